This design comes from an exercise in tuning for small area on the open sky130 flow, not from production work. Where RTL was checked, it was by simulation tests only, not by an equivalence proof against the original. The runs stand in the order in which they began. Some may have run side by side, so a run need not build on the results above it, and the first need not be the original design. Some runs may be left out. An edit can pass the tests and still lose a function that they never use. No functional check of the RTL was part of runs 1 and 2. Power and IR drop assume default switching activity.

File: flow/run.sh
#!/bin/bash
# synth_recipe.tcl (not shown) runs the flow's synth.tcl, then flattens the netlist and writes it again
# the make line also repeats each setting of config.mk as NAME=value (left out here)
make -C /OpenROAD-flow-scripts/flow DESIGN_CONFIG=/design/flow/config.mk WORK_HOME=/design/flow/orfs CLKGATE_MAP_FILE= SYNTH_SCRIPT=/design/flow/synth_recipe.tcl finish
File: flow/constraint.sdc
create_clock -name core_clock -period 12.0 [get_ports {clk}]
set_input_delay 2.4000 -clock core_clock [delete_from_list [all_inputs] [get_ports {clk}]]
set_output_delay 2.4000 -clock core_clock [all_outputs]
set_load 0.01 [all_outputs]
File: flow/design.v
`timescale 1ns/10ps
package decode_pkg;
    localparam int XLEN       = 64;
    localparam int REG_ADDR_W = 5;
    typedef logic [XLEN-1:0]       xlen_t;
    typedef logic [31:0]           inst_t;
    typedef logic [REG_ADDR_W-1:0] reg_addr_t;
    typedef logic [13:0]           alu_op_t;      
    typedef logic [5:0]            shifter_op_t;  
    typedef logic [3:0]            mem_size_t;    
    localparam int ALU_ADD  = 0;
    localparam int ALU_SUB  = 1;
    localparam int ALU_SLT  = 2;
    localparam int ALU_SLTU = 3;
    localparam int ALU_AND  = 4;
    localparam int ALU_OR   = 6;
    localparam int ALU_XOR  = 7;
    localparam int ALU_LUI  = 8;
    localparam int ALU_MUL  = 9;
    localparam int ALU_DIV  = 10;
    localparam int ALU_DIVU = 11;
    localparam int ALU_REM  = 12;
    localparam int ALU_REMU = 13;
    localparam int SH_SLL  = 0;
    localparam int SH_SRL  = 1;
    localparam int SH_SRA  = 2;
    localparam int SH_SLLW = 3;
    localparam int SH_SRLW = 4;
    localparam int SH_SRAW = 5;
    localparam logic [6:0] OPC_OP        = 7'b0110011;
    localparam logic [6:0] OPC_OP_32     = 7'b0111011;
    localparam logic [6:0] OPC_OP_IMM    = 7'b0010011;
    localparam logic [6:0] OPC_OP_IMM_32 = 7'b0011011;
    localparam logic [6:0] OPC_LOAD      = 7'b0000011;
    localparam logic [6:0] OPC_STORE     = 7'b0100011;
    localparam logic [6:0] OPC_BRANCH    = 7'b1100011;
    localparam logic [6:0] OPC_JAL       = 7'b1101111;
    localparam logic [6:0] OPC_JALR      = 7'b1100111;
    localparam logic [6:0] OPC_LUI       = 7'b0110111;
    localparam logic [6:0] OPC_AUIPC     = 7'b0010111;
    localparam logic [6:0] F7_BASE   = 7'b0000000;
    localparam logic [6:0] F7_ALT    = 7'b0100000;
    localparam logic [6:0] F7_MULDIV = 7'b0000001;
    localparam xlen_t LINK_OFFSET = 64'd4;  
endpackage
`timescale 1ns/10ps
module decode_stage_reg (
    input  logic                clk,
    input  logic                reset,
    input  logic                fs_to_ds_valid,
    input  decode_pkg::xlen_t   fs_pc,
    input  decode_pkg::inst_t   instruction,
    input  logic                es_allowin,
    input  logic                block1,
    input  logic                block2,
    input  logic                es_load_related1,
    input  logic                es_load_related2,
    input  logic                is_trans,
    output logic                ds_valid,
    output decode_pkg::xlen_t   ds_pc,
    output decode_pkg::inst_t   ds_inst,
    output logic                ds_allowin,
    output logic                ds_to_es_valid,
    output logic                ds_load_block,
    output logic                es_related_cancel,
    output logic                branch_taken_cancel
);
    logic trans_pending;  
    logic accept;
    assign ds_load_block       = block1 | block2;
    assign es_related_cancel   = es_load_related1 | es_load_related2;
    assign ds_allowin          = !ds_valid || (!ds_load_block && es_allowin);
    assign ds_to_es_valid      = ds_valid && !ds_load_block;
    assign accept              = fs_to_ds_valid && ds_allowin;
    assign branch_taken_cancel = (is_trans || trans_pending) && accept;
    always_ff @(posedge clk) begin
        if (reset) begin
            ds_valid <= 1'b0;
        end else if (branch_taken_cancel) begin
            ds_valid <= 1'b0;  
        end else if (ds_allowin) begin
            ds_valid <= fs_to_ds_valid;
        end
    end
    always_ff @(posedge clk) begin
        if (accept) begin
            ds_pc   <= fs_pc;
            ds_inst <= instruction;
        end
    end
    always_ff @(posedge clk) begin
        if (reset) begin
            trans_pending <= 1'b0;
        end else if (is_trans && !branch_taken_cancel && ds_valid && !ds_load_block) begin
            trans_pending <= 1'b1;
        end else if (accept) begin
            trans_pending <= 1'b0;
        end
    end
endmodule
`timescale 1ns/10ps
module inst_decoder (
    input  decode_pkg::inst_t         ds_inst,
    output decode_pkg::reg_addr_t     rs1,
    output decode_pkg::reg_addr_t     rs2,
    output decode_pkg::reg_addr_t     rf_dest,
    output logic                      rf_we,
    output decode_pkg::xlen_t         imm,
    output logic                      rs1_used,
    output logic                      rs2_used,
    output decode_pkg::alu_op_t       alu_op,
    output decode_pkg::shifter_op_t   shifter_op,
    output logic                      is_alu,
    output logic                      rwi_type,
    output logic                      load,
    output logic                      loadu,
    output logic                      store,
    output decode_pkg::mem_size_t     dwhb,
    output logic                      use_pc_op1,
    output logic                      op2_sel_reg,
    output logic                      link,
    output logic                      is_jal,
    output logic                      is_jalr,
    output logic [2:0]                br_funct3,
    output logic                      is_branch_op
);
    logic [6:0] opcode;
    logic [6:0] funct7;
    logic [7:0] f3;  
    logic op_r, op_rw, op_i, op_iw, op_ld, op_st, op_br, op_lui, op_auipc;
    logic f7_base, f7_alt, f7_md;
    logic i_fmt, u_fmt;
    assign opcode    = ds_inst[6:0];
    assign funct7    = ds_inst[31:25];
    assign f3        = 8'b1 << ds_inst[14:12];
    assign rs1       = ds_inst[19:15];
    assign rs2       = ds_inst[24:20];
    assign rf_dest   = ds_inst[11:7];
    assign br_funct3 = ds_inst[14:12];
    assign op_r     = opcode == decode_pkg::OPC_OP;
    assign op_rw    = opcode == decode_pkg::OPC_OP_32;
    assign op_i     = opcode == decode_pkg::OPC_OP_IMM;
    assign op_iw    = opcode == decode_pkg::OPC_OP_IMM_32;
    assign op_ld    = opcode == decode_pkg::OPC_LOAD;
    assign op_st    = opcode == decode_pkg::OPC_STORE;
    assign op_br    = opcode == decode_pkg::OPC_BRANCH;
    assign op_lui   = opcode == decode_pkg::OPC_LUI;
    assign op_auipc = opcode == decode_pkg::OPC_AUIPC;
    assign is_jal   = opcode == decode_pkg::OPC_JAL;
    assign is_jalr  = opcode == decode_pkg::OPC_JALR;
    assign f7_base = funct7 == decode_pkg::F7_BASE;
    assign f7_alt  = funct7 == decode_pkg::F7_ALT;
    assign f7_md   = funct7 == decode_pkg::F7_MULDIV;
    assign i_fmt = op_i || op_iw || op_ld || is_jalr;
    assign u_fmt = op_lui || op_auipc;
    always_comb begin
        if (i_fmt) begin
            imm = {{52{ds_inst[31]}}, ds_inst[31:20]};
        end else if (op_st) begin
            imm = {{52{ds_inst[31]}}, ds_inst[31:25], ds_inst[11:7]};
        end else if (op_br) begin
            imm = {{52{ds_inst[31]}}, ds_inst[7], ds_inst[30:25], ds_inst[11:8], 1'b0};
        end else if (u_fmt) begin
            imm = {{32{ds_inst[31]}}, ds_inst[31:12], 12'b0};
        end else if (is_jal) begin
            imm = {{44{ds_inst[31]}}, ds_inst[19:12], ds_inst[20], ds_inst[30:21], 1'b0};
        end else begin
            imm = '0;
        end
    end
    always_comb begin
        alu_op = '0;
        alu_op[decode_pkg::ALU_ADD] = ((op_r || op_rw) && f7_base && f3[0])
                                   || ((op_i || op_iw) && f3[0])
                                   || op_auipc || is_jal || is_jalr;
        alu_op[decode_pkg::ALU_SUB]  = (op_r || op_rw) && f7_alt && f3[0];
        alu_op[decode_pkg::ALU_SLT]  = (op_r && f7_base && f3[2]) || (op_i && f3[2]);
        alu_op[decode_pkg::ALU_SLTU] = (op_r && f7_base && f3[3]) || (op_i && f3[3]);
        alu_op[decode_pkg::ALU_XOR]  = (op_r && f7_base && f3[4]) || (op_i && f3[4]);
        alu_op[decode_pkg::ALU_OR]   = (op_r && f7_base && f3[6]) || (op_i && f3[6]);
        alu_op[decode_pkg::ALU_AND]  = (op_r && f7_base && f3[7]) || (op_i && f3[7]);
        alu_op[decode_pkg::ALU_LUI]  = op_lui;
        alu_op[decode_pkg::ALU_MUL]  = (op_r || op_rw) && f7_md && f3[0];
        alu_op[decode_pkg::ALU_DIV]  = (op_r || op_rw) && f7_md && f3[4];
        alu_op[decode_pkg::ALU_DIVU] = (op_r || op_rw) && f7_md && f3[5];
        alu_op[decode_pkg::ALU_REM]  = (op_r || op_rw) && f7_md && f3[6];
        alu_op[decode_pkg::ALU_REMU] = (op_r || op_rw) && f7_md && f3[7];
    end
    always_comb begin
        shifter_op = '0;
        shifter_op[decode_pkg::SH_SLL]  = (op_r && f7_base && f3[1])
                                       || (op_i && f3[1] && funct7[6:1] == 6'b000000);
        shifter_op[decode_pkg::SH_SRL]  = (op_r && f7_base && f3[5])
                                       || (op_i && f3[5] && funct7[6:1] == 6'b000000);
        shifter_op[decode_pkg::SH_SRA]  = (op_r && f7_alt && f3[5])
                                       || (op_i && f3[5] && funct7[6:1] == 6'b010000);
        shifter_op[decode_pkg::SH_SLLW] = (op_rw || op_iw) && f7_base && f3[1];
        shifter_op[decode_pkg::SH_SRLW] = (op_rw || op_iw) && f7_base && f3[5];
        shifter_op[decode_pkg::SH_SRAW] = (op_rw || op_iw) && f7_alt && f3[5];
    end
    assign is_alu   = |alu_op;
    assign rwi_type = op_rw || (op_iw && f3[0]);  
    assign rf_we    = !(op_br || op_st);
    assign rs1_used = !(op_lui || op_auipc || is_jal);
    assign rs2_used = op_r || op_rw || op_br || op_st;
    assign load    = op_ld && (f3[0] || f3[1] || f3[2] || f3[3]);
    assign loadu   = op_ld && (f3[4] || f3[5] || f3[6]);
    assign store   = op_st && (f3[0] || f3[1] || f3[2] || f3[3]);
    assign dwhb[0] = (op_ld && (f3[0] || f3[4])) || (op_st && f3[0]);
    assign dwhb[1] = (op_ld && (f3[1] || f3[5])) || (op_st && f3[1]);
    assign dwhb[2] = (op_ld && (f3[2] || f3[6])) || (op_st && f3[2]);
    assign dwhb[3] = (op_ld || op_st) && f3[3];
    assign use_pc_op1   = op_auipc || is_jal || is_jalr;
    assign op2_sel_reg  = op_r || op_rw || op_st;
    assign link         = is_jal || is_jalr;
    assign is_branch_op = op_br;
endmodule
`timescale 1ns/10ps
module operand_forward (
    input  decode_pkg::reg_addr_t src,
    input  logic                  src_used,
    input  decode_pkg::xlen_t     rf_data,
    input  logic                  es_valid,
    input  logic                  es_rf_we,
    input  decode_pkg::reg_addr_t es_rf_dest,
    input  logic                  es_res_from_mem,
    input  decode_pkg::xlen_t     es_result,
    input  logic                  ms_valid,
    input  logic                  ms_rf_we,
    input  decode_pkg::reg_addr_t ms_rf_dest,
    input  logic                  ms_res_from_mem,
    input  logic                  ms_ls_result_valid,
    input  decode_pkg::xlen_t     ms_final_result,
    input  logic                  ws_valid,
    input  logic                  ws_rf_we,
    input  decode_pkg::reg_addr_t ws_rf_dest,
    input  decode_pkg::xlen_t     ws_final_result,
    output decode_pkg::xlen_t     fwd_data,
    output logic                  es_hit,
    output logic                  block,
    output logic                  es_load_related
);
    logic src_nz;
    logic ms_hit;
    logic ws_hit;
    assign src_nz = src != '0;  
    assign es_hit = src_nz && es_valid && es_rf_we && (src == es_rf_dest);
    assign ms_hit = src_nz && ms_valid && ms_rf_we && (src == ms_rf_dest);
    assign ws_hit = src_nz && ws_valid && ws_rf_we && (src == ws_rf_dest);
    assign fwd_data = es_hit ? es_result       :
                      ms_hit ? ms_final_result :
                      ws_hit ? ws_final_result : rf_data;
    assign es_load_related = src_used && es_hit && es_res_from_mem;
    assign block = es_load_related
                || (src_used && ms_hit && ms_res_from_mem && !ms_ls_result_valid);
endmodule
`timescale 1ns/10ps
module branch_unit (
    input  logic              ds_valid,
    input  decode_pkg::xlen_t ds_pc,
    input  decode_pkg::xlen_t imm,
    input  decode_pkg::xlen_t op1,
    input  decode_pkg::xlen_t op2,
    input  logic              es_hit1,
    input  logic              es_hit2,
    input  logic              es_allowin,
    input  logic              is_jal,
    input  logic              is_jalr,
    input  logic              is_branch_op,
    input  logic [2:0]        br_funct3,
    input  logic              use_pc_op1,
    input  logic              op2_sel_reg,
    input  logic              link,
    output logic              is_trans,
    output decode_pkg::xlen_t trans_addr,
    output decode_pkg::xlen_t oprand1,
    output decode_pkg::xlen_t oprand2,
    output decode_pkg::xlen_t ls_addr
);
    logic              cond;
    logic              es_busy;
    logic              br_taken;
    decode_pkg::xlen_t target;
    always_comb begin
        case (br_funct3)
            3'b000:  cond = op1 == op2;
            3'b001:  cond = op1 != op2;
            3'b100:  cond = $signed(op1) < $signed(op2);
            3'b101:  cond = $signed(op1) >= $signed(op2);
            3'b110:  cond = op1 < op2;
            3'b111:  cond = op1 >= op2;
            default: cond = 1'b0;
        endcase
    end
    assign es_busy  = (es_hit1 || es_hit2) && !es_allowin;
    assign br_taken = is_branch_op && cond && !es_busy;
    assign is_trans = (is_jal || is_jalr || br_taken) && ds_valid;
    assign target     = (is_jalr ? op1 : ds_pc) + imm;
    assign trans_addr = {target[decode_pkg::XLEN-1:2], 2'b00};
    assign oprand1 = use_pc_op1 ? ds_pc : op1;
    assign oprand2 = link        ? decode_pkg::LINK_OFFSET :
                     op2_sel_reg ? op2 : imm;
    assign ls_addr = op1 + imm;
endmodule
`timescale 1ns/10ps
module decode_stage (
    input  logic                      clk,
    input  logic                      reset,
    input  decode_pkg::inst_t         instruction,
    input  decode_pkg::xlen_t         fs_pc,
    input  logic                      fs_to_ds_valid,
    input  logic                      es_allowin,
    input  logic                      es_valid,
    input  logic                      ms_valid,
    input  logic                      ws_valid,
    input  logic                      es_rf_we,
    input  logic                      ms_rf_we,
    input  logic                      ws_rf_we,
    input  decode_pkg::reg_addr_t     es_rf_dest,
    input  decode_pkg::reg_addr_t     ms_rf_dest,
    input  decode_pkg::reg_addr_t     ws_rf_dest,
    input  logic                      es_res_from_mem,
    input  logic                      ms_res_from_mem,
    input  logic                      ms_ls_result_valid,
    input  decode_pkg::xlen_t         es_result,
    input  decode_pkg::xlen_t         ms_final_result,
    input  decode_pkg::xlen_t         ws_final_result,
    input  decode_pkg::xlen_t         rf_src1,
    input  decode_pkg::xlen_t         rf_src2,
    output logic                      ds_to_es_valid,
    output logic                      ds_allowin,
    output decode_pkg::xlen_t         ds_pc,
    output decode_pkg::inst_t         ds_inst,
    output decode_pkg::reg_addr_t     rs1,
    output decode_pkg::reg_addr_t     rs2,
    output decode_pkg::reg_addr_t     rf_dest,
    output logic                      rf_we,
    output decode_pkg::xlen_t         oprand1,
    output decode_pkg::xlen_t         oprand2,
    output decode_pkg::alu_op_t       alu_op,
    output decode_pkg::shifter_op_t   shifter_op,
    output logic                      is_alu,
    output logic                      rwi_type,
    output logic                      load,
    output logic                      loadu,
    output logic                      store,
    output decode_pkg::mem_size_t     dwhb,
    output decode_pkg::xlen_t         ls_addr,
    output logic                      ds_load_block,
    output logic                      es_related_cancel,
    output logic                      is_trans,
    output decode_pkg::xlen_t         trans_addr,
    output logic                      branch_taken_cancel
);
    logic              ds_valid;
    logic              block1, block2;
    logic              es_load_related1, es_load_related2;
    logic              es_hit1, es_hit2;
    logic              rs1_used, rs2_used;
    logic              use_pc_op1, op2_sel_reg, link;
    logic              is_jal, is_jalr, is_branch_op;
    logic [2:0]        br_funct3;
    decode_pkg::xlen_t imm;
    decode_pkg::xlen_t op1, op2;  
    decode_stage_reg u_stage_reg (
        .clk, .reset, .fs_to_ds_valid, .fs_pc, .instruction, .es_allowin,
        .block1, .block2, .es_load_related1, .es_load_related2, .is_trans,
        .ds_valid, .ds_pc, .ds_inst, .ds_allowin, .ds_to_es_valid,
        .ds_load_block, .es_related_cancel, .branch_taken_cancel
    );
    inst_decoder u_decoder (
        .ds_inst, .rs1, .rs2, .rf_dest, .rf_we, .imm, .rs1_used, .rs2_used,
        .alu_op, .shifter_op, .is_alu, .rwi_type, .load, .loadu, .store, .dwhb,
        .use_pc_op1, .op2_sel_reg, .link, .is_jal, .is_jalr, .br_funct3, .is_branch_op
    );
    operand_forward u_fwd1 (
        .src(rs1), .src_used(rs1_used), .rf_data(rf_src1),
        .es_valid, .es_rf_we, .es_rf_dest, .es_res_from_mem, .es_result,
        .ms_valid, .ms_rf_we, .ms_rf_dest, .ms_res_from_mem, .ms_ls_result_valid,
        .ms_final_result, .ws_valid, .ws_rf_we, .ws_rf_dest, .ws_final_result,
        .fwd_data(op1), .es_hit(es_hit1), .block(block1), .es_load_related(es_load_related1)
    );
    operand_forward u_fwd2 (
        .src(rs2), .src_used(rs2_used), .rf_data(rf_src2),
        .es_valid, .es_rf_we, .es_rf_dest, .es_res_from_mem, .es_result,
        .ms_valid, .ms_rf_we, .ms_rf_dest, .ms_res_from_mem, .ms_ls_result_valid,
        .ms_final_result, .ws_valid, .ws_rf_we, .ws_rf_dest, .ws_final_result,
        .fwd_data(op2), .es_hit(es_hit2), .block(block2), .es_load_related(es_load_related2)
    );
    branch_unit u_branch (
        .ds_valid, .ds_pc, .imm, .op1, .op2, .es_hit1, .es_hit2, .es_allowin,
        .is_jal, .is_jalr, .is_branch_op, .br_funct3, .use_pc_op1, .op2_sel_reg, .link,
        .is_trans, .trans_addr, .oprand1, .oprand2, .ls_addr
    );
endmodule
File: flow/config.mk
export PLATFORM = sky130hd
export DESIGN_NAME = decode_stage
export DESIGN_NICKNAME = decode_stage
export VERILOG_FILES = /design/flow/design.v
export SDC_FILE = /design/flow/constraint.sdc
export NUM_CORES = 4
export LEC_CHECK = 0
export CAP_MARGIN = 20
export CORE_AREA = 10 10 310 310
export DIE_AREA = 0 0 320 320
export SETUP_SLACK_MARGIN = 0.3
export SLEW_MARGIN = 20
==> results of run 1 <==
stage by stage:
| stage | total power, mW | cells | setup WS (ns) | instance area (um2) |
|---|---|---|---|---|
| floorplan | 0.8518 | 2667 | 2.616 | 18950 |
| global route | 1.864 | 4570 | 0.2020 | 29090 |
| finish | 1.779 | 4586 | 0.3962 | 29130 |
| detailed placement | 1.436 | 4543 | 0.2464 | 28680 |
| global placement | 1.436 | 4543 | 0.2433 | 28670 |
| CTS | 1.785 | 4560 | 0.3071 | 29000 |
layer usage:
metal | vias up | GRT usage | part of all wire
li1 | 11250 | - | -
met1 | 11820 | 0.3188 | 0.41
met2 | 1120 | 0.4171 | 0.45
met3 | 168 | 0.1136 | 0.12
met4 | 56 | 0.06440 | 0.021
met5 | - | 0 | 0.0025
cells in the mapped netlist (5+ instances only):
| cell type | count |
|---|---|
| a311oi_1 | 5 |
| a21o_1 | 116 |
| and2_1 | 16 |
| nor3_1 | 40 |
| nand3_1 | 48 |
| o31ai_1 | 10 |
| xnor2_1 | 103 |
| mux2i_1 | 129 |
| inv_1 | 109 |
| a211oi_1 | 162 |
| nor2_1 | 268 |
| nand2b_1 | 20 |
| buf_1 | 18 |
| nor4_1 | 8 |
| o21a_1 | 11 |
| nor2b_1 | 26 |
| a21oi_1 | 328 |
| a31oi_1 | 22 |
| o2111ai_1 | 5 |
| o221ai_1 | 6 |
| nand2_1 | 260 |
| and3_1 | 19 |
| buf_4 | 19 |
| or2_2 | 10 |
| edfxtp_1 | 96 |
| o21ai_1 | 10 |
| nand4_1 | 50 |
| or3_1 | 10 |
| o21bai_1 | 22 |
| xor2_1 | 48 |
| nand3b_1 | 5 |
| clkbuf_1 | 163 |
| ha_1 | 189 |
| o21ai_0 | 217 |
| and4_1 | 7 |
registers in the layout, summed over array words and instances (netlist names):
name                       flops
u_stage_reg.trans_pending      1
u_stage_reg.ds_pc             64
u_stage_reg.ds_valid           1
u_stage_reg.ds_inst           32
path summary, 6_finish.rpt:
kind	slack, ns	cells past startpoint	to	start
setup / recovery	0.40	20	ls_addr[40]	ms_rf_dest[0]
hold / removal	0.58	2	u_stage_reg.trans_pending	u_stage_reg.trans_pending
setup reg to reg	5.21	20	u_stage_reg.ds_valid	u_stage_reg.ds_inst[24]
hold reg to reg	0.58	2	u_stage_reg.trans_pending	u_stage_reg.trans_pending
layout make-up:
cell class | count | area (um2) | area share
Multi-Input combinational cell | 2255 | 14920 | 0.5124
Timing Repair Buffer | 916 | 9036 | 0.3102
Sequential cell | 98 | 2923 | 0.1003
Tap cell | 1165 | 1458 | 0.05005
Inverter | 110 | 415.4 | 0.01426
Clock buffer | 9 | 225.2 | 0.007732
Clock inverter | 7 | 81.33 | 0.002792
Antenna cell | 26 | 65.06 | 0.002234
cell families after synthesis:
logic type / synth area share
DFF: 0.1543
and+or+nand+nor: 0.1946
AOI/OAI and AO/OA: 0.3203
adders and majority gates: 0.1259
xor gates and xnor gates: 0.06980
muxes: 0.06874
buffers and inverters: 0.06624
other: 0.0001979
power by group through the flow:
stage | Sequential, mW | Clock, mW | Combinational, mW
final | 0.438 | 0.340 | 1.00
after global routing | 0.440 | 0.356 | 1.07
after CTS | 0.438 | 0.351 | 0.997
after detailed placement | 0.445 | 0 | 0.991
after global placement | 0.445 | 0 | 0.991
after floorplan | 0.433 | 0 | 0.419
cell usage in the layout, fill, tap and decap left out, types with 6 or more instances in the layout:
master	count
a211oi_1	159
a21o_1	116
a21oi_1	326
a31oi_1	20
and2_1	16
and3_1	18
and4_1	7
buf_4	69
clkbuf_16	9
clkdlybuf4s50_1	843
diode_2	26
edfxtp_1	96
ha_1	185
inv_1	108
mux2i_1	129
nand2_1	260
nand2b_1	20
nand3_1	47
nand4_1	50
nor2_1	267
nor2b_1	26
nor3_1	34
nor3_2	6
nor4_1	8
o21a_1	10
o21ai_0	212
o21ai_1	12
o21bai_1	22
o221ai_1	6
o31ai_1	10
or2_2	9
or3_1	10
xnor2_1	103
xor2_1	48
critical path, stage by stage:
cell and delay [ns]:
clkdlybuf4s50_1 0.56, inv_1 0.10, a221o_1 0.35, or4_4 0.69, o21bai_1 0.41, o21ai_0 0.35
ha_1 0.33, fa_1 0.47, a21o_1 0.18, a21oi_1 0.34, nand4b_1 0.23, a21o_1 0.23
o211ai_1 0.23, a41o_1 0.30, a21o_1 0.23, a221oi_2 0.34, o21ai_0 0.25, a311oi_1 0.36
xnor2_1 0.17, clkdlybuf4s50_1 0.66
what timing repair did:
action,4_1_cts,5_1_grt
pin swaps,1,1
hold endpoints to repair,0,0
setup buffers,1,0
setup endpoints to repair,1,21
resized for setup,2,16
==> impl_metrics.ini, run 1 <==
[cells_and_area]
utilization = 0.3281
area_delta_synth_final_pct = 53.73
nets = 4024
drive_above_1_share = 0.04389
fill_cells = 9563

[grt]
antenna_found_initial = 70
grt_overflow = 0
track_usage = 0.2613
grt_max_degree = 77
grt_pass1_wl_um = 191500
first_global_vias = 23700

[pwr]
p_int_mw = 1.029
clkPwrFrac = 0.191
pwr-share-seq = 0.246
combPwrFrac = 0.563
irDropWorstVdd_v = 0.00008225
power_density_nw_per_um2 = 61.09
switching_share = 0.4216
p_leak_nw = 11.77
power.switching_mw = 0.7502

[worst_setup_path]
end_kind = output port
path_class = in2out
worstPathArrival_ns = 9.20
crit_fanout = 27
crit_path_start_kind = primary input
cp.required_ns = 9.60

[logic_synthesis]
yosys_warnings = 3
yosysTopAreaCell = edfxtp_1
yosysSeqAreaShare = 0.1543
async_reset_ff_frac = 0
netlist-cell-type-count = 83
synth.top_cell.area_share = 0.1521
yosys-top-cells-area = edfxtp_1, ha_1, a21oi_1
synth_edf_count = 96
synth_ff_type = edfxtp_1
synth_seq_cells = 98
syn_area_per_cell_um2 = 7.110
syn-cell-area_um2 = 18950
synthCells = 2665

[sta]
hold_slack_ns = 0.5786
tns_ns = 0
tightest_slew_ns = 1.152
drv_slew = 0
period_share = 0.9670
finalHoldViolations = 0
relSlewSlack = 0.2277
rsz0062_at_grt = yes
fin_skew_ns = 0.02901
final-setup-viol-count = 0
fin_crit_ns = 11.60
fmax_ghz = 0.08618

[detailed_routing]
drc = 0
dr_total_vias = 24410
drtIter0Drc = 2002
viasPerCell = 5.323
routedWlPerCell_um = 30.74
drt_pass1_iterations = 5
finalWirelength_um = 141000
ant_nets = 0

[floorplanning]
core_um2 = 88780
fp.dieW_um = 320
die-height_um = 320
die_area_um2 = 102400
num_io_pins = 847
rows = 109
initial_core_util = 0.2134

[status]
status = timing/DRC/antenna clean

[place]
portBuffers = 843
hpwl_um = 121800
place.gp.congestion = 0.9641

[run]
cap_viol_max_count = 0

[clock_tree]
cts.sinks = 98
clk_latency_ns = 0.44
numCtsBuffers = 9
clk_pin_slew_ns = 0.11
clockBufferDepth = 2
cts.htree.levels = 3
ctsHoldBuffers = 0
root_buffer = clkbuf_16
cts_tree = done

[worst_hold_path]
hp-class = reg2reg
==> run 2, diff against run 1 <==
--- a/flow/design.v
+++ b/flow/design.v
@@ -51,24 +51,17 @@
     input  decode_pkg::xlen_t   fs_pc,
     input  decode_pkg::inst_t   instruction,
     input  logic                es_allowin,
-    input  logic                block1,
-    input  logic                block2,
-    input  logic                es_load_related1,
-    input  logic                es_load_related2,
+    input  logic                ds_load_block,
     input  logic                is_trans,
     output logic                ds_valid,
     output decode_pkg::xlen_t   ds_pc,
     output decode_pkg::inst_t   ds_inst,
     output logic                ds_allowin,
     output logic                ds_to_es_valid,
-    output logic                ds_load_block,
-    output logic                es_related_cancel,
     output logic                branch_taken_cancel
 );
     logic trans_pending;  
     logic accept;
-    assign ds_load_block       = block1 | block2;
-    assign es_related_cancel   = es_load_related1 | es_load_related2;
     assign ds_allowin          = !ds_valid || (!ds_load_block && es_allowin);
     assign ds_to_es_valid      = ds_valid && !ds_load_block;
     assign accept              = fs_to_ds_valid && ds_allowin;
@@ -77,7 +70,7 @@
         if (reset) begin
             ds_valid <= 1'b0;
         end else if (branch_taken_cancel) begin
-            ds_valid <= 1'b0;  
+            ds_valid <= 1'b0;
         end else if (ds_allowin) begin
             ds_valid <= fs_to_ds_valid;
         end
@@ -105,7 +98,8 @@
     output decode_pkg::reg_addr_t     rs2,
     output decode_pkg::reg_addr_t     rf_dest,
     output logic                      rf_we,
-    output decode_pkg::xlen_t         imm,
+    output logic [30:0]               imm_lo,    
+    output logic                      imm_s,     
     output logic                      rs1_used,
     output logic                      rs2_used,
     output decode_pkg::alu_op_t       alu_op,
@@ -153,19 +147,20 @@
     assign f7_md   = funct7 == decode_pkg::F7_MULDIV;
     assign i_fmt = op_i || op_iw || op_ld || is_jalr;
     assign u_fmt = op_lui || op_auipc;
+    assign imm_s = ds_inst[31] && (i_fmt || op_st || op_br || u_fmt || is_jal);
     always_comb begin
         if (i_fmt) begin
-            imm = {{52{ds_inst[31]}}, ds_inst[31:20]};
+            imm_lo = {{19{ds_inst[31]}}, ds_inst[31:20]};
         end else if (op_st) begin
-            imm = {{52{ds_inst[31]}}, ds_inst[31:25], ds_inst[11:7]};
+            imm_lo = {{19{ds_inst[31]}}, ds_inst[31:25], ds_inst[11:7]};
         end else if (op_br) begin
-            imm = {{52{ds_inst[31]}}, ds_inst[7], ds_inst[30:25], ds_inst[11:8], 1'b0};
+            imm_lo = {{19{ds_inst[31]}}, ds_inst[7], ds_inst[30:25], ds_inst[11:8], 1'b0};
         end else if (u_fmt) begin
-            imm = {{32{ds_inst[31]}}, ds_inst[31:12], 12'b0};
+            imm_lo = {ds_inst[30:12], 12'b0};
         end else if (is_jal) begin
-            imm = {{44{ds_inst[31]}}, ds_inst[19:12], ds_inst[20], ds_inst[30:21], 1'b0};
+            imm_lo = {{11{ds_inst[31]}}, ds_inst[19:12], ds_inst[20], ds_inst[30:21], 1'b0};
         end else begin
-            imm = '0;
+            imm_lo = '0;
         end
     end
     always_comb begin
@@ -199,13 +194,13 @@
         shifter_op[decode_pkg::SH_SRAW] = (op_rw || op_iw) && f7_alt && f3[5];
     end
     assign is_alu   = |alu_op;
-    assign rwi_type = op_rw || (op_iw && f3[0]);  
+    assign rwi_type = op_rw || (op_iw && f3[0]);
     assign rf_we    = !(op_br || op_st);
     assign rs1_used = !(op_lui || op_auipc || is_jal);
     assign rs2_used = op_r || op_rw || op_br || op_st;
-    assign load    = op_ld && (f3[0] || f3[1] || f3[2] || f3[3]);
-    assign loadu   = op_ld && (f3[4] || f3[5] || f3[6]);
-    assign store   = op_st && (f3[0] || f3[1] || f3[2] || f3[3]);
+    assign load    = op_ld && !ds_inst[14];
+    assign loadu   = op_ld && ds_inst[14] && !(ds_inst[13] && ds_inst[12]);
+    assign store   = op_st && !ds_inst[14];
     assign dwhb[0] = (op_ld && (f3[0] || f3[4])) || (op_st && f3[0]);
     assign dwhb[1] = (op_ld && (f3[1] || f3[5])) || (op_st && f3[1]);
     assign dwhb[2] = (op_ld && (f3[2] || f3[6])) || (op_st && f3[2]);
@@ -241,24 +236,72 @@
     output logic                  es_load_related
 );
     logic src_nz;
-    logic ms_hit;
-    logic ws_hit;
+    logic ms_hit, ws_hit;
+    logic sel_es, sel_ms, sel_ws, sel_rf;
     assign src_nz = src != '0;  
     assign es_hit = src_nz && es_valid && es_rf_we && (src == es_rf_dest);
     assign ms_hit = src_nz && ms_valid && ms_rf_we && (src == ms_rf_dest);
     assign ws_hit = src_nz && ws_valid && ws_rf_we && (src == ws_rf_dest);
-    assign fwd_data = es_hit ? es_result       :
-                      ms_hit ? ms_final_result :
-                      ws_hit ? ws_final_result : rf_data;
+    assign sel_es = es_hit;
+    assign sel_ms = !es_hit && ms_hit;
+    assign sel_ws = !es_hit && !ms_hit && ws_hit;
+    assign sel_rf = !es_hit && !ms_hit && !ws_hit;
+    assign fwd_data = ({64{sel_es}} & es_result)
+                    | ({64{sel_ms}} & ms_final_result)
+                    | ({64{sel_ws}} & ws_final_result)
+                    | ({64{sel_rf}} & rf_data);
     assign es_load_related = src_used && es_hit && es_res_from_mem;
     assign block = es_load_related
                 || (src_used && ms_hit && ms_res_from_mem && !ms_ls_result_valid);
 endmodule
 `timescale 1ns/10ps
-module branch_unit (
+module add_sx #(parameter int STYLE = 1) (
+    input  decode_pkg::xlen_t a,
+    input  logic [30:0]       b,
+    input  logic              bs,
+    output decode_pkg::xlen_t y
+);
+    if (STYLE == 0) begin : g_builtin
+        assign y = a + {{33{bs}}, b};
+    end else begin : g_prefix
+        logic [30:0] g, p, gg, pp;
+        logic        c31, d;
+        logic [32:0] x, q;
+        always_comb begin
+            g = a[30:0] & b;
+            p = a[30:0] ^ b;
+            gg = g;
+            pp = p;
+            for (int l = 0; l < 5; l++) begin
+                for (int i = (2 << l) - 1; i < 31; i += (2 << l)) begin
+                    gg[i] = gg[i] | (pp[i] & gg[i - (1 << l)]);
+                    pp[i] = pp[i] & pp[i - (1 << l)];
+                end
+            end
+            for (int l = 3; l >= 0; l--) begin
+                for (int i = (3 << l) - 1; i < 31; i += (2 << l)) begin
+                    gg[i] = gg[i] | (pp[i] & gg[i - (1 << l)]);
+                    pp[i] = pp[i] & pp[i - (1 << l)];
+                end
+            end
+        end
+        assign y[0]    = p[0];
+        assign y[30:1] = p[30:1] ^ gg[29:0];
+        assign c31     = gg[30];
+        assign x = a[63:31] ^ {33{bs}};
+        assign d = c31 ^ bs;
+        always_comb begin
+            q[0] = 1'b1;
+            for (int i = 1; i < 33; i++) q[i] = q[i-1] & x[i-1];
+        end
+        assign y[63:31] = a[63:31] ^ ({33{d}} & q);
+    end
+endmodule
+module branch_unit #(parameter int CMP_STYLE = 1, parameter int ADD_STYLE = 1) (
     input  logic              ds_valid,
     input  decode_pkg::xlen_t ds_pc,
-    input  decode_pkg::xlen_t imm,
+    input  logic [30:0]       imm_lo,
+    input  logic              imm_s,
     input  decode_pkg::xlen_t op1,
     input  decode_pkg::xlen_t op2,
     input  logic              es_hit1,
@@ -277,30 +320,42 @@
     output decode_pkg::xlen_t oprand2,
     output decode_pkg::xlen_t ls_addr
 );
-    logic              cond;
+    logic              cond, eq, lt;
     logic              es_busy;
     logic              br_taken;
-    decode_pkg::xlen_t target;
+    decode_pkg::xlen_t imm;
+    decode_pkg::xlen_t pc_target;
+    assign imm = {{33{imm_s}}, imm_lo};
+    if (CMP_STYLE == 0) begin : g_cmp_builtin
+        logic lts, ltu;
+        assign eq  = op1 == op2;
+        assign lts = $signed(op1) < $signed(op2);
+        assign ltu = op1 < op2;
+        assign lt  = br_funct3[1] ? ltu : lts;
+    end else begin : g_cmp_one
+        logic sg;
+        assign sg = !br_funct3[1];
+        assign eq = op1 == op2;
+        assign lt = {op1[63] ^ sg, op1[62:0]} < {op2[63] ^ sg, op2[62:0]};
+    end
     always_comb begin
         case (br_funct3)
-            3'b000:  cond = op1 == op2;
-            3'b001:  cond = op1 != op2;
-            3'b100:  cond = $signed(op1) < $signed(op2);
-            3'b101:  cond = $signed(op1) >= $signed(op2);
-            3'b110:  cond = op1 < op2;
-            3'b111:  cond = op1 >= op2;
+            3'b000:  cond = eq;
+            3'b001:  cond = !eq;
+            3'b100, 3'b110: cond = lt;
+            3'b101, 3'b111: cond = !lt;
             default: cond = 1'b0;
         endcase
     end
     assign es_busy  = (es_hit1 || es_hit2) && !es_allowin;
     assign br_taken = is_branch_op && cond && !es_busy;
     assign is_trans = (is_jal || is_jalr || br_taken) && ds_valid;
-    assign target     = (is_jalr ? op1 : ds_pc) + imm;
-    assign trans_addr = {target[decode_pkg::XLEN-1:2], 2'b00};
+    add_sx #(.STYLE(ADD_STYLE)) u_ls_add (.a(op1),   .b(imm_lo), .bs(imm_s), .y(ls_addr));
+    add_sx #(.STYLE(ADD_STYLE)) u_pc_add (.a(ds_pc), .b(imm_lo), .bs(imm_s), .y(pc_target));
+    assign trans_addr = {is_jalr ? ls_addr[63:2] : pc_target[63:2], 2'b00};
     assign oprand1 = use_pc_op1 ? ds_pc : op1;
     assign oprand2 = link        ? decode_pkg::LINK_OFFSET :
                      op2_sel_reg ? op2 : imm;
-    assign ls_addr = op1 + imm;
 endmodule
 `timescale 1ns/10ps
 module decode_stage (
@@ -360,16 +415,18 @@
     logic              use_pc_op1, op2_sel_reg, link;
     logic              is_jal, is_jalr, is_branch_op;
     logic [2:0]        br_funct3;
-    decode_pkg::xlen_t imm;
+    logic [30:0]       imm_lo;
+    logic              imm_s;
     decode_pkg::xlen_t op1, op2;  
+    assign ds_load_block     = block1 | block2;
+    assign es_related_cancel = es_load_related1 | es_load_related2;
     decode_stage_reg u_stage_reg (
         .clk, .reset, .fs_to_ds_valid, .fs_pc, .instruction, .es_allowin,
-        .block1, .block2, .es_load_related1, .es_load_related2, .is_trans,
-        .ds_valid, .ds_pc, .ds_inst, .ds_allowin, .ds_to_es_valid,
-        .ds_load_block, .es_related_cancel, .branch_taken_cancel
+        .ds_load_block, .is_trans,
+        .ds_valid, .ds_pc, .ds_inst, .ds_allowin, .ds_to_es_valid, .branch_taken_cancel
     );
     inst_decoder u_decoder (
-        .ds_inst, .rs1, .rs2, .rf_dest, .rf_we, .imm, .rs1_used, .rs2_used,
+        .ds_inst, .rs1, .rs2, .rf_dest, .rf_we, .imm_lo, .imm_s, .rs1_used, .rs2_used,
         .alu_op, .shifter_op, .is_alu, .rwi_type, .load, .loadu, .store, .dwhb,
         .use_pc_op1, .op2_sel_reg, .link, .is_jal, .is_jalr, .br_funct3, .is_branch_op
     );
@@ -388,7 +445,7 @@
         .fwd_data(op2), .es_hit(es_hit2), .block(block2), .es_load_related(es_load_related2)
     );
     branch_unit u_branch (
-        .ds_valid, .ds_pc, .imm, .op1, .op2, .es_hit1, .es_hit2, .es_allowin,
+        .ds_valid, .ds_pc, .imm_lo, .imm_s, .op1, .op2, .es_hit1, .es_hit2, .es_allowin,
         .is_jal, .is_jalr, .is_branch_op, .br_funct3, .use_pc_op1, .op2_sel_reg, .link,
         .is_trans, .trans_addr, .oprand1, .oprand2, .ls_addr
     );
==> flow/flow/run.sh (new file) <==
#!/bin/bash
# Standard ORFS layout, but the port buffers use the smallest buffer cell.
set -euo pipefail
export BUFFER_PORTS_ARGS="-buffer_cell sky130_fd_sc_hd__buf_1"
bash standard.sh > make_finish.log 2>&1
==> flow/standard.sh (new file) <==
#!/bin/bash
# synth_recipe.tcl (not shown) runs the flow's synth.tcl, then flattens the netlist and writes it again
# the make line also repeats each setting of config.mk as NAME=value (left out here)
make -C /OpenROAD-flow-scripts/flow DESIGN_CONFIG=/design/flow/config.mk WORK_HOME=/design/flow/orfs CLKGATE_MAP_FILE= SYNTH_SCRIPT=/design/flow/synth_recipe.tcl "${@:-finish}"
--- a/flow/config.mk
+++ b/flow/config.mk
@@ -6,7 +6,6 @@
 export NUM_CORES = 4
 export LEC_CHECK = 0
 export CAP_MARGIN = 20
-export CORE_AREA = 10 10 310 310
-export DIE_AREA = 0 0 320 320
-export SETUP_SLACK_MARGIN = 0.3
+export CORE_AREA = 5 5 195 195
+export DIE_AREA = 0 0 200 200
 export SLEW_MARGIN = 20
removed: flow/run.sh
==> run 2 against run 1 <==
The run now fails in I/O pin placement; area after synthesis down 12%; synthesized cell count is 19% lower.
==> impl_metrics.ini, run 2 <==
[logic_synthesis]
synth_seq_cells = 98
async_reset_ff_frac = 0
synthAdderAreaFrac = 0.1295
yosys-top-cells-area = edfxtp_1, ha_1, a21oi_1
synthCells = 2155
synth_comb_area_leader = compound AO/OA/AOI/OAI gates
synth.top_cell.area_share = 0.1739
muxShareOfSynthArea = 0.08965
yosys_warnings = 4
post-synth-top-count-cell = nor2_1
syn_area_per_cell_um2 = 7.694
syn-cell-area_um2 = 16580
synth_commonest_cells = nor2_1, a21oi_1, nand2_1
synth_ff_type = edfxtp_1
yosysSeqAreaShare = 0.1763
yosys.area_share.simple = 0.1981
netlist-cell-type-count = 91
synth_edf_count = 96
yosysTopAreaCell = edfxtp_1
synth_xor_area_frac = 0.07494
synth_compound_area_frac = 0.2629

[floorplanning]
rows = 69
die-height_um = 200
initial_core_util = 0.4661
fp.dieW_um = 200

[status]
lastStage = I/O pin placement
status = did not finish
error = [ERROR PPL-0024] Number of IO pins (847) exceeds maximum number of available positions (718). Increase the die perimeter from 800.00um to 1151.92um.
-- run 2: changes by cell type after synthesis, moves of 40 or more --
cell      before  now
a211oi_1     162  107
a22oi_1        1   41
ha_1         189  122
a21oi_1      328  207
clkbuf_1     163  113
mux2_2         1   51
nand2_1      260  150
o21ai_0      217  124
a21o_1       116   38
-- run 2: cell families after synthesis --
logic type | after synthesis
compound gates | 677
xor+xnor | 141
simple gates | 679
mux | 142
fa+ha+maj | 153
flops | 98
other cells | 1
buf+inv | 264
==> run 3, diff against run 2 <==
--- a/flow/design.v
+++ b/flow/design.v
@@ -290,10 +290,16 @@
         assign c31     = gg[30];
         assign x = a[63:31] ^ {33{bs}};
         assign d = c31 ^ bs;
+        logic [31:0] r;
         always_comb begin
-            q[0] = 1'b1;
-            for (int i = 1; i < 33; i++) q[i] = q[i-1] & x[i-1];
+            r = x[31:0];
+            for (int l = 0; l < 5; l++) begin
+                for (int i = 0; i < 32; i++) begin
+                    if ((i >> l) & 1) r[i] = r[i] & r[((i >> l) << l) - 1];
+                end
+            end
         end
+        assign q = {r, 1'b1};
         assign y[63:31] = a[63:31] ^ ({33{d}} & q);
     end
 endmodule
@@ -332,11 +338,23 @@
         assign lts = $signed(op1) < $signed(op2);
         assign ltu = op1 < op2;
         assign lt  = br_funct3[1] ? ltu : lts;
-    end else begin : g_cmp_one
+    end else begin : g_cmp_tree
         logic sg;
+        logic [63:0] e, l;
         assign sg = !br_funct3[1];
-        assign eq = op1 == op2;
-        assign lt = {op1[63] ^ sg, op1[62:0]} < {op2[63] ^ sg, op2[62:0]};
+        always_comb begin
+            e = ~(op1 ^ op2);
+            l = ~op1 & op2;
+            l[63] = ~(op1[63] ^ sg) & (op2[63] ^ sg);
+            for (int k = 0; k < 6; k++) begin
+                for (int i = 0; i < 64; i += (2 << k)) begin
+                    l[i] = l[i + (1 << k)] | (e[i + (1 << k)] & l[i]);
+                    e[i] = e[i + (1 << k)] & e[i];
+                end
+            end
+        end
+        assign eq = e[0];
+        assign lt = l[0];
     end
     always_comb begin
         case (br_funct3)
==> flow/flow/run.sh (replaced) <==
#!/bin/bash
# Standard ORFS synthesis, then the combinational logic re-mapped for area
# (flip-flops untouched), then the standard ORFS layout with the smallest
# buffer cell on the ports and pins packed one track apart.
set -euo pipefail
HERE=$(pwd)
RES=$HERE/orfs/results/$FLOW_PLATFORM/decode_stage/base
export BUFFER_PORTS_ARGS="-buffer_cell sky130_fd_sc_hd__buf_1"

bash standard.sh synth > make_synth.log 2>&1
cp $RES/1_2_yosys.v $HERE/synth_standard.v

printf 'set_driving_cell sky130_fd_sc_hd__buf_1\nset_load 5\n' > $HERE/remap.constr
DONT_USE_CELLS=$(make -s -C $FLOW_HOME DESIGN_CONFIG=$FLOW_CONFIG print-DONT_USE_CELLS 2>/dev/null | sed 's/^DONT_USE_CELLS: *//' || true)
export DONT_USE_CELLS
REMAP_LIB=$FLOW_HOME/platforms/$FLOW_PLATFORM/lib/sky130_fd_sc_hd__tt_025C_1v80.lib \
REMAP_NETLIST=$HERE/synth_standard.v REMAP_TOP=$FLOW_TOP \
REMAP_SCRIPT=$HERE/flow/remap.abc REMAP_CONSTR=$HERE/remap.constr \
REMAP_OUT=$HERE/synth_remap.v \
  yosys -c flow/remap.tcl > remap.log 2>&1
cp $HERE/synth_remap.v $RES/1_2_yosys.v

bash standard.sh > make_finish.log 2>&1
==> flow/flow/remap.abc (new file) <==
strash
balance -l; resub -K 6 -l; rewrite -l; resub -K 6 -N 2 -l; refactor -l; resub -K 8 -l; balance -l; resub -K 8 -N 2 -l; rewrite -l; resub -K 10 -l; rewrite -z -l; resub -K 10 -N 2 -l; balance -l; resub -K 12 -l; refactor -z -l; resub -K 12 -N 2 -l; rewrite -z -l; balance -l
&get -n
&st
&dch
&nf -F 8 -A 4 -a
&put
topo
stime -c
buffer -c
upsize -c
dnsize -c
topo
stime -c

&get -n
&st
&dch
&nf -F 8 -A 4 -a
&put
topo
stime -c
buffer -c
upsize -c
dnsize -c
topo
stime -c

&get -n
&st
&dch
&nf -F 8 -A 4 -a
&put
topo
stime -c
buffer -c
upsize -c
dnsize -c
topo
stime -c

&get -n
&st
&dch
&nf -F 8 -A 4 -a
&put
topo
stime -c
buffer -c
upsize -c
dnsize -c
topo
stime -c

&get -n
&st
&dch
&nf -F 8 -A 4 -a
&put
topo
stime -c
buffer -c
upsize -c
dnsize -c
topo
stime -c

&get -n
&st
&dch
&nf -F 8 -A 4 -a
&put
topo
stime -c
buffer -c
upsize -c
dnsize -c
topo
stime -c

&get -n
&st
&dch
&nf -F 8 -A 4 -a
&put
topo
stime -c
buffer -c
upsize -c
dnsize -c
topo
stime -c

&get -n
&st
&dch
&nf -F 8 -A 4 -a
&put
topo
stime -c
buffer -c
upsize -c
dnsize -c
topo
stime -c

==> flow/flow/remap.tcl (new file) <==
# Re-map the combinational logic of the standard synthesis netlist with an
# area-oriented ABC script. Flip-flops and tie cells are kept as they are,
# with their instance names, so the registers match the standard synthesis.
yosys -import
set lib $::env(REMAP_LIB)
set net $::env(REMAP_NETLIST)
read_liberty -ignore_miss_func $lib
read_verilog $net
hierarchy -top $::env(REMAP_TOP)
set keep {}
foreach c [split [exec grep -o {sky130_fd_sc_hd__[a-z0-9_]*} $net | sort -u] "\n"] {
  if {[regexp {df|dl|sdf|edf|conb} $c]} { lappend keep $c }
}
foreach c $keep { setattr -mod -set keep_hierarchy 1 $c }
flatten
opt_clean
set du {}
foreach c $::env(DONT_USE_CELLS) { lappend du -dont_use $c }
# the *_0 cells below have the area of their *_1 versions but a weaker drive
foreach c {a21boi_0 and2_0 o21ai_0 o311ai_0 or2_0} { lappend du -dont_use sky130_fd_sc_hd__$c }
abc -script $::env(REMAP_SCRIPT) -liberty $lib {*}$du -D 12000 -constr $::env(REMAP_CONSTR)
opt_clean -purge
stat -liberty $lib
select $::env(REMAP_TOP)
write_verilog -noattr -selected -noexpr $::env(REMAP_OUT)
==> flow/config.mk (replaced) <==
export PLATFORM = sky130hd
export DESIGN_NAME = decode_stage
export DESIGN_NICKNAME = decode_stage
export VERILOG_FILES = /design/flow/design.v
export SDC_FILE = /design/flow/constraint.sdc
export NUM_CORES = 4
export LEC_CHECK = 0
export CAP_MARGIN = 25
export CORE_AREA = 5 5 245 245
export DIE_AREA = 0 0 250 250
export SETUP_SLACK_MARGIN = 0.2
export SLEW_MARGIN = 25
==> run 3 against run 2 <==
The run now finishes clean; area after synthesis is 14% lower; synthesized cell count fell by 13%.
==> impl_metrics.ini, run 3 <==
[sta]
finalHoldViolations = 0
rsz0062_at_grt = yes
fin_crit_ns = 11.58
period_share = 0.9650
relSlewSlack = 0.2502
fmax_ghz = 0.08636
fin_ws_ns = 0.4205
tns_ns = 0
drv_slew = 0
final-setup-viol-count = 0
tightest_slew_ns = 1.124
fin_skew_ns = 0.02886

[detailed_routing]
dr_total_vias = 20440
met3_wirelength_um = 10800
dr_wl_met2_um = 49240
finalWirelength_um = 106100
routedWlPerCell_um = 30.51
ant_nets = 0
drt_pass1_iterations = 8
top_layer = met5
viasPerCell = 5.880
drtIter0Drc = 2820
met1_length_um = 39600
drc = 0

[cells_and_area]
final_common_cell = buf_1
nets = 3120
most-common-layout-cells = buf_1, nand2_1, nor2_1
largest-register = u_stage_reg.ds_pc
largest_reg_flops = 64
utilization = 0.3306
stdcell_count = 3476
area_delta_synth_final_pct = 32.28
drive_above_1_share = 0.1041
reg_top3 = u_stage_reg.ds_pc (64), u_stage_reg.ds_inst (32)

[worst_setup_path]
path_class = in2out
max_stage_delay_ns = 0.42
cp.required_ns = 9.60
critical_path_buf_inv_count = 4
slowest_stage = maj3_4
end_kind = output port
crit_top_cell = a311o_1
cpLargestDelayFamily = compound AO/OA/AOI/OAI gates
crit_path_start_kind = primary input
worstPathArrival_ns = 9.18
crit_fanout = 8

[logic_synthesis]
syn_area_per_cell_um2 = 7.626
yosys_warnings = 4
synthCells = 1880
syn-cell-area_um2 = 14340

[pwr]
combPwrFrac = 0.438
switching_share = 0.4575
power_density_nw_per_um2 = 74.11
clkPwrFrac = 0.243
pwr-share-seq = 0.319
power_mw = 1.406
p_int_mw = 0.7626
irDropWorstVdd_v = 0.00006731
power.switching_mw = 0.6430
p_leak_nw = 6.473

[floorplanning]
core_um2 = 57370
fp.dieW_um = 250
rows = 88
die_area_um2 = 62500
die-height_um = 250
num_io_pins = 847
initial_core_util = 0.2499

[grt]
first_global_vias = 18880
antenna_found_initial = 49
track_usage = 0.3134
grt_pass1_wl_um = 143800
grt_max_degree = 70
grt_overflow = 0

[clock_tree]
clk_latency_ns = 0.42
cts.htree.levels = 3
root_buffer = clkbuf_16
cts.sinks = 98
ctsHoldBuffers = 0
clk_pin_slew_ns = 0.08
clockBufferDepth = 2
cts_tree = done
numCtsBuffers = 9

[place]
portBuffers = 843
place.gp.congestion = 0.9968
placedCellCount = 3422
place_worst_setup_slack_ns = 0.1895
hpwl_um = 86870

[run]
cap_viol_max_count = 0

[status]
status = timing/DRC/antenna clean

[worst_hold_path]
hp-class = reg2reg
## run 3: power by group through the flow
stage | clock, mW | sequential [mW] | combinational (mW)
floorplan | 0 | 0.441 | 0.323
global placement | 0 | 0.454 | 0.597
detailed placement | 0 | 0.455 | 0.597
CTS | 0.345 | 0.447 | 0.600
global route | 0.354 | 0.450 | 0.652
finish | 0.341 | 0.448 | 0.616
## run 3: what timing repair did
item                                    CTS  global route
pin swaps                                 0            17
gates cloned                              0             0
endpoints found under the hold margin     0             0
endpoints found under the setup margin    5            64
setup buffers                             0             8
gates resized for setup                   1            20
## run 3: metrics by stage
stage	instance area [um2]	hold slack (ns)
floorplan	14350	0.4827
global placement	18420	0.5073
detailed placement	18430	0.5011
CTS	18730	0.5146
global route	18960	0.5778
finish	18970	0.5137
## run 3: final timing paths
path                             startpoint                         to  slack [ns]  cells after the start
setup / recovery              ms_rf_dest[0]             trans_addr[45]        0.42                     29
hold / removal    u_stage_reg.trans_pending  u_stage_reg.trans_pending        0.51                      2
setup reg to reg    u_stage_reg.ds_inst[20]       u_stage_reg.ds_valid        4.73                     24
hold reg to reg   u_stage_reg.trans_pending  u_stage_reg.trans_pending        0.51                      2
## run 3: layer usage
layer / up-vias / global-route usage
met3: 312 / 0.07493
met1: 9759 / 0.3787
met4: 6 / 0.1633
met5: - / 0
met2: 1566 / 0.5181
li1: 8795 / -
## run 3: layout make-up
class                   instances  area, um2
repair buffers                912       3742
clock inverters                 7      61.31
well taps                     765      957.2
diodes                         30      75.07
clock buffers                   9      225.2
flip-flops and latches         98       2923
multi-input cells            1613      10820
fillers                      6464      38400
inverters                      42      157.7
## run 3: worst register-to-register path: stages, from the launching register on
cell and delay, ns:
edfxtp_1 0.47, buf_4 0.25, or3_1 0.38, nor3_1 0.65, nor2_1 0.12, nand4_1 0.32, nand2b_1 0.30, nor2_4 0.60
a222oi_1 0.23, a21boi_1 0.22, xnor2_1 0.18, o21ai_1 0.08, nand4b_1 0.16, or4_1 0.45, nor4_1 0.32, nand4_1 0.38
nor4_1 0.62, nand2_1 0.14, xor2_1 0.25, nor4_1 0.08, a311oi_1 0.29, o31ai_1 0.18, a21oi_1 0.33, nand2_1 0.09
a21oi_1 0.14
==> run 4, diff against run 3 <==
--- a/flow/flow/remap.tcl
+++ b/flow/flow/remap.tcl
@@ -16,8 +16,6 @@
 opt_clean
 set du {}
 foreach c $::env(DONT_USE_CELLS) { lappend du -dont_use $c }
-# the *_0 cells below have the area of their *_1 versions but a weaker drive
-foreach c {a21boi_0 and2_0 o21ai_0 o311ai_0 or2_0} { lappend du -dont_use sky130_fd_sc_hd__$c }
 abc -script $::env(REMAP_SCRIPT) -liberty $lib {*}$du -D 12000 -constr $::env(REMAP_CONSTR)
 opt_clean -purge
 stat -liberty $lib
==> flow/config.mk (replaced) <==
export PLATFORM = sky130hd
export DESIGN_NAME = decode_stage
export DESIGN_NICKNAME = decode_stage
export VERILOG_FILES = /design/flow/design.v
export SDC_FILE = /design/flow/constraint.sdc
export NUM_CORES = 4
export LEC_CHECK = 0
export CAP_MARGIN = 10
export CORE_AREA = 5 5 245 245
export DIE_AREA = 0 0 250 250
export SLEW_MARGIN = 10
==> run 4 against run 3 <==
Final cell count increased by 1.1%; wire length rose by 1.6%; fmax down 0.64%; sequential share of layout area shrank 0.077 points; non-clock buffer count increased by 30; sequential cell count did not move; total power down 0.84%; sequential power hardly changed; hold slack improved by 0.017 ns; critical path depth is 1 higher; register-to-register slack better by 0.13 ns; highest routed layer unchanged.
==> impl_metrics.ini, run 4 <==
[worst_setup_path]
worstPathArrival_ns = 9.25
cp.required_ns = 9.60
max_stage_delay_ns = 0.43
end_kind = output port
crit_top_cell = a311o_1
slowest_stage = maj3_4
crit_fanout = 12
crit_path_start_kind = primary input
path_class = in2out

[cells_and_area]
largest-register = u_stage_reg.ds_pc
reg_top3 = u_stage_reg.ds_pc (64), u_stage_reg.ds_inst (32)
fin_area_um2 = 19060
area_delta_synth_final_pct = 35.28
utilization = 0.3323
largest_reg_flops = 64
nets = 3150
final_common_cell = buf_1
drive_above_1_share = 0.09996
stdcell_count = 3514
most-common-layout-cells = buf_1, nand2_1, nor2_1

[detailed_routing]
routedWlPerCell_um = 30.68
dr_total_vias = 20840
ant_nets = 0
finalWirelength_um = 107800
drt_pass1_iterations = 11
viasPerCell = 5.932
drc = 0
drtIter0Drc = 3139

[clock_tree]
cts.sinks = 98
clk_pin_slew_ns = 0.08
numCtsBuffers = 9
cts_tree = done
ctsHoldBuffers = 0
clk_latency_ns = 0.41
cts.htree.levels = 3
clockBufferDepth = 2
root_buffer = clkbuf_16

[floorplanning]
core_um2 = 57370
fp.dieW_um = 250
die-height_um = 250
num_io_pins = 847
rows = 88
die_area_um2 = 62500
initial_core_util = 0.2456

[grt]
grt_max_degree = 56
grt_overflow = 0
first_global_vias = 19090
track_usage = 0.3185
grt.met3_usage = 0.07868
antenna_found_initial = 58
gr-usage-met2 = 0.5148
busiest_layer = met2
met1_usage = 0.3812
grt_pass1_wl_um = 145600

[pwr]
power_density_nw_per_um2 = 73.12
p_leak_nw = 6.555
irDropWorstVdd_v = 0.00006981

[sta]
final-setup-viol-count = 0
tightest_slew_ns = 1.122
fin_crit_ns = 11.65
tns_ns = 0
relSlewSlack = 0.2513
finalHoldViolations = 0
period_share = 0.9711
drv_slew = 0
fin_skew_ns = 0.02742
fmax_ghz = 0.08581
rsz0062_at_grt = yes

[logic_synthesis]
syn_area_per_cell_um2 = 7.499
yosys_warnings = 4
syn-cell-area_um2 = 14090
synthCells = 1879

[place]
portBuffers = 843
placedCellCount = 3458
place.gp.congestion = 1.028
placed_area_um2 = 18590
hpwl_um = 88540

[run]
cap_viol_max_count = 0

[status]
status = timing/DRC/antenna clean

[worst_hold_path]
hp-class = reg2reg
==> run 4: timing repair <==
action,in CTS,in global routing
gates resized for setup,0,13
endpoints found under the hold margin,0,0
setup buffers,0,2
endpoints found under the setup margin,0,64
==> run 4: area by class of cell <==
class | instances | area (um2)
Fill cell | 6505 | 38300
Multi-Input combinational cell | 1613 | 10690
Timing Repair Buffer | 942 | 3948
Sequential cell | 98 | 2923
Tap cell | 765 | 957.2
Clock buffer | 9 | 225.2
Inverter | 42 | 157.7
Antenna cell | 38 | 95.09
Clock inverter | 7 | 61.31
==> run 4: worst paths after layout <==
kind / from / to / slack (ns) / cells past startpoint
worst max-delay path: es_rf_dest[2] / trans_addr[60] / 0.35 / 30
worst min-delay path: u_stage_reg.trans_pending / u_stage_reg.trans_pending / 0.53 / 2
worst max register to register: u_stage_reg.ds_inst[20] / u_stage_reg.ds_valid / 4.86 / 24
worst min register to register: u_stage_reg.trans_pending / u_stage_reg.trans_pending / 0.53 / 2
==> run 4: metal layers <==
layer,routed length (um),vias to the layer above
li1,-,8881
met1,38920,9865
met2,49260,1747
met3,12100,343
met4,7457,8
met5,70,-
==> run 4: per-stage QoR <==
stage          setup WS (ns)  hold slack (ns)  total power [mW]
5_1_grt             -0.07855           0.5668             1.446
6_report              0.3464           0.5309             1.394
4_1_cts              0.03778           0.5177             1.383
2_1_floorplan          1.201           0.4827            0.7542
3_5_place_dp         0.06150           0.5026             1.051
3_3_place_gp          0.1526           0.5012             1.052
==> run 4: critical path: cells and delay by family <==
kind / cells / cell delay, ns
fa+ha+maj: 2 / 0.67
compound gates: 16 / 3.91
xor+xnor: 2 / 0.39
buf+inv: 5 / 0.82
mux: 1 / 0.29
simple gates: 4 / 0.73
==> run 4: where the power goes <==
part           switching (mW)  internal, mW
sequential             0.0434         0.401
clock                   0.186         0.146
combinational           0.400         0.218
==> run 5, diff against run 4 <==
--- a/flow/flow/run.sh
+++ b/flow/flow/run.sh
@@ -1,7 +1,7 @@
 #!/bin/bash
 # Standard ORFS synthesis, then the combinational logic re-mapped for area
 # (flip-flops untouched), then the standard ORFS layout with the smallest
-# buffer cell on the ports and pins packed one track apart.
+# buffer cell on the ports.
 set -euo pipefail
 HERE=$(pwd)
 RES=$HERE/orfs/results/$FLOW_PLATFORM/decode_stage/base
@@ -11,7 +11,9 @@
 cp $RES/1_2_yosys.v $HERE/synth_standard.v
 
 printf 'set_driving_cell sky130_fd_sc_hd__buf_1\nset_load 5\n' > $HERE/remap.constr
-DONT_USE_CELLS=$(make -s -C $FLOW_HOME DESIGN_CONFIG=$FLOW_CONFIG print-DONT_USE_CELLS 2>/dev/null | sed 's/^DONT_USE_CELLS: *//' || true)
+# the re-mapping and the layout use the small buffers only
+EXTRA_DONT_USE="sky130_fd_sc_hd__buf_4 sky130_fd_sc_hd__buf_6 sky130_fd_sc_hd__buf_8 sky130_fd_sc_hd__buf_12 sky130_fd_sc_hd__buf_16"
+DONT_USE_CELLS=$(DONT_USE_CELLS="$EXTRA_DONT_USE" make -s -C $FLOW_HOME DESIGN_CONFIG=$FLOW_CONFIG print-DONT_USE_CELLS 2>/dev/null | sed 's/^DONT_USE_CELLS: *//' || true)
 export DONT_USE_CELLS
 REMAP_LIB=$FLOW_HOME/platforms/$FLOW_PLATFORM/lib/sky130_fd_sc_hd__tt_025C_1v80.lib \
 REMAP_NETLIST=$HERE/synth_standard.v REMAP_TOP=$FLOW_TOP \
--- a/flow/flow/remap.tcl
+++ b/flow/flow/remap.tcl
@@ -16,6 +16,8 @@
 opt_clean
 set du {}
 foreach c $::env(DONT_USE_CELLS) { lappend du -dont_use $c }
+# the *_0 cells below have the area of their *_1 versions but a weaker drive
+foreach c {a21boi_0 and2_0 o21ai_0 o311ai_0 or2_0} { lappend du -dont_use sky130_fd_sc_hd__$c }
 abc -script $::env(REMAP_SCRIPT) -liberty $lib {*}$du -D 12000 -constr $::env(REMAP_CONSTR)
 opt_clean -purge
 stat -liberty $lib
--- a/flow/config.mk
+++ b/flow/config.mk
@@ -5,7 +5,8 @@
 export SDC_FILE = /design/flow/constraint.sdc
 export NUM_CORES = 4
 export LEC_CHECK = 0
-export CAP_MARGIN = 10
+export CAP_MARGIN = 25
 export CORE_AREA = 5 5 245 245
 export DIE_AREA = 0 0 250 250
-export SLEW_MARGIN = 10
+export SETUP_SLACK_MARGIN = 0.2
+export SLEW_MARGIN = 25
==> run 5 against run 4 <==
Still clean; non-clock buffer count fell by 33; final area decreased by 0.76%; area after synthesis is 0.16% lower; total power is 0.33% higher; die area did not move; global-route usage is 0.33 points lower; hold slack worse by 0.011 ns; sequential cell count did not move; final cell count down 1.3%; via count down 0.71%; clock skew fell by 0.0094 ns; combinational power is essentially flat; highest routed layer unchanged.
==> impl_metrics.ini, run 5 <==
[pwr]
irDropWorstVdd_v = 0.00007381
p_leak_nw = 6.442
power_density_nw_per_um2 = 73.93

[cells_and_area]
fin_area_um2 = 18920
nets = 3118
utilization = 0.3297
largest_reg_flops = 64
final_common_cell = buf_1
area_delta_synth_final_pct = 34.47
most-common-layout-cells = buf_1, nand2_1, nor2_1
reg_top3 = u_stage_reg.ds_pc (64), u_stage_reg.ds_inst (32)
drive_above_1_share = 0.09183
largest-register = u_stage_reg.ds_pc

[grt]
grt.met3_usage = 0.08316
grt_overflow = 0
antenna_found_initial = 43
busiest_layer = met2
track_usage = 0.3153
first_global_vias = 19190
gr-usage-met2 = 0.5132
grt_max_degree = 70
met1_usage = 0.3798
grt_pass1_wl_um = 145600

[worst_setup_path]
crit_fanout = 11
r2r-end = u_stage_reg.ds_valid
path_class = in2out
worstPathArrival_ns = 9.13
crit_top_cell = buf_4
slowest_stage = maj3_4
critical_path_buf_inv_count = 6
critPathLaunch = ms_rf_dest[0]
max_stage_delay_ns = 0.42
end_kind = output port
ff2ff_path_depth = 22
reg2reg_setup_slack_ns = 4.80
cpLargestDelayFamily = compound AO/OA/AOI/OAI gates
crit_path_start_kind = primary input
timing.rr.start = u_stage_reg.ds_inst[20]
crit_cells = 31
cp.required_ns = 9.60

[worst_hold_path]
hp-class = reg2reg
hp-start = u_stage_reg.trans_pending
hold_end = u_stage_reg.trans_pending
hold_depth = 2

[detailed_routing]
drc = 0
viasPerCell = 5.965
finalWirelength_um = 106800
drt_pass1_iterations = 12
drtIter0Drc = 3138
dr_total_vias = 20700
routedWlPerCell_um = 30.78
ant_nets = 0

[logic_synthesis]
synthCells = 1880
yosys_warnings = 4
syn_area_per_cell_um2 = 7.483
syn-cell-area_um2 = 14070

[floorplanning]
initial_core_util = 0.2452
die-height_um = 250
die_area_um2 = 62500
fp.dieW_um = 250
num_io_pins = 847
rows = 88
core_um2 = 57370

[sta]
tightest_slew_ns = 1.107
finalHoldViolations = 0
rsz0062_at_grt = no
fin_crit_ns = 11.53
drv_slew = 0
relSlewSlack = 0.2570
fin_skew_ns = 0.01800
period_share = 0.9611
final-setup-viol-count = 0
fmax_ghz = 0.08671

[clock_tree]
cts.htree.levels = 3
cts.sinks = 98
numCtsBuffers = 9
clk_latency_ns = 0.41
root_buffer = clkbuf_16
cts_tree = done
clk_pin_slew_ns = 0.08
clockBufferDepth = 2

[place]
portBuffers = 843
placed_area_um2 = 18260
place.gp.congestion = 1.023
hpwl_um = 86480

[run]
cap_viol_max_count = 0

[status]
status = timing/DRC/antenna clean
## run 5: cell count changes in the layout (fill, tap and decap cells not counted), sizes merged
| cell | change |
|---|---|
| o2111ai | +1 |
| clkinv | +1 |
| buf | -33 |
| diode | -12 |
| inv | -1 |
## run 5: area by class of cell
class / count / area [um2]
antenna: 26 / 65.06
inverter: 42 / 157.7
clock buffer: 9 / 225.2
sequential: 98 / 2923
tap: 765 / 957.2
fill: 6458 / 38450
clock inverter: 7 / 66.31
multi-input combinational: 1614 / 10800
timing repair buffer: 909 / 3721
## run 5: metal layers
layer  part of all wire  wire [um]  vias up
li1                   -          -     8781
met1               0.36      38890     9744
met2               0.45      48240     1794
met3               0.11      12230      376
met4              0.069       7419        2
met5            0.00019         20        -
## run 5: report_power, final
part           internal [mW]  switching, mW  leakage (nW)  total [mW]
clock                  0.146          0.187         0.142       0.333
combinational          0.214          0.403          5.35       0.618
sequential             0.401         0.0460         0.945       0.447
total                  0.762          0.637          6.44        1.40
## run 5: what timing repair did
item                       4_1_cts  5_1_grt
gates cloned                     0        1
setup endpoints to repair       24       64
gates resized for setup          3       26
hold buffers                     0        0
pin swaps                        1       13
setup buffers                    1       12
## run 5: metrics by stage
stage                     worst slack (ns)  total power [mW]  cells   TNS (ns)  hold WS [ns]
after floorplan                      1.126            0.7581   1882          0        0.4827
after global placement             0.06449             1.046   3414          0        0.5010
after detailed placement         -0.007433             1.045   3414  -0.007433        0.4988
after CTS                           0.2235             1.377   3431          0        0.5127
after global routing                0.1508             1.448   3468          0        0.5307
final                               0.4672             1.398   3470          0        0.5198
## run 5: worst reg2reg max path: stages, from the launching register on
cell	delay, ns
edfxtp_1	0.69
or3_1	0.46
nor3_1	0.70
nor2_1	0.11
nand4_1	0.30
nand2b_1	0.31
nor2b_4	0.65
a21boi_1	0.31
xnor2_1	0.19
o21ai_1	0.07
nand4b_1	0.16
or4_1	0.46
nor4_1	0.39
nand4_1	0.35
nor4_1	0.69
nand2_1	0.15
xor2_1	0.19
nor4_1	0.07
a311oi_1	0.26
o31ai_1	0.18
a21oi_1	0.25
nand2_1	0.08
a21oi_1	0.13
## run 5: how the worst max path moves through the flow
stage	slack, ns	to
after floorplan	1.13	trans_addr[40]
after global placement	0.06	trans_addr[59]
after detailed placement	-0.007	trans_addr[59]
after CTS	0.22	trans_addr[44]
after global routing	0.15	trans_addr[59]
final	0.47	trans_addr[44]
==> run 6, diff against run 5 <==
--- a/flow/config.mk
+++ b/flow/config.mk
@@ -8,5 +8,6 @@
 export CAP_MARGIN = 25
 export CORE_AREA = 5 5 245 245
 export DIE_AREA = 0 0 250 250
+export PLACE_DENSITY = 0.7
 export SETUP_SLACK_MARGIN = 0.2
 export SLEW_MARGIN = 25
==> run 6 against run 5 <==
Combinational power hardly changed; clock skew is 0.0042 ns higher; register-to-register slack worse by 0.39 ns; global-route usage is 0.25 points higher; final area is 0.29% lower; synthesized cell count stayed put; via count is 1.3% higher.
==> impl_metrics.ini, run 6 <==
[clock_tree]
clockBufferDepth = 2
cts_tree = done
cts.sinks = 98
clk_pin_slew_ns = 0.07
numCtsBuffers = 9
cts.htree.levels = 3
root_buffer = clkbuf_16
clk_latency_ns = 0.40

[floorplanning]
num_io_pins = 847
rows = 88
initial_core_util = 0.2452
die_area_um2 = 62500
die-height_um = 250
fp.dieW_um = 250
core_um2 = 57370

[worst_setup_path]
ff2ff_path_depth = 20
crit_fanout = 16
end_kind = output port
crit_path_start_kind = primary input
path_class = in2out
cp.required_ns = 9.60
worstPathArrival_ns = 9.20
max_stage_delay_ns = 0.46
slowest_stage = o22ai_4

[pwr]
p_leak_nw = 6.429
power_density_nw_per_um2 = 74.18
irDropWorstVdd_v = 0.00006461

[run]
cap_viol_max_count = 0

[cells_and_area]
multi_input_area_um2 = 10700
fill_cells = 6442
largest-register = u_stage_reg.ds_pc
area_delta_synth_final_pct = 34.07
regArea_um2 = 2923
drive_above_1_share = 0.08959
final_common_cell = buf_1
nets = 3119
most-common-layout-cells = buf_1, nand2_1, nor2_1
reg_top3 = u_stage_reg.ds_pc (64), u_stage_reg.ds_inst (32)
largest_reg_flops = 64

[sta]
drv_slew = 0
period_share = 0.9663
fmax_ghz = 0.08624
finalHoldViolations = 0
tightest_slew_ns = 1.128
relSlewSlack = 0.2477
rsz0062_at_grt = yes
final-setup-viol-count = 0
fin_crit_ns = 11.60
fin_skew_ns = 0.02223
hold_slack_ns = 0.5335
tns_ns = 0

[place]
place.gp.congestion = 1.024
hpwl_um = 89160
portBuffers = 843

[detailed_routing]
drt_pass1_iterations = 9
viasPerCell = 6.023
dr_total_vias = 20970
ant_nets = 0
drc = 0
drtIter0Drc = 3289
routedWlPerCell_um = 31.12
finalWirelength_um = 108300

[status]
status = timing/DRC/antenna clean

[logic_synthesis]
synthCells = 1880
syn-cell-area_um2 = 14070
yosys_warnings = 4
syn_area_per_cell_um2 = 7.483

[grt]
track_usage = 0.3177
grt_max_degree = 71
grt_overflow = 0
grt_pass1_wl_um = 144900
first_global_vias = 19010
antenna_found_initial = 57

[worst_hold_path]
hp-class = reg2reg
hold_depth = 2
==> run 6: cell count changes in the layout (fill, tap and decap cells not counted), moves of 2 or more <==
cell	change
diode_2	+11
xnor2_1	+4
o311ai_2	-2
xnor2_2	-5
clkinv_4	-3
buf_1	-3
buf_4	+6
o311ai_1	+2
==> run 6: metal layers <==
metal | global-route usage | wire (um) | vias up
li1 | - | - | 8802
met1 | 0.3787 | 38280 | 9821
met2 | 0.4977 | 47090 | 1910
met3 | 0.09556 | 13810 | 423
met4 | 0.2044 | 9062 | 10
met5 | 0 | 66 | -
==> run 6: power by group <==
part | total (mW) | switching (mW) | internal, mW
registers | 0.445 | 0.0435 | 0.401
logic | 0.616 | 0.402 | 0.214
clock network | 0.339 | 0.176 | 0.163
==> run 6: repair_timing <==
item	in CTS	in global routing
pin swaps	1	14
cloned	0	0
gates resized for setup	1	16
setup endpoints to repair	3	64
setup buffers	1	6
hold buffers	0	0
==> run 6: path summary, 6_finish.rpt <==
kind | from | end | slack (ns)
max reg2reg | u_stage_reg.ds_inst[20] | u_stage_reg.ds_valid | 4.41
min | u_stage_reg.trans_pending | u_stage_reg.trans_pending | 0.53
max | ms_rf_dest[1] | trans_addr[63] | 0.40
min reg2reg | u_stage_reg.trans_pending | u_stage_reg.trans_pending | 0.53
==> run 6: metrics by stage <==
stage | util | cells | power [mW] | setup slack (ns) | cell area (um2)
2_1_floorplan | - | 1882 | 0.7581 | 1.126 | 14070
3_3_place_gp | 0.3192 | 3422 | 1.042 | 0.2144 | 18310
4_1_cts | 0.3244 | 3438 | 1.386 | 0.2276 | 18610
5_1_grt | 0.3284 | 3472 | 1.449 | 0.1964 | 18840
6_report | 0.3288 | 3481 | 1.399 | 0.4048 | 18860
3_5_place_dp | 0.3192 | 3422 | 1.045 | 0.1008 | 18310
==> run 6: layout make-up <==
| type | instances | area share |
|---|---|---|
| Tap cell | 765 | 0.05075 |
| Timing Repair Buffer | 911 | 0.1980 |
| Multi-Input combinational cell | 1613 | 0.5675 |
| Sequential cell | 98 | 0.1550 |
| Inverter | 42 | 0.008359 |
| Clock buffer | 9 | 0.01194 |
| Antenna cell | 37 | 0.004909 |
| Clock inverter | 6 | 0.003516 |
==> run 6: critical path, delay by kind of cell <==
kind | cells | cell delay (ns)
xor gates and xnor gates | 3 | 0.63
adders and majority gates | 1 | 0.42
muxes | 1 | 0.23
AOI/OAI and AO/OA | 15 | 3.87
and+or+nand+nor | 5 | 1.05
buffers and inverters | 4 | 0.61
==> run 7, diff against run 6 <==
--- a/flow/flow/run.sh
+++ b/flow/flow/run.sh
@@ -1,11 +1,13 @@
 #!/bin/bash
 # Standard ORFS synthesis, then the combinational logic re-mapped for area
 # (flip-flops untouched), then the standard ORFS layout with the smallest
-# buffer cell on the ports.
+# buffer cell on the ports and small buffers for repair.
 set -euo pipefail
 HERE=$(pwd)
 RES=$HERE/orfs/results/$FLOW_PLATFORM/decode_stage/base
 export BUFFER_PORTS_ARGS="-buffer_cell sky130_fd_sc_hd__buf_1"
+# clock tree without dummy loads
+export CTS_ARGS="-sink_clustering_enable -repair_clock_nets -dont_use_dummy_load"
 
 bash standard.sh synth > make_synth.log 2>&1
 cp $RES/1_2_yosys.v $HERE/synth_standard.v
==> run 7 against run 6 <==
Still clean on timing, DRC and antenna; register-to-register slack gained 0.05 ns; critical endpoint unchanged; largest cell class unchanged; sequential cell count did not move; count of clock-buffer cells in the layout stayed put.
==> impl_metrics.ini, run 7 <==
[sta]
period_share = 0.9610
final-setup-viol-count = 0
finalHoldViolations = 0
tns_ns = 0
tightest_slew_ns = 1.125
fin_crit_ns = 11.53
fmax_ghz = 0.08671
drv_slew = 0
rsz0062_at_grt = no
relSlewSlack = 0.2501
fin_skew_ns = 0.02693

[worst_setup_path]
r2r-end = u_stage_reg.ds_valid
cp.required_ns = 9.60
crit_path_start_kind = primary input
slowest_stage = maj3_4
ff2ff_path_depth = 20
end_kind = output port
reg2reg_setup_slack_ns = 4.46
max_stage_delay_ns = 0.44
crit_fanout = 9
worstPathArrival_ns = 9.13
crit_top_cell = a311o_1
timing.rr.start = u_stage_reg.ds_inst[20]
path_class = in2out

[logic_synthesis]
syn-cell-area_um2 = 14070
synthCells = 1880
syn_area_per_cell_um2 = 7.483
yosys_warnings = 4

[grt]
grt_overflow = 0
track_usage = 0.3180
grt_max_degree = 71
antenna_found_initial = 58
first_global_vias = 19010
grt_pass1_wl_um = 145000

[worst_hold_path]
hp-class = reg2reg
hold_end = u_stage_reg.trans_pending
hp-start = u_stage_reg.trans_pending
hold_depth = 2

[cells_and_area]
area_delta_synth_final_pct = 33.69
final_common_cell = buf_1
reg_top3 = u_stage_reg.ds_pc (64), u_stage_reg.ds_inst (32)
largest_reg_flops = 64
most-common-layout-cells = buf_1, nand2_1, nor2_1
utilization = 0.3278
fin_area_um2 = 18810
nets = 3119
drive_above_1_share = 0.08792
largest-register = u_stage_reg.ds_pc

[pwr]
power_density_nw_per_um2 = 72.04
p_leak_nw = 6.399
irDropWorstVdd_v = 0.00006404

[detailed_routing]
top_layer = met5
met1_length_um = 38470
viasPerCell = 6.027
routedWlPerCell_um = 31.14
ant_nets = 0
drc = 0
drtIter0Drc = 3307
dr_total_vias = 20980
met3_wirelength_um = 13550
drt_pass1_iterations = 10
finalWirelength_um = 108400
dr_wl_met2_um = 47250

[clock_tree]
numCtsBuffers = 9
clk_pin_slew_ns = 0.07
root_buffer = clkbuf_16
clk_latency_ns = 0.40
clockBufferDepth = 2
ctsHoldBuffers = 0
cts.htree.levels = 3
cts.sinks = 98
cts_tree = done

[floorplanning]
die-height_um = 250
num_io_pins = 847
die_area_um2 = 62500
initial_core_util = 0.2452
fp.dieW_um = 250
rows = 88
core_um2 = 57370

[place]
place.gp.congestion = 1.024
placed_area_um2 = 18310
portBuffers = 843
hpwl_um = 89160

[run]
cap_viol_max_count = 0

[status]
status = timing/DRC/antenna clean
[run 7: how the worst max path moves through the flow]
stage / from / endpoint / slack (ns) / cells past startpoint
global placement: ms_rf_dest[1] / trans_addr[58] / 0.21 / 28
CTS: ms_rf_dest[1] / trans_addr[58] / 0.23 / 28
floorplan: ms_rf_dest[1] / trans_addr[40] / 1.13 / 28
finish: ms_rf_dest[1] / trans_addr[63] / 0.47 / 30
detailed placement: ms_rf_dest[1] / trans_addr[58] / 0.10 / 28
global route: ms_rf_dest[1] / trans_addr[63] / 0.20 / 28
[run 7: area by class of cell]
cell class | count | area, um2
multi-input combinational | 1613 | 10700
tap | 765 | 957.2
inverter | 42 | 157.7
clock buffer | 9 | 225.2
antenna | 42 | 105.1
sequential | 98 | 2923
timing repair buffer | 911 | 3735
fill | 6437 | 38560
[run 7: power by group]
part / switching (mW) / leakage, nW / internal [mW]
combinational: 0.402 / 5.34 / 0.214
sequential: 0.0437 / 0.945 / 0.401
clock: 0.160 / 0.111 / 0.134
total: 0.606 / 6.40 / 0.749
[run 7: metal layers]
layer  GRT usage  vias up
met5           0        -
met4      0.2069        8
met3     0.09629      433
met2      0.4969     1900
met1      0.3789     9821
li1            -     8813
[run 7: through the flow]
stage	hold WS (ns)	worst slack (ns)	std cells	power [mW]
6_report	0.5295	0.4677	3480	1.355
3_3_place_gp	0.4979	0.2144	3422	1.042
5_1_grt	0.5488	0.2002	3467	1.403
3_5_place_dp	0.5178	0.1008	3422	1.045
4_1_cts	0.5297	0.2276	3432	1.343
2_1_floorplan	0.4827	1.126	1882	0.7581
[run 7: what timing repair did]
item                       CTS  global route
setup endpoints to repair    3            64
setup buffers                1             6
resized for setup            1            16
pin swaps                    1            14
[run 7: worst max-delay path, delay by kind of cell]
family	cells	cell delay, ns
xor+xnor	2	0.45
simple gates	4	0.74
buf+inv	5	0.79
mux	1	0.23
fa+ha+maj	2	0.68
compound gates	16	3.81

==> static timing again, ports no longer ideal <==
Ports are ideal in the flow. The routed layouts listed here were re-timed in OpenROAD.
Step 1 (the two cells are an assumption about what drives the block):
set clk [get_ports {clk}]
set_driving_cell -lib_cell sky130_fd_sc_hd__clkbuf_16 $clk
set_driving_cell -lib_cell sky130_fd_sc_hd__buf_2 [delete_from_list [all_inputs] $clk]
Step 2, shift: input delay + t, output delay - t, t = (earliest + latest rising clock arrival at the registers) / 2. This alone moves slack from input paths to output paths.
Three values: ideal ports, drivers, drivers and shift; two values: the first two.
| run | t (ns) | slack for setup (ns) | worst hold slack (ns) |
|---|---|---|---|
| run 1 | 0.497 | 0.396 / 0.353 / 0.353 | 0.579 / 0.579 / 0.579 |
| run 3 | 0.463 | 0.420 / 0.399 / 0.399 | 0.514 / 0.514 / 0.514 |
| run 4 | 0.461 | 0.346 / 0.289 / 0.319 | 0.531 / 0.531 / 0.531 |
| run 5 | 0.459 | 0.467 / 0.446 / 0.446 | 0.520 / 0.520 / 0.520 |
| run 6 | 0.436 | 0.405 / 0.381 / 0.381 | 0.533 / 0.533 / 0.533 |
| run 7 | 0.428 | 0.468 / 0.443 / 0.444 | 0.530 / 0.530 / 0.530 |
After both steps every run listed still meets setup and hold. The setup slack of run 1, which loses most, moves by -0.043 ns with the drivers and by -0.043 ns with both steps.
